This is an optimization exercise on Yosys and OpenROAD, whose aim is small area, a short achievable clock period and few clock cycles, not a production implementation.
In this exercise RTL edits were held to simulation tests only and were not proved equivalent to the original.
The runs stand in the order in which they began. Some may have run side by side, so a run need not build on the results above it, and the first need not be the original design.
Some runs may be left out. An edit can pass the tests and still lose a function that they never use.
Power and IR drop assume default switching activity.

`flow/run.sh`:
```
#!/bin/bash
# synth_recipe.tcl (not shown) runs the flow's synth.tcl, then flattens the netlist and writes it again
# the make line also repeats each setting of config.mk as NAME=value (left out here)
make -C /OpenROAD-flow-scripts/flow DESIGN_CONFIG=/design/flow/config.mk WORK_HOME=/design/flow/orfs CLKGATE_MAP_FILE= SYNTH_SCRIPT=/design/flow/synth_recipe.tcl finish
```
`flow/config.mk`:
```
export PLATFORM = sky130hd
export DESIGN_NAME = core_top
export DESIGN_NICKNAME = core_top
export VERILOG_FILES = /design/flow/design.v
export SDC_FILE = /design/flow/constraint.sdc
export NUM_CORES = 4
export LEC_CHECK = 0
export CAP_MARGIN = 20
export CORE_MARGIN = 2
export CORE_UTILIZATION = 40
export SLEW_MARGIN = 20
```
`flow/constraint.sdc`:
```
create_clock -name core_clock -period 6.5 [get_ports {clk}]
set_input_delay 1.3000 -clock core_clock [delete_from_list [all_inputs] [get_ports {clk}]]
set_output_delay 1.3000 -clock core_clock [all_outputs]
set_load 0.01 [all_outputs]
```
`flow/design.v`:
```
`timescale 1ns/1ps
module core_top (
    input  logic                  clk,
    input  logic                  arst_n,
    input  logic                  hold,
    input  logic                  mem_done,
    input  logic [31:0]           mem_instr,
    output logic                  mem_req,
    output logic [32-1:0] mem_pc,
    output logic                  wb_valid,
    output logic [3:0]            wb_rd,
    output logic [32-1:0] wb_data,
    output logic [32-1:0] wb_pc
);
    logic        started;    
    logic        outst;      
    logic        stale;      
    logic        pend;       
    logic [31:2] req_pc;     
    logic [31:2] nxt_pc;     
    logic        iv;         
    logic        i_we;       
    logic        i_br;       
    logic        i_sub;
    logic [1:0]  i_fn;       
    logic [3:0]  i_rd;
    logic [31:0] opa;
    logic [31:0] opb;        
    logic [31:2] i_pc;
    logic [31:2] i_tgt;      
    logic [31:0] rf [1:15];
    logic        ex;
    logic        eq;
    logic        tk_sel;
    logic        taken;
    logic [31:0] sum;
    logic [31:0] res;
    assign ex     = iv && !hold;
    assign eq     = (opa == opb);
    assign tk_sel = iv && i_br && eq;
    assign taken  = tk_sel && !hold;
    assign sum    = opa + (opb ^ {32{i_sub}}) + {31'd0, i_sub};
    always_comb begin
        case (i_fn)
            2'd0:    res = sum;
            2'd1:    res = opa & opb;
            2'd2:    res = opa | opb;
            default: res = opa ^ opb;
        endcase
    end
    logic        arr;        
    logic        blocked;    
    logic        acc;        
    logic [31:2] pc_sel;
    assign arr     = mem_done && outst;
    assign blocked = iv && hold;
    assign acc     = arr && !stale && !blocked && !tk_sel;
    assign pc_sel  = tk_sel ? i_tgt : nxt_pc;
    assign mem_req = (arr || pend) && !blocked;
    assign mem_pc  = {pc_sel, 2'b00};
    always_ff @(posedge clk or negedge arst_n) begin
        if (!arst_n) begin
            started <= 1'b0;
            outst   <= 1'b0;
            stale   <= 1'b0;
            pend    <= 1'b0;
            req_pc  <= '0;
            nxt_pc  <= '0;
        end else begin
            started <= 1'b1;
            if (!started) begin
                pend <= 1'b1;
            end else if (mem_req) begin
                outst  <= 1'b1;
                stale  <= 1'b0;
                pend   <= 1'b0;
                req_pc <= pc_sel;
                nxt_pc <= pc_sel + 30'd1;
            end else if (arr || pend) begin
                outst <= 1'b0;
                stale <= 1'b0;
                pend  <= 1'b1;
                if (arr && !stale) nxt_pc <= req_pc;
            end else if (taken) begin
                stale  <= 1'b1;
                nxt_pc <= i_tgt;
            end
        end
    end
    logic [3:0]  f_op;
    logic [3:0]  f_rd;
    logic [3:0]  f_rs1;
    logic [3:0]  f_rs2;
    logic [31:0] f_imm;
    logic        f_alu;
    logic [31:0] rd1;
    logic [31:0] rd2;
    assign f_op  = mem_instr[31:28];
    assign f_rd  = mem_instr[27:24];
    assign f_rs1 = mem_instr[23:20];
    assign f_rs2 = mem_instr[19:16];
    assign f_imm = {{16{mem_instr[15]}}, mem_instr[15:0]};
    assign f_alu = (f_op >= 4'd1) && (f_op <= 4'd6);
    always_comb begin
        rd1 = (f_rs1 == 4'd0) ? 32'd0 : rf[f_rs1];
        rd2 = (f_rs2 == 4'd0) ? 32'd0 : rf[f_rs2];
        if (ex && i_we && i_rd == f_rs1) rd1 = res;
        if (ex && i_we && i_rd == f_rs2) rd2 = res;
    end
    always_ff @(posedge clk or negedge arst_n) begin
        if (!arst_n) begin
            iv <= 1'b0;
        end else if (acc) begin
            iv <= 1'b1;
        end else if (ex) begin
            iv <= 1'b0;
        end
    end
    always_ff @(posedge clk) begin
        if (acc) begin
            i_we  <= f_alu && (f_rd != 4'd0);
            i_br  <= (f_op == 4'd7);
            i_sub <= (f_op == 4'd2);
            case (f_op)
                4'd3:    i_fn <= 2'd1;
                4'd4:    i_fn <= 2'd2;
                4'd5:    i_fn <= 2'd3;
                default: i_fn <= 2'd0;
            endcase
            i_rd  <= f_rd;
            opa   <= rd1;
            opb   <= (f_op == 4'd6) ? f_imm : rd2;
            i_pc  <= req_pc;
            i_tgt <= req_pc + f_imm[29:0];
        end
    end
    always_ff @(posedge clk or negedge arst_n) begin
        if (!arst_n) begin
            wb_valid <= 1'b0;
        end else begin
            wb_valid <= ex && i_we;
        end
    end
    always_ff @(posedge clk) begin
        wb_rd   <= i_rd;
        wb_data <= res;
        wb_pc   <= {i_pc, 2'b00};
        if (ex && i_we) begin
            rf[i_rd] <= res;
        end
    end
endmodule
```
==> results of run 1 <==
## placed cells by master, fill, tap and decap left out, types with 87 or more instances in the layout
master / n
ha_1: 131
clkbuf_16: 87
o21ai_0: 111
nand2_1: 180
edfxtp_1: 613
nor2_1: 160
inv_1: 172
clkdlybuf4s50_1: 124
mux4_2: 267
mux2i_1: 103
a21oi_1: 154
## how the worst max path moves through the flow
stage / startpoint / end / slack, ns / depth (start not counted)
floorplan: hold / i_br$_DFFE_PP_ / 0.93 / 4
global placement: opa[25]$_DFFE_PP_ / mem_pc[5] / 1.53 / 8
detailed placement: opa[25]$_DFFE_PP_ / mem_pc[5] / 1.50 / 8
CTS: opa[25]$_DFFE_PP_ / mem_pc[5] / 0.78 / 8
global route: opa[25]$_DFFE_PP_ / mem_pc[5] / 0.58 / 8
finish: opa[25]$_DFFE_PP_ / mem_pc[5] / 0.79 / 8
## state kept, by name, summed over array words and instances (netlist names), 2 cells and up
| register | cells |
|---|---|
| opb | 32 |
| wb_rd | 4 |
| i_tgt | 30 |
| i_rd | 4 |
| i_fn | 2 |
| i_pc | 30 |
| wb_data | 32 |
| rf | 480 |
| wb_pc | 30 |
| req_pc | 30 |
| opa | 32 |
| nxt_pc | 30 |
## metal layers
metal | vias up | share of wire [%] | global-route usage [%]
met5 | - | 0.023 | 0
met4 | 4 | 2.6 | 6.873
met3 | 170 | 6.5 | 3.120
met2 | 963 | 48 | 36.36
met1 | 12781 | 43 | 31.42
li1 | 10909 | - | -
## stage by stage
stage	utilization, %	total power [mW]	cells	setup slack [ns]
after floorplan	-	8.591	2770	0.9323
after global placement	43.43	9.940	4065	1.526
after detailed placement	43.44	10.02	4066	1.501
after CTS	46.39	14.87	4221	0.7759
after global routing	46.40	15.46	4221	0.5772
final	46.40	14.78	4221	0.7890
## area by class of cell
type / count / area, µm²
clock buffers: 100 / 2266
clock inverters: 55 / 538.0
fillers: 8249 / 50850
inverters: 174 / 653.1
multi-input cells: 1691 / 15760
flip-flops and latches: 745 / 21380
well taps: 1265 / 1583
repair buffers: 191 / 1839
## report_power, final
part           internal (mW)  switching (mW)  total [mW]
Sequential              5.98           0.423        6.40
Combinational           1.44            2.11        3.55
Clock                   2.80            2.03        4.83
## kinds of logic (layout without fill, tap and decap cells)
family	Yosys count	in the layout	synth area share, %
flops	745	745	55.88
simple gates	563	563	7.024
compound gates	508	508	8.283
mux	375	375	18.56
other cells	2	5	0.01963
xor+xnor	107	107	2.449
fa+ha+maj	133	133	4.388
buf+inv	334	520	3.397
## worst max-delay path, delay by kind of cell, from the launching register on
| kind | cells | cell delay, ns |
|---|---|---|
| fa+ha+maj | 1 | 0.32 |
| buf+inv | 3 | 0.77 |
| mux | 1 | 0.55 |
| flops | 1 | 0.40 |
| simple gates | 3 | 1.68 |
==> out/qor.csv, run 1 <==
stage;metric;value;unit
global_routing;grt_pass1_wl;164.5;mm
finish;syn_to_final_growth;15.04;%
synthesis;post-synth-top-count-cell;edfxtp_1;
clocking;cts_resized;0;
clocking;clk_latency;0.67;ns
clocking;clock-sinks;745;
synthesis;ys_seq_area_share;55.88;%
min_path;whs_endpoint;wb_pc[2]$_DFF_P_;
clocking;cts_hold_buffers;0;
finish;stdcell_area;44020;µm²
power_and_ir_drop;power.density;335.8;nW/µm²
clocking;numCtsBuffers;84;
synthesis;ys.flop_type;edfxtp_1;
sta;drv_slew;0;
clocking;path_clk_slew;0.06;ns
sta;slew_headroom;26.56;%
global_routing;grt_max_degree;103;
floorplan;die_h;313.3;µm
critical_path;crit_chain;inv_1, ha_1, nor4_2, nand3_2, nor3_4, mux2i_1, inv_1, clkdlybuf4s50_1;
critical_path;reg2reg_from;i_sub$_DFFE_PP_;
finish;antenna_cells;0;
placed_design;io_buffer_count;133;
outcome;status;complete, no violations;
critical_path;r2r_slack;1.40;ns
sta;timing.hold.ws;0.3384;ns
floorplan;die_area;98150;µm²
routing;first_pass_iters;6;
sta;clock_skew;0.02565;ns
min_path;whs_path_depth;0;
routing;wirelength;109.8;mm
critical_path;critPathSlowestCell;nor3_4;
clocking;clockBufferDepth;3;
synthesis;yosysTopAreaCellShare;48.11;%
critical_path;crit_required;5.20;ns
sta;grt_setup_unrepaired;no;
critical_path;rr_worst_depth;11;
routing;vias;24827;
clocking;htreeDepth;3;
critical_path;crit_path_max_fanout;18;
routing;ant_nets;0;
placed_design;gp_congestion;0.8894;
sta;worst_pin_slew;1.098;ns
clocking;post_cts_buffers;0;
sta;clock.fmax;175.1;MHz
synthesis;async_flop_share;8.859;%
floorplan;num_rows;113;
routing;drt_iter0_drc;2753;
routing;routedWlPerCell;26.02;µm
sta;finalCritPeriodShare;87.86;%
min_path;hold_class;flip-flop to flip-flop;
floorplan;initial_core_util;40.33;%
critical_path;crit_type;flip-flop to output pin;
synthesis;ys_ff_latch;745;
power_and_ir_drop;peakVddDrop;0.2214;mV
critical_path;worstPathArrival;4.41;ns
routing;drt-vias-per-instance;5.882;
floorplan;ios;138;
clocking;cts_root_buf;clkbuf_16;
synthesis;synth.avg_cell_area;13.83;µm²
synthesis;synth.distinct_cells;81;
synthesis;synth_area;38260;µm²
floorplan;core;94870;µm²
clocking;cts_tree;done;
critical_path;timing.rr.end;rf[9][26]$_DFFE_PP_;
routing;drcViolationCount;0;
sta;hold_viol;0;
synthesis;synthCells;2767;
synthesis;synth_edf_count;613;
synthesis;synthTopCellsByArea;edfxtp_1 (48%), mux4_2 (16%), dfrtp_1 (4.3%);
synthesis;synth_area_leader_cell;edfxtp_1;
critical_path;crit_top_cell;inv_1;
synthesis;synth_commonest_cells;edfxtp_1 (613), mux4_2 (267), nand2_1 (181);
sta;finalSetupTns;0;ns
critical_path;critPathLaunchType;flip-flop;
sta;setup_viol;0;
job;maxCapViolations;0;
global_routing;grt_use_total;22.40;%
floorplan;dieWidth;313.3;µm
sta;period_needed;5.711;ns
finish;fin_nets;3056;
finish;drive_above_1_share;17.73;%
placed_design;hpwl;70.74;mm
placed_design;place_area;41210;µm²
global_routing;antenna_found_initial;4;
power_and_ir_drop;p_leak;15.95;nW
global_routing;grt_pass1_vias;25346;
global_routing;grt_overflow;0;
critical_path;slowest_delay;0.85;ns
critical_path;cp-end-kind;output pin;
synthesis;yosys_warnings;1;
min_path;worstHoldStart;i_pc[2]$_DFFE_PP_;
Testbench counts, summed over its fixed seeds: cycles 27,652.
==> inputs of run 2 (changes only) <==
==> flow/design.v (replaced) <==
`timescale 1ns/1ps
module core_top (
    input  logic                  clk,
    input  logic                  arst_n,
    input  logic                  hold,
    input  logic                  mem_done,
    input  logic [31:0]           mem_instr,
    output logic                  mem_req,
    output logic [32-1:0] mem_pc,
    output logic                  wb_valid,
    output logic [3:0]            wb_rd,
    output logic [32-1:0] wb_data,
    output logic [32-1:0] wb_pc
);
    logic        started;    
    logic        outst;      
    logic        stale;      
    logic        pend;       
    logic [31:2] cur_pc;     
    logic [31:2] nxt_pc;     
    logic        iv;
    logic        i_we;       
    logic        i_unc;      
    logic        i_br;       
    logic        i_sub;
    logic [1:0]  i_fn;       
    logic [3:0]  i_rd;
    logic        byp_a;      
    logic        byp_b;      
    logic [31:0] opa;
    logic [31:0] opb;        
    logic [31:2] i_pc;       
    logic [31:0] rf [1:15];
    logic        ex;
    logic        blocked;    
    logic        tk_sel;     
    logic        taken;
    logic        mispred;    
    logic [31:0] a;
    logic [31:0] b;          
    logic [31:0] bs;         
    logic [31:0] sum;
    logic [31:0] res;
    assign a       = byp_a ? wb_data : opa;
    assign b       = byp_b ? wb_data : opb;
    assign bs      = byp_b ? (wb_data ^ {32{i_sub}}) : opb;
    assign ex      = iv && !hold;
    assign blocked = iv && hold;
    assign tk_sel  = iv && i_unc;
    assign taken   = tk_sel && !hold;
    assign mispred = ex && i_br && (a == b);
    logic [31:0] kg [0:5];
    logic [31:0] kp [0:5];
    always_comb begin
        kg[0] = a & bs;
        kp[0] = a ^ bs;
        kg[0][0] = kg[0][0] | (kp[0][0] & i_sub);
        for (int l = 0; l < 5; l++) begin
            for (int i = 0; i < 32; i++) begin
                if (i >= (1 << l)) begin
                    kg[l+1][i] = kg[l][i] | (kp[l][i] & kg[l][i - (1 << l)]);
                    kp[l+1][i] = kp[l][i] & kp[l][i - (1 << l)];
                end else begin
                    kg[l+1][i] = kg[l][i];
                    kp[l+1][i] = kp[l][i];
                end
            end
        end
        sum = kp[0] ^ {kg[5][30:0], i_sub};
    end
    always_comb begin
        case (i_fn)
            2'd0:    res = sum;
            2'd1:    res = a & b;
            2'd2:    res = a | b;
            default: res = a ^ b;
        endcase
    end
    logic        arr;        
    logic        acc;        
    logic [31:2] pc_sel;
    assign arr     = mem_done && outst;
    assign acc     = arr && !stale && !blocked && !tk_sel;
    assign pc_sel  = tk_sel ? i_pc : nxt_pc;
    assign mem_req = (arr || pend) && !blocked;
    assign mem_pc  = {pc_sel, 2'b00};
    always_ff @(posedge clk or negedge arst_n) begin
        if (!arst_n) begin
            started <= 1'b0;
            outst   <= 1'b0;
            stale   <= 1'b0;
            pend    <= 1'b0;
            cur_pc  <= '0;
            nxt_pc  <= '0;
        end else begin
            started <= 1'b1;
            if (!started) begin
                pend <= 1'b1;
            end else if (mispred) begin
                outst  <= 1'b1;
                stale  <= 1'b1;
                pend   <= 1'b0;
                nxt_pc <= i_pc;
                if (mem_req) cur_pc <= pc_sel;
            end else if (mem_req) begin
                outst  <= 1'b1;
                stale  <= 1'b0;
                pend   <= 1'b0;
                cur_pc <= pc_sel;
                nxt_pc <= pc_sel + 30'd1;
            end else if (blocked) begin
                if (arr) begin
                    outst <= 1'b0;
                    pend  <= 1'b1;
                end else if (outst) begin
                    stale <= 1'b1;
                end
                nxt_pc <= cur_pc - 30'd1;
            end else if (taken) begin
                stale  <= 1'b1;
                nxt_pc <= i_pc;
            end
        end
    end
    logic [3:0]  f_op;
    logic [3:0]  f_rd;
    logic [3:0]  f_rs1;
    logic [3:0]  f_rs2;
    logic [31:0] f_imm;
    logic        f_alu;
    logic        f_beq;
    logic        f_addi;
    logic        wr_x;
    logic [31:2] f_tgt;
    logic [31:0] rd1;
    logic [31:0] rd2;
    always_comb begin
        rd1 = (f_rs1 == 4'd0) ? 32'd0 : rf[f_rs1];
        rd2 = (f_rs2 == 4'd0) ? 32'd0 : rf[f_rs2];
        if (wb_valid && wb_rd == f_rs1) rd1 = wb_data;
        if (wb_valid && wb_rd == f_rs2) rd2 = wb_data;
    end
    assign f_op   = mem_instr[31:28];
    assign f_rd   = mem_instr[27:24];
    assign f_rs1  = mem_instr[23:20];
    assign f_rs2  = mem_instr[19:16];
    assign f_imm  = {{16{mem_instr[15]}}, mem_instr[15:0]};
    assign f_alu  = (f_op >= 4'd1) && (f_op <= 4'd6);
    assign f_beq  = (f_op == 4'd7);
    assign f_addi = (f_op == 4'd6);
    assign wr_x   = ex && i_we;
    logic [16:0] t_lo;
    logic [13:0] t_hi;
    logic [13:0] hi_inc;
    logic [13:0] hi_dec;
    logic        t_same;
    logic        t_up;
    logic        t_dn;
    logic [15:0] tg [0:4];
    logic [15:0] tp [0:4];
    always_comb begin
        tg[0] = cur_pc[17:2] & mem_instr[15:0];
        tp[0] = cur_pc[17:2] ^ mem_instr[15:0];
        for (int l = 0; l < 4; l++) begin
            for (int i = 0; i < 16; i++) begin
                if (i >= (1 << l)) begin
                    tg[l+1][i] = tg[l][i] | (tp[l][i] & tg[l][i - (1 << l)]);
                    tp[l+1][i] = tp[l][i] & tp[l][i - (1 << l)];
                end else begin
                    tg[l+1][i] = tg[l][i];
                    tp[l+1][i] = tp[l][i];
                end
            end
        end
        t_lo = {tg[4][15], tp[0] ^ {tg[4][14:0], 1'b0}};
    end
    assign hi_inc = cur_pc[31:18] + 14'd1;
    assign hi_dec = cur_pc[31:18] - 14'd1;
    assign t_same = t_lo[16] == mem_instr[15];
    assign t_up   = t_lo[16] && !mem_instr[15];
    assign t_dn   = !t_lo[16] && mem_instr[15];
    assign t_hi   = ({14{t_same}} & cur_pc[31:18]) | ({14{t_up}} & hi_inc) |
                    ({14{t_dn}} & hi_dec);
    assign f_tgt  = {t_hi, t_lo[15:0]};
    always_ff @(posedge clk or negedge arst_n) begin
        if (!arst_n) begin
            iv <= 1'b0;
        end else begin
            iv <= acc && !mispred;
        end
    end
    always_ff @(posedge clk) begin
        i_we  <= f_alu && (f_rd != 4'd0);
        i_unc <= f_beq && (f_rs1 == f_rs2);
        i_br  <= f_beq && (f_rs1 != f_rs2);
        i_sub <= (f_op == 4'd2);
        case (f_op)
            4'd3:    i_fn <= 2'd1;
            4'd4:    i_fn <= 2'd2;
            4'd5:    i_fn <= 2'd3;
            default: i_fn <= 2'd0;
        endcase
        i_rd  <= f_rd;
        byp_a <= wr_x && (i_rd == f_rs1);
        byp_b <= wr_x && (i_rd == f_rs2) && !f_addi;
        opa   <= rd1;
        opb   <= f_addi ? f_imm : ((f_op == 4'd2) ? ~rd2 : rd2);
        i_pc  <= f_beq ? f_tgt : cur_pc;
    end
    always_ff @(posedge clk or negedge arst_n) begin
        if (!arst_n) begin
            wb_valid <= 1'b0;
        end else begin
            wb_valid <= wr_x;
        end
    end
    always_ff @(posedge clk) begin
        wb_rd   <= i_rd;
        wb_data <= res;
        wb_pc   <= {i_pc, 2'b00};
        if (wb_valid) begin
            rf[wb_rd] <= wb_data;
        end
    end
endmodule
==> flow/flow/run.sh (new file) <==
#!/bin/bash
# The standard layout (standard.sh: the standard flow's synthesis and ORFS flow), with two changes:
# ports get plain buf_2 buffers instead of the default delay-cell buffers, and the
# resizer may swap a cell for any other of the same function, not only its own footprint.
# make's output goes to standard.log; each ORFS step logs under orfs/logs/.
set -o pipefail
bash standard.sh "BUFFER_PORTS_ARGS=-buffer_cell sky130_fd_sc_hd__buf_2" MATCH_CELL_FOOTPRINT=0 finish > standard.log 2>&1
==> flow/standard.sh (new file) <==
#!/bin/bash
# synth_recipe.tcl (not shown) runs the flow's synth.tcl, then flattens the netlist and writes it again
# the make line also repeats each setting of config.mk as NAME=value (left out here)
make -C /OpenROAD-flow-scripts/flow DESIGN_CONFIG=/design/flow/config.mk WORK_HOME=/design/flow/orfs CLKGATE_MAP_FILE= SYNTH_SCRIPT=/design/flow/synth_recipe.tcl "${@:-finish}"
--- a/flow/config.mk
+++ b/flow/config.mk
@@ -5,7 +5,9 @@
 export SDC_FILE = /design/flow/constraint.sdc
 export NUM_CORES = 4
 export LEC_CHECK = 0
+export ABC_CLOCK_PERIOD_IN_PS = 3000
 export CAP_MARGIN = 20
 export CORE_MARGIN = 2
-export CORE_UTILIZATION = 40
+export CORE_UTILIZATION = 55
+export SETUP_SLACK_MARGIN = 3.3
 export SLEW_MARGIN = 20
removed: flow/run.sh
==> run 2 against run 1 <==
Global-route usage up 10 points; utilization up 23 points; non-clock buffer count grew 229; combinational power rose by 28%; die area decreased by 28%; hold slack improved by 0.052 ns.
==> out/qor.csv, run 2 <==
stage;metric;value;unit;change
finish;drive_above_1_share;32.68;%;was 17.73%
clocking;clk_latency;0.63;ns;was 0.67 ns
global_routing;grt_pass1_vias;27751;;was 25346
synthesis;synthTopCellsByArea;edfxtp_1 (38%), mux4_2 (12%), dfxtp_1 (9.1%);;was edfxtp_1 (48%), mux4_2 (16%), dfrtp_1 (4.3%)
sta;layout_setup_ws;2.860;ns;was 0.7890 ns
finish;syn_to_final_growth;24.52;%;was 15.04%
sta;clock_skew;0.02253;ns;was 0.02565 ns
min_path;worstHoldStart;i_pc[28]$_DFF_P_;;was i_pc[2]$_DFFE_PP_
clocking;cts_hold_buffers;0;;unchanged
placed_design;io_buffer_count;133;;unchanged
finish;stdcell_count;4255;;was 4221
finish;largest_register_ffs;480;;unchanged
synthesis;ys.flop_type;edfxtp_1;;unchanged
global_routing;grt_pass1_wl;173.3;mm;was 164.5 mm
placed_design;hpwl;66.44;mm;was 70.74 mm
critical_path;critPathLaunchType;input pin;;was flip-flop
floorplan;ios;138;;unchanged
critical_path;crit_type;input pin to flip-flop;;was flip-flop to output pin
floorplan;initial_core_util;55.80;%;was 40.33%
finish;top_register;rf;;unchanged
synthesis;post-synth-top-count-cell;edfxtp_1;;unchanged
clocking;numCtsBuffers;79;;was 84
critical_path;cp-end-kind;flip-flop;;was output pin
min_path;whs_path_depth;0;;unchanged
critical_path;reg2reg_from;cur_pc[2]$_DFFE_PN0P_;;was i_sub$_DFFE_PP_
global_routing;grt_overflow;0;;unchanged
power_and_ir_drop;p_leak;17.46;nW;was 15.95 nW
global_routing;grt_use_total;32.70;%;was 22.40%
clocking;cts_tree;done;;unchanged
clocking;cts_root_buf;clkbuf_16;;unchanged
routing;drcViolationCount;0;;unchanged
placed_design;place_area;39360;µm²;was 41210 µm²
synthesis;ys_seq_area_share;51.78;%;was 55.88%
floorplan;die_h;265.7;µm;was 313.3 µm
sta;setup_viol;0;;unchanged
min_path;hold_class;flip-flop to flip-flop;;unchanged
clocking;htreeDepth;3;;unchanged
synthesis;synth_area_leader_cell;edfxtp_1;;unchanged
floorplan;die_area;70610;µm²;was 98150 µm²
synthesis;yosysTopAreaCellShare;38.26;%;was 48.11%
finish;layout_commonest_cell;edfxtp_1;;unchanged
critical_path;timing.rr.end;i_pc[31]$_DFF_P_;;was rf[9][26]$_DFFE_PP_
routing;routedWlPerCell;28.33;µm;was 26.02 µm
synthesis;ys_ff_latch;718;;was 745
critical_path;crit_required;7.01;ns;was 5.20 ns
routing;wirelength;120.5;mm;was 109.8 mm
synthesis;async_flop_share;9.192;%;was 8.859%
clocking;path_clk_slew;0.06;ns;about the same
routing;drt_iter0_drc;3074;;was 2753
sta;period_needed;3.640;ns;was 5.711 ns
global_routing;grt_max_degree;97;;was 103
sta;drv_slew;0;;unchanged
clocking;clockBufferDepth;3;;unchanged
synthesis;synth.distinct_cells;75;;was 81
outcome;status;complete, no violations;;unchanged
power_and_ir_drop;peakVddDrop;0.2640;mV;was 0.2214 mV
placed_design;pre_cts_ws;1.928;ns;was 1.501 ns
placed_design;post-place-cells;3873;;was 4066
synthesis;synthCells;3033;;was 2767
global_routing;antenna_found_initial;0;;was 4
finish;fillers;4699;;was 8249
floorplan;dieWidth;265.7;µm;was 313.3 µm
synthesis;yosys_warnings;5;;was 1
critical_path;worstPathArrival;4.15;ns;was 4.41 ns
critical_path;crit_path_max_fanout;6;;was 18
sta;worst_pin_slew;1.167;ns;was 1.098 ns
finish;stdcell_area;46910;µm²;was 44020 µm²
sta;grt_setup_unrepaired;yes;;was no
floorplan;core;67510;µm²;was 94870 µm²
critical_path;rr_worst_depth;15;;was 11
sta;clock.fmax;274.7;MHz;was 175.1 MHz
power_and_ir_drop;power.density;342.0;nW/µm²;was 335.8 nW/µm²
synthesis;synth.avg_cell_area;12.42;µm²;was 13.83 µm²
routing;drt-vias-per-instance;6.611;;was 5.882
sta;finalSetupTns;0;ns;unchanged
sta;finalCritPeriodShare;56.00;%;was 87.86%
job;maxCapViolations;0;;unchanged
min_path;whs_endpoint;wb_pc[28]$_DFF_P_;;was wb_pc[2]$_DFF_P_
floorplan;num_rows;95;;was 113
synthesis;synth_commonest_cells;edfxtp_1 (480), nor2_1 (226), mux2i_1 (218);;was edfxtp_1 (613), mux4_2 (267), nand2_1 (181)
finish;layout_common_cells;edfxtp_1 (480), nor2_1 (207), a211oi_1 (201);;was edfxtp_1 (613), mux4_2 (267), nand2_1 (180)
sta;hold_viol;0;;unchanged
synthesis;synth_edf_count;480;;was 613
finish;fin_nets;3474;;was 3056
routing;vias;28131;;was 24827
sta;slew_headroom;21.92;%;was 26.56%
placed_design;gp_congestion;0.9022;;was 0.8894
routing;ant_nets;0;;unchanged
sta;timing.hold.ws;0.3903;ns;was 0.3384 ns
clocking;clock-sinks;718;;was 745
routing;first_pass_iters;5;;was 6
critical_path;r2r_slack;2.99;ns;was 1.40 ns
synthesis;synth_area;37670;µm²;was 38260 µm²
-- run 2: changes by cell type in the layout (fill, tap and decap cells not counted), sizes merged, moves of 43 or more --
cell | before | now
mux2i | 104 | 218
inv | 181 | 122
a211oi | 36 | 209
xnor2 | 54 | 97
clkdlybuf4s50 | 124 | 0
nor2 | 172 | 226
mux4 | 267 | 195
buf | 65 | 406
edfxtp | 613 | 480
dfxtp | 66 | 172
a21oi | 155 | 206
-- run 2: timing repair --
action	CTS	global route
cloned	11	9
setup endpoints to repair	141	135
pin swaps	79	88
endpoints found under the hold margin	0	0
resized for setup	333	248
setup buffers	154	64
-- run 2: how the worst max path moves through the flow --
stage | from | endpoint | slack, ns | depth (start not counted)
final | mem_instr[2] | i_pc[31]$_DFF_P_ | 2.86 | 15
after CTS | mem_instr[0] | i_pc[26]$_DFF_P_ | 2.93 | 16
after global placement | mem_instr[0] | i_pc[31]$_DFF_P_ | 1.95 | 16
after detailed placement | mem_instr[0] | i_pc[26]$_DFF_P_ | 1.93 | 16
after floorplan | mem_instr[0] | i_pc[26]$_DFF_P_ | 2.45 | 16
after global routing | mem_instr[0] | i_pc[31]$_DFF_P_ | 2.76 | 16
-- run 2: per-layer routing --
layer | vias to the layer above | part of all wire (%) | GRT usage [%] | routed length [µm]
met3 | 285 | 7.5 | 4.889 | 9016
met1 | 14387 | 42 | 46.81 | 50850
met4 | 0 | 3.8 | 10.22 | 4523
li1 | 12180 | - | - | -
met5 | - | 0 | 0 | 0
met2 | 1279 | 47 | 51.93 | 56130
-- run 2: cell type report --
cell class / instances / area, µm² / share of cell area, %
clock buffers: 103 / 2161 / 4.606
clock inverters: 40 / 490.5 / 1.045
inverters: 121 / 456.7 / 0.9735
repair buffers: 420 / 4041 / 8.615
diodes: 1 / 2.502 / 0.005334
multi-input cells: 1979 / 19090 / 40.69
flip-flops and latches: 718 / 19580 / 41.74
well taps: 873 / 1092 / 2.328
-- run 2: report_power, final --
part           switching, mW  leakage [nW]  internal [mW]  total (mW)
logic                   2.37          9.60           2.18        4.56
registers               1.06          6.57           5.78        6.84
clock network           1.86          1.28           2.78        4.64
total                   5.30          17.5           10.7        16.0
-- run 2: logic make-up (layout without fill, tap and decap cells) --
group / Yosys count / after routing / synth area share [%]
adders and majority gates: 119 / 119 / 4.012
muxes: 427 / 427 / 17.87
and+or+nand+nor: 551 / 556 / 6.699
xor gates and xnor gates: 174 / 174 / 4.045
other: 2 / 6 / 0.01993
DFF: 718 / 718 / 51.78
AOI/OAI and AO/OA: 698 / 698 / 12.02
buffers and inverters: 344 / 684 / 3.560
-- run 2: per-stage QoR --
stage          power [mW]  utilization, %
4_1_cts             15.40           66.89
6_report            16.04           69.48
3_3_place_gp        9.864           58.29
5_1_grt             16.66           69.48
3_5_place_dp        9.960           58.29
2_1_floorplan       8.691               -
-- run 2: worst max-delay path, stage by stage --
cell and delay, ns:
buf_2 0.15, ha_4 0.29, a21o_1 0.13, a21oi_2 0.07, o21ba_4 0.21, o21ai_2 0.13, nand2_1 0.08, o2111a_2 0.28
o31ai_4 0.26, nand3_2 0.15, nand2_2 0.12, ha_4 0.19, or2_4 0.27, a222oi_1 0.44, inv_1 0.07
Testbench counts for the RTL of run 2, summed over its fixed seeds: cycles 28,001.
==> inputs of run 3 (changes only) <==
--- a/flow/design.v
+++ b/flow/design.v
@@ -30,6 +30,9 @@
     logic [31:0] opa;
     logic [31:0] opb;        
     logic [31:2] i_pc;       
+    logic [31:18] i_hi1;     
+    logic        i_cy;
+    logic [31:2] tgt;
     logic [31:0] rf [1:15];
     logic        ex;
     logic        blocked;    
@@ -81,7 +84,8 @@
     logic [31:2] pc_sel;
     assign arr     = mem_done && outst;
     assign acc     = arr && !stale && !blocked && !tk_sel;
-    assign pc_sel  = tk_sel ? i_pc : nxt_pc;
+    assign tgt     = {i_cy ? i_hi1 : i_pc[31:18], i_pc[17:2]};
+    assign pc_sel  = tk_sel ? tgt : nxt_pc;
     assign mem_req = (arr || pend) && !blocked;
     assign mem_pc  = {pc_sel, 2'b00};
     always_ff @(posedge clk or negedge arst_n) begin
@@ -100,7 +104,7 @@
                 outst  <= 1'b1;
                 stale  <= 1'b1;
                 pend   <= 1'b0;
-                nxt_pc <= i_pc;
+                nxt_pc <= tgt;
                 if (mem_req) cur_pc <= pc_sel;
             end else if (mem_req) begin
                 outst  <= 1'b1;
@@ -118,7 +122,7 @@
                 nxt_pc <= cur_pc - 30'd1;
             end else if (taken) begin
                 stale  <= 1'b1;
-                nxt_pc <= i_pc;
+                nxt_pc <= tgt;
             end
         end
     end
@@ -131,7 +135,6 @@
     logic        f_beq;
     logic        f_addi;
     logic        wr_x;
-    logic [31:2] f_tgt;
     logic [31:0] rd1;
     logic [31:0] rd2;
     always_comb begin
@@ -150,38 +153,11 @@
     assign f_addi = (f_op == 4'd6);
     assign wr_x   = ex && i_we;
     logic [16:0] t_lo;
-    logic [13:0] t_hi;
     logic [13:0] hi_inc;
     logic [13:0] hi_dec;
-    logic        t_same;
-    logic        t_up;
-    logic        t_dn;
-    logic [15:0] tg [0:4];
-    logic [15:0] tp [0:4];
-    always_comb begin
-        tg[0] = cur_pc[17:2] & mem_instr[15:0];
-        tp[0] = cur_pc[17:2] ^ mem_instr[15:0];
-        for (int l = 0; l < 4; l++) begin
-            for (int i = 0; i < 16; i++) begin
-                if (i >= (1 << l)) begin
-                    tg[l+1][i] = tg[l][i] | (tp[l][i] & tg[l][i - (1 << l)]);
-                    tp[l+1][i] = tp[l][i] & tp[l][i - (1 << l)];
-                end else begin
-                    tg[l+1][i] = tg[l][i];
-                    tp[l+1][i] = tp[l][i];
-                end
-            end
-        end
-        t_lo = {tg[4][15], tp[0] ^ {tg[4][14:0], 1'b0}};
-    end
+    assign t_lo   = {1'b0, cur_pc[17:2]} + {1'b0, mem_instr[15:0]};
     assign hi_inc = cur_pc[31:18] + 14'd1;
     assign hi_dec = cur_pc[31:18] - 14'd1;
-    assign t_same = t_lo[16] == mem_instr[15];
-    assign t_up   = t_lo[16] && !mem_instr[15];
-    assign t_dn   = !t_lo[16] && mem_instr[15];
-    assign t_hi   = ({14{t_same}} & cur_pc[31:18]) | ({14{t_up}} & hi_inc) |
-                    ({14{t_dn}} & hi_dec);
-    assign f_tgt  = {t_hi, t_lo[15:0]};
     always_ff @(posedge clk or negedge arst_n) begin
         if (!arst_n) begin
             iv <= 1'b0;
@@ -205,7 +181,10 @@
         byp_b <= wr_x && (i_rd == f_rs2) && !f_addi;
         opa   <= rd1;
         opb   <= f_addi ? f_imm : ((f_op == 4'd2) ? ~rd2 : rd2);
-        i_pc  <= f_beq ? f_tgt : cur_pc;
+        i_pc[17:2]  <= f_beq ? t_lo[15:0] : cur_pc[17:2];
+        i_pc[31:18] <= (f_beq && mem_instr[15]) ? hi_dec : cur_pc[31:18];
+        i_hi1       <= mem_instr[15] ? cur_pc[31:18] : hi_inc;
+        i_cy        <= t_lo[16];
     end
     always_ff @(posedge clk or negedge arst_n) begin
         if (!arst_n) begin
==> run 3 against run 2 <==
Still clean on timing, DRC and antenna; synthesized cell count about the same; total power is 0.96% lower; cell count about the same; critical path type is now flip-flop to flip-flop; highest routed layer unchanged.
==> out/qor.csv, run 3 <==
stage;metric;value;unit;change
outcome;status;complete, no violations;;unchanged
routing;ant_nets;0;;unchanged
synthesis;ys_seq_area_share;51.88;%;was 51.78%
finish;final_util;67.17;%;was 69.48%
critical_path;crit_required;6.99;ns;was 7.01 ns
critical_path;path_delay_family;compound AO/OA/AOI/OAI gates;;unchanged
routing;routedWlPerCell;26.97;µm;was 28.33 µm
clocking;clockBufferDepth;3;;unchanged
placed_design;io_buffer_count;133;;unchanged
critical_path;cp.buffers_inverters;4;;was 2
power_and_ir_drop;power;15.89;mW;was 16.04 mW
clocking;cts_tree;done;;unchanged
finish;largest_register_ffs;480;;unchanged
synthesis;async_flop_share;9.004;%;was 9.192%
floorplan;initial_core_util;55.57;%;was 55.80%
critical_path;critPathLaunchType;flip-flop;;was input pin
sta;clock.fmax;300.8;MHz;was 274.7 MHz
sta;hold_viol;0;;unchanged
sta;finalCritPeriodShare;51.15;%;was 56.00%
finish;top_register;rf;;unchanged
global_routing;grt-busiest-layer;met2;;unchanged
synthesis;synthTopCellsByArea;edfxtp_1 (38%), mux4_2 (12%), dfxtp_1 (9.8%);;was edfxtp_1 (38%), mux4_2 (12%), dfxtp_1 (9.1%)
synthesis;synth_area;38180;µm²;was 37670 µm²
global_routing;grt_max_degree;92;;was 97
critical_path;crit_type;flip-flop to flip-flop;;was input pin to flip-flop
finish;layout_commonest_cell;edfxtp_1;;unchanged
finish;drive_above_1_share;29.68;%;was 32.68%
finish;fin_nets;3411;;was 3474
power_and_ir_drop;power.density;344.3;nW/µm²;was 342.0 nW/µm²
synthesis;ys_ff_latch;733;;was 718
placed_design;place_area;39840;µm²;was 39360 µm²
critical_path;slowest_delay;0.44;ns;about the same
finish;syn_to_final_growth;20.87;%;was 24.52%
power_and_ir_drop;p_leak;17.08;nW;was 17.46 nW
synthesis;yosys_warnings;3;;was 5
clocking;path_clk_slew;0.06;ns;about the same
global_routing;antenna_found_initial;2;;was 0
placed_design;hpwl;67.06;mm;was 66.44 mm
routing;first_pass_iters;6;;was 5
synthesis;yosysTopAreaCellShare;37.75;%;was 38.26%
sta;clock_skew;0.03355;ns;was 0.02253 ns
critical_path;crit_chain;buf_12, buf_12, mux2i_4, inv_2, ha_4, a21o_1, a21o_1, a21oi_2, buf_4, a2bb2oi_2, o31ai_4, o311a_1, a41oi_2, xor2_1, a21oi_1;;was buf_2, ha_4, a21o_1, a21oi_2, o21ba_4, o21ai_2, nand2_1, o2111a_2, o31ai_4, nand3_2, nand2_2, ha_4, or2_4, a222oi_1, inv_1
sta;worst_pin_slew;0.9648;ns;was 1.167 ns
clocking;numCtsBuffers;81;;was 79
sta;drv_slew;0;;unchanged
sta;grt_setup_unrepaired;yes;;unchanged
global_routing;grt_use_total;32.12;%;was 32.70%
floorplan;die_h;267.5;µm;was 265.7 µm
clocking;clock-sinks;733;;was 718
clocking;htreeDepth;3;;unchanged
placed_design;gp_congestion;0.8869;;was 0.9022
synthesis;ys.flop_type;edfxtp_1;;unchanged
global_routing;use_met3;4.643;%;was 4.889%
floorplan;core;68710;µm²;was 67510 µm²
global_routing;grt_overflow;0;;unchanged
critical_path;critPathSlowestCell;dfxtp_4;;was a222oi_1
synthesis;synth.distinct_cells;97;;was 75
critical_path;cp-end-kind;flip-flop;;unchanged
routing;drt-vias-per-instance;6.371;;was 6.611
floorplan;die_area;71540;µm²;was 70610 µm²
floorplan;ios;138;;unchanged
critical_path;crit_path_max_fanout;8;;was 6
critical_path;worstPathArrival;3.82;ns;was 4.15 ns
sta;period_needed;3.325;ns;was 3.640 ns
sta;slew_headroom;35.68;%;was 21.92%
synthesis;synth_area_leader_cell;edfxtp_1;;unchanged
clocking;cts_root_buf;clkbuf_16;;unchanged
sta;finalSetupTns;0;ns;unchanged
routing;drcViolationCount;0;;unchanged
global_routing;grt_pass1_vias;27141;;was 27751
routing;drt_iter0_drc;2981;;was 3074
synthesis;synthCells;3034;;was 3033
global_routing;grtUsageMet1;43.78;%;was 46.81%
floorplan;num_rows;96;;was 95
synthesis;post-synth-top-count-cell;edfxtp_1;;unchanged
global_routing;gr-usage-met2;52.25;%;was 51.93%
finish;antenna_cells;0;;was 1
floorplan;dieWidth;267.5;µm;was 265.7 µm
finish;fillers;4983;;was 4699
finish;layout_common_cells;edfxtp_1 (480), a211oi_1 (205), mux4_2 (197);;was edfxtp_1 (480), nor2_1 (207), a211oi_1 (201)
min_path;hold_class;flip-flop to flip-flop;;unchanged
routing;wirelength;114.8;mm;was 120.5 mm
power_and_ir_drop;peakVddDrop;0.2703;mV;was 0.2640 mV
job;maxCapViolations;0;;unchanged
synthesis;synth_commonest_cells;edfxtp_1 (480), mux2i_1 (213), a211oi_1 (210);;was edfxtp_1 (480), nor2_1 (226), mux2i_1 (218)
clocking;clk_latency;0.65;ns;was 0.63 ns
synthesis;synth.avg_cell_area;12.58;µm²;was 12.42 µm²
sta;setup_viol;0;;unchanged
routing;vias;27121;;was 28131
finish;stdcell_area;46150;µm²;was 46910 µm²
synthesis;synth_edf_count;480;;unchanged
global_routing;grt_pass1_wl;170.5;mm;was 173.3 mm
-- run 3: cell types whose count changed in the layout (fill, tap and decap cells not counted), sizes merged, moves of 17 or more --
cell	delta
xnor2	+17
a21oi	-42
nand2	+25
nor2	-33
o21ai	+29
buf	-61
-- run 3: cell type report --
type / count / area [µm²] / share of cell area [%]
sequential: 733 / 19870 / 43.05
tap: 931 / 1165 / 2.524
inverter: 108 / 412.9 / 0.8947
multi-input combinational: 1981 / 18780 / 40.70
clock inverter: 34 / 434.2 / 0.9408
clock buffer: 117 / 2342 / 5.076
timing repair buffer: 353 / 3146 / 6.816
-- run 3: timing repair --
item	CTS	global route
gates resized for setup	272	152
setup endpoints to repair	177	132
pin swaps	41	60
cloned	10	4
hold buffers	0	0
setup buffers	101	52
-- run 3: kinds of logic (layout without fill, tap and decap cells) --
group                    Yosys count  after routing  synth area share (%)
AND/OR/NAND/NOR                  546            552                 6.748
adder cells (fa/ha/maj)          117            117                 3.893
XOR/XNOR                         197            197                 4.519
multiplexers                     426            426                 17.68
flip-flops                       733            733                 51.88
other                              2              5               0.01967
buffers and inverters            329            612                 3.510
AO/OA/AOI/OAI                    684            684                 11.75
-- run 3: layer usage --
layer	routed length, µm	up-vias
met5	0	-
met4	4497	0
met3	8025	253
met2	55700	1198
met1	46590	13656
li1	-	12014
-- run 3: final timing paths --
path                                  start                      to  slack [ns]  cells after the start
max                           byp_a$_DFF_P_     wb_data[26]$_DFF_P_        3.18                     15
max in group asynchronous            arst_n            iv$_DFF_PN0_        4.93                      2
max reg2reg                   byp_a$_DFF_P_     wb_data[26]$_DFF_P_        3.18                     15
min                        i_pc[25]$_DFF_P_       wb_pc[25]$_DFF_P_        0.36                      0
min in group asynchronous            arst_n  cur_pc[23]$_DFFE_PN0P_        0.88                      2
min reg2reg                i_pc[25]$_DFF_P_       wb_pc[25]$_DFF_P_        0.36                      0
-- run 3: worst reg2reg max path, stage by stage (launching register included) --
cell       delay [ns]
dfxtp_4          0.44
buf_12           0.18
buf_12           0.15
mux2i_4          0.24
inv_2            0.08
ha_4             0.25
a21o_1           0.21
a21o_1           0.21
a21oi_2          0.15
buf_4            0.15
a2bb2oi_2        0.17
o31ai_4          0.12
o311a_1          0.41
a41oi_2          0.16
xor2_1           0.17
a21oi_1          0.08
-- run 3: power by group --
group	internal [mW]	switching, mW
logic	2.00	2.43
clock network	2.84	1.93
registers	5.86	0.824
total	10.7	5.19
-- run 3: stage by stage --
step	setup WS, ns	hold slack (ns)	cells
after CTS	3.160	0.3641	4200
final	3.175	0.3622	4257
after global routing	3.077	0.3682	4257
after global placement	1.639	0.3326	3938
after detailed placement	1.550	0.3382	3938
after floorplan	3.252	0.3301	3037
Testbench counts for the RTL of run 3, summed over its fixed seeds: cycles 28,001.
==> inputs of run 4 (changes only) <==
--- a/flow/design.v
+++ b/flow/design.v
@@ -25,14 +25,14 @@
     logic        i_sub;
     logic [1:0]  i_fn;       
     logic [3:0]  i_rd;
-    logic        byp_a;      
-    logic        byp_b;      
     logic [31:0] opa;
     logic [31:0] opb;        
-    logic [31:2] i_pc;       
+    logic [31:2] i_tgt;       
     logic [31:18] i_hi1;     
     logic        i_cy;
     logic [31:2] tgt;
+    logic [31:2] pc_x;       
+    assign pc_x = cur_pc - 30'd1;
     logic [31:0] rf [1:15];
     logic        ex;
     logic        blocked;    
@@ -40,13 +40,13 @@
     logic        taken;
     logic        mispred;    
     logic [31:0] a;
-    logic [31:0] b;          
+    logic [31:0] b;
     logic [31:0] bs;         
     logic [31:0] sum;
     logic [31:0] res;
-    assign a       = byp_a ? wb_data : opa;
-    assign b       = byp_b ? wb_data : opb;
-    assign bs      = byp_b ? (wb_data ^ {32{i_sub}}) : opb;
+    assign a       = opa;
+    assign b       = opb;
+    assign bs      = opb ^ {32{i_sub}};
     assign ex      = iv && !hold;
     assign blocked = iv && hold;
     assign tk_sel  = iv && i_unc;
@@ -84,7 +84,7 @@
     logic [31:2] pc_sel;
     assign arr     = mem_done && outst;
     assign acc     = arr && !stale && !blocked && !tk_sel;
-    assign tgt     = {i_cy ? i_hi1 : i_pc[31:18], i_pc[17:2]};
+    assign tgt     = {i_cy ? i_hi1 : i_tgt[31:18], i_tgt[17:2]};
     assign pc_sel  = tk_sel ? tgt : nxt_pc;
     assign mem_req = (arr || pend) && !blocked;
     assign mem_pc  = {pc_sel, 2'b00};
@@ -119,7 +119,7 @@
                 end else if (outst) begin
                     stale <= 1'b1;
                 end
-                nxt_pc <= cur_pc - 30'd1;
+                nxt_pc <= pc_x;
             end else if (taken) begin
                 stale  <= 1'b1;
                 nxt_pc <= tgt;
@@ -137,11 +137,23 @@
     logic        wr_x;
     logic [31:0] rd1;
     logic [31:0] rd2;
+    logic [15:1] sel1;
+    logic [15:1] sel2;
     always_comb begin
-        rd1 = (f_rs1 == 4'd0) ? 32'd0 : rf[f_rs1];
-        rd2 = (f_rs2 == 4'd0) ? 32'd0 : rf[f_rs2];
+        for (int k = 1; k < 16; k++) begin
+            sel1[k] = (f_rs1 == 4'(k));
+            sel2[k] = (f_rs2 == 4'(k));
+        end
+        rd1 = '0;
+        rd2 = '0;
+        for (int k = 1; k < 16; k++) begin
+            rd1 = rd1 | ({32{sel1[k]}} & rf[k]);
+            rd2 = rd2 | ({32{sel2[k]}} & rf[k]);
+        end
         if (wb_valid && wb_rd == f_rs1) rd1 = wb_data;
         if (wb_valid && wb_rd == f_rs2) rd2 = wb_data;
+        if (wr_x && i_rd == f_rs1) rd1 = res;
+        if (wr_x && i_rd == f_rs2) rd2 = res;
     end
     assign f_op   = mem_instr[31:28];
     assign f_rd   = mem_instr[27:24];
@@ -177,12 +189,10 @@
             default: i_fn <= 2'd0;
         endcase
         i_rd  <= f_rd;
-        byp_a <= wr_x && (i_rd == f_rs1);
-        byp_b <= wr_x && (i_rd == f_rs2) && !f_addi;
         opa   <= rd1;
-        opb   <= f_addi ? f_imm : ((f_op == 4'd2) ? ~rd2 : rd2);
-        i_pc[17:2]  <= f_beq ? t_lo[15:0] : cur_pc[17:2];
-        i_pc[31:18] <= (f_beq && mem_instr[15]) ? hi_dec : cur_pc[31:18];
+        opb   <= f_addi ? f_imm : rd2;
+        i_tgt[17:2]  <= t_lo[15:0];
+        i_tgt[31:18] <= mem_instr[15] ? hi_dec : cur_pc[31:18];
         i_hi1       <= mem_instr[15] ? cur_pc[31:18] : hi_inc;
         i_cy        <= t_lo[16];
     end
@@ -196,7 +206,7 @@
     always_ff @(posedge clk) begin
         wb_rd   <= i_rd;
         wb_data <= res;
-        wb_pc   <= {i_pc, 2'b00};
+        wb_pc   <= {pc_x, 2'b00};
         if (wb_valid) begin
             rf[wb_rd] <= wb_data;
         end
--- a/flow/config.mk
+++ b/flow/config.mk
@@ -5,7 +5,6 @@
 export SDC_FILE = /design/flow/constraint.sdc
 export NUM_CORES = 4
 export LEC_CHECK = 0
-export ABC_CLOCK_PERIOD_IN_PS = 3000
 export CAP_MARGIN = 20
 export CORE_MARGIN = 2
 export CORE_UTILIZATION = 55
==> run 4 against run 3 <==
Register-to-register slack better by 0.07 ns; clock power down 3%; via count up 12%; worst setup slack worse by 0.039 ns; design area down 8.0%; routed wire length up 22%; highest routed layer is now met5; critical endpoint is now mem_pc[10].
==> out/qor.csv, run 4 <==
stage;metric;value;unit;change
outcome;status;complete, no violations;;unchanged
critical_path;crit_type;flip-flop to output pin;;was flip-flop to flip-flop
routing;wirelength;140.0;mm;was 114.8 mm
finish;fin_nets;3539;;was 3411
routing;routedWlPerCell;32.56;µm;was 26.97 µm
synthesis;yosysTopAreaCellShare;40.96;%;was 37.75%
synthesis;synthCells;3156;;was 3034
sta;finalCritPeriodShare;51.74;%;was 51.15%
sta;clock_skew;0.05431;ns;was 0.03355 ns
global_routing;grt_max_degree;91;;was 92
placed_design;io_buffer_count;133;;unchanged
floorplan;initial_core_util;55.69;%;was 55.57%
finish;syn_to_final_growth;20.60;%;was 20.87%
clocking;clk_latency;0.67;ns;was 0.65 ns
finish;fillers;4705;;was 4983
synthesis;async_flop_share;9.029;%;was 9.004%
global_routing;grt_use_total;40.84;%;was 32.12%
placed_design;hpwl;84.26;mm;was 67.06 mm
floorplan;ios;138;;unchanged
critical_path;r2r_slack;3.25;ns;was 3.18 ns
sta;setup_viol;0;;unchanged
critical_path;rr_worst_depth;12;;was 15
placed_design;pre_cts_ws;2.042;ns;was 1.550 ns
critical_path;reg2reg_from;i_sub$_DFF_P_;;was byp_a$_DFF_P_
power_and_ir_drop;power.internal;10.43;mW;was 10.70 mW
sta;drv_slew;0;;unchanged
clocking;numCtsBuffers;79;;was 81
clocking;path_clk_slew;0.06;ns;about the same
critical_path;timing.rr.end;opb[23]$_DFF_P_;;was wb_data[26]$_DFF_P_
critical_path;crit_path_max_fanout;7;;was 8
sta;finalSetupTns;0;ns;unchanged
power_and_ir_drop;comb_power_share;27.7;%;was 27.9%
global_routing;grt_pass1_vias;28854;;was 27141
routing;vias;30300;;was 27121
floorplan;die_area;66030;µm²;was 71540 µm²
floorplan;die_h;257.0;µm;was 267.5 µm
power_and_ir_drop;power_frac_clock;29.1;%;was 30.1%
routing;drt_iter0_drc;5417;;was 2981
synthesis;synth.avg_cell_area;11.15;µm²;was 12.58 µm²
sta;slew_headroom;32.06;%;was 35.68%
synthesis;ys_ff_latch;731;;was 733
synthesis;synth_edf_count;480;;unchanged
finish;drive_above_1_share;22.58;%;was 29.68%
sta;hold_viol;0;;unchanged
sta;grt_setup_unrepaired;yes;;unchanged
synthesis;yosys_warnings;3;;unchanged
routing;drcViolationCount;0;;unchanged
min_path;whs_endpoint;wb_rd[3]$_DFF_P_;;was wb_pc[25]$_DFF_P_
synthesis;synth_area;35190;µm²;was 38180 µm²
power_and_ir_drop;peakVddDrop;0.2976;mV;was 0.2703 mV
finish;top_register;rf;;unchanged
min_path;worstHoldStart;i_rd[3]$_DFF_P_;;was i_pc[25]$_DFF_P_
finish;layout_commonest_cell;edfxtp_1;;unchanged
synthesis;synth_area_leader_cell;edfxtp_1;;unchanged
critical_path;critPathLaunchType;flip-flop;;unchanged
clocking;clockBufferDepth;3;;unchanged
power_and_ir_drop;p_leak;16.02;nW;was 17.08 nW
floorplan;core;63200;µm²;was 68710 µm²
critical_path;worstPathArrival;2.06;ns;was 3.82 ns
sta;clock.fmax;297.3;MHz;was 300.8 MHz
global_routing;antenna_found_initial;5;;was 2
finish;largest_register_ffs;480;;unchanged
global_routing;grt_overflow;0;;unchanged
power_and_ir_drop;seq_power_share;43.2;%;was 42.1%
power_and_ir_drop;swShare;34.68;%;was 32.64%
routing;drt-vias-per-instance;7.050;;was 6.371
sta;layout_setup_ws;3.137;ns;was 3.175 ns
global_routing;grt_pass1_wl;197.2;mm;was 170.5 mm
clocking;clock-sinks;731;;was 733
min_path;hold_class;flip-flop to flip-flop;;unchanged
synthesis;post-synth-top-count-cell;edfxtp_1;;unchanged
synthesis;synthTopCellsByArea;edfxtp_1 (41%), dfxtp_1 (11%), a22oi_1 (6.7%);;was edfxtp_1 (38%), mux4_2 (12%), dfxtp_1 (9.8%)
synthesis;synth_commonest_cells;edfxtp_1 (480), a22oi_1 (316), nor2_1 (227);;was edfxtp_1 (480), mux2i_1 (213), a211oi_1 (210)
job;maxCapViolations;0;;unchanged
clocking;cts_tree;done;;unchanged
clocking;htreeDepth;3;;unchanged
routing;ant_nets;0;;unchanged
clocking;cts_root_buf;clkbuf_16;;unchanged
synthesis;synth.distinct_cells;87;;was 97
sta;worst_pin_slew;1.019;ns;was 0.9648 ns
floorplan;dieWidth;257.0;µm;was 267.5 µm
finish;final_util;67.16;%;was 67.17%
sta;period_needed;3.363;ns;was 3.325 ns
floorplan;num_rows;92;;was 96
synthesis;ys_seq_area_share;56.17;%;was 51.88%
critical_path;cp-end-kind;output pin;;was flip-flop
power_and_ir_drop;power.density;376.4;nW/µm²;was 344.3 nW/µm²
routing;first_pass_iters;8;;was 6
finish;layout_common_cells;edfxtp_1 (480), a22oi_1 (316), nand2_1 (213);;was edfxtp_1 (480), a211oi_1 (205), mux4_2 (197)
placed_design;gp_congestion;0.9404;;was 0.8869
min_path;whs_path_depth;0;;unchanged
synthesis;ys.flop_type;edfxtp_1;;unchanged
critical_path;crit_required;5.20;ns;was 6.99 ns
power_and_ir_drop;p_sw;5.540;mW;was 5.186 mW
[run 4: worst max-delay path, cell delays in order (launching register included)]
cell	delay, ns
dfxtp_2	0.34
buf_12	0.13
and2_4	0.19
buf_12	0.17
buf_8	0.12
mux2i_4	0.24
inv_2	0.08
buf_6	0.12
[run 4: through the flow]
step	std cells	cell area [µm²]	hold WS, ns	total power [mW]
6_report	4298	42440	0.4037	15.97
2_1_floorplan	3159	35260	0.3732	8.869
4_1_cts	4232	41250	0.4086	15.43
3_3_place_gp	4003	37130	0.4015	10.38
5_1_grt	4296	42440	0.4268	16.51
3_5_place_dp	4003	37130	0.4030	10.47
[run 4: routing by layer]
| metal | up-vias | wire (µm) | global-route usage, % |
|---|---|---|---|
| li1 | 12463 | - | - |
| met1 | 14682 | 50540 | 53.00 |
| met2 | 2544 | 62400 | 63.21 |
| met3 | 607 | 18170 | 10.47 |
| met4 | 4 | 8815 | 21.74 |
| met5 | - | 31 | 0 |
[run 4: cell type report]
| class | instances | area (µm²) | share of cell area, % |
|---|---|---|---|
| timing repair buffer | 368 | 2899 | 6.831 |
| clock buffer | 105 | 2206 | 5.197 |
| inverter | 130 | 490.5 | 1.156 |
| multi-input combinational | 2076 | 15510 | 36.55 |
| sequential | 731 | 19790 | 46.62 |
| antenna | 2 | 5.005 | 0.01179 |
| tap | 846 | 1059 | 2.494 |
| clock inverter | 40 | 484.2 | 1.141 |
[run 4: power groups by stage]
stage          Sequential [mW]  Combinational [mW]  Clock [mW]
4_1_cts                   6.85                3.92        4.66
3_3_place_gp              6.88                3.49           0
6_report                  6.90                4.42        4.65
3_5_place_dp              6.91                3.56           0
2_1_floorplan             6.59                2.28           0
5_1_grt                   6.98                4.68        4.86
[run 4: kinds of logic (layout without fill, tap and decap cells)]
group                      count (synthesis)  after routing  synth area share [%]
AOI/OAI and AO/OA                        927            927                 18.54
xor gates and xnor gates                 167            167                 4.156
adders and majority gates                117            117                 4.202
buffers and inverters                    354            643                 3.950
DFF                                      731            731                 56.17
muxes                                     54             54                 1.817
other                                      2              7               0.02134
and+or+nand+nor                          804            806                 11.14
[run 4: how the worst max path moves through the flow]
| stage | end | startpoint | depth (start not counted) |
|---|---|---|---|
| after floorplan | opb[3]$_DFF_P_ | mem_instr[17] | 10 |
| after global placement | opb[27]$_DFF_P_ | i_sub$_DFF_P_ | 12 |
| after detailed placement | opb[27]$_DFF_P_ | i_sub$_DFF_P_ | 12 |
| after CTS | mem_pc[23] | iv$_DFF_PN0_ | 5 |
| after global routing | mem_pc[10] | i_unc$_DFF_P_ | 7 |
| final | mem_pc[10] | i_unc$_DFF_P_ | 7 |
[run 4: timing repair]
item,CTS,global route
pin swaps,36,59
hold endpoints to repair,0,0
hold buffers,0,0
setup buffers,81,63
resized for setup,139,156
cloned,3,1
endpoints found under the setup margin,152,128
Testbench counts for the RTL of run 4, summed over its fixed seeds: cycles 28,001.
==> inputs of run 5 (changes only) <==
--- a/flow/design.v
+++ b/flow/design.v
@@ -27,7 +27,7 @@
     logic [3:0]  i_rd;
     logic [31:0] opa;
     logic [31:0] opb;        
-    logic [31:2] i_tgt;       
+    logic [31:2] i_tgt;      
     logic [31:18] i_hi1;     
     logic        i_cy;
     logic [31:2] tgt;
@@ -37,8 +37,6 @@
     logic        ex;
     logic        blocked;    
     logic        tk_sel;     
-    logic        taken;
-    logic        mispred;    
     logic [31:0] a;
     logic [31:0] b;
     logic [31:0] bs;         
@@ -50,8 +48,6 @@
     assign ex      = iv && !hold;
     assign blocked = iv && hold;
     assign tk_sel  = iv && i_unc;
-    assign taken   = tk_sel && !hold;
-    assign mispred = ex && i_br && (a == b);
     logic [31:0] kg [0:5];
     logic [31:0] kp [0:5];
     always_comb begin
@@ -86,44 +82,59 @@
     assign acc     = arr && !stale && !blocked && !tk_sel;
     assign tgt     = {i_cy ? i_hi1 : i_tgt[31:18], i_tgt[17:2]};
     assign pc_sel  = tk_sel ? tgt : nxt_pc;
-    assign mem_req = (arr || pend) && !blocked;
+    assign mem_req = arr || pend;
     assign mem_pc  = {pc_sel, 2'b00};
+    logic        mp0;        
+    logic        outst0;
+    logic        stale0;
+    logic        pend0;
+    logic [31:2] nxt0;
+    assign mp0 = iv && i_br && (a == b);
+    always_comb begin
+        outst0 = outst;
+        stale0 = stale;
+        pend0  = pend;
+        nxt0   = nxt_pc;
+        if (mp0) begin
+            outst0 = 1'b1;
+            stale0 = 1'b1;
+            pend0  = 1'b0;
+            nxt0   = tgt;
+        end else if (mem_req) begin
+            outst0 = 1'b1;
+            stale0 = 1'b0;
+            pend0  = 1'b0;
+            nxt0   = pc_sel + 30'd1;
+        end else if (tk_sel) begin
+            stale0 = 1'b1;
+            nxt0   = tgt;
+        end
+    end
     always_ff @(posedge clk or negedge arst_n) begin
         if (!arst_n) begin
             started <= 1'b0;
             outst   <= 1'b0;
             stale   <= 1'b0;
             pend    <= 1'b0;
-            cur_pc  <= '0;
             nxt_pc  <= '0;
+        end else if (!started) begin
+            started <= 1'b1;
+            pend    <= 1'b1;
+        end else if (blocked) begin
+            outst  <= 1'b1;
+            stale  <= 1'b1;
+            pend   <= 1'b0;
+            nxt_pc <= pc_x;
         end else begin
-            started <= 1'b1;
-            if (!started) begin
-                pend <= 1'b1;
-            end else if (mispred) begin
-                outst  <= 1'b1;
-                stale  <= 1'b1;
-                pend   <= 1'b0;
-                nxt_pc <= tgt;
-                if (mem_req) cur_pc <= pc_sel;
-            end else if (mem_req) begin
-                outst  <= 1'b1;
-                stale  <= 1'b0;
-                pend   <= 1'b0;
-                cur_pc <= pc_sel;
-                nxt_pc <= pc_sel + 30'd1;
-            end else if (blocked) begin
-                if (arr) begin
-                    outst <= 1'b0;
-                    pend  <= 1'b1;
-                end else if (outst) begin
-                    stale <= 1'b1;
-                end
-                nxt_pc <= pc_x;
-            end else if (taken) begin
-                stale  <= 1'b1;
-                nxt_pc <= tgt;
-            end
+            outst  <= outst0;
+            stale  <= stale0;
+            pend   <= pend0;
+            nxt_pc <= nxt0;
+        end
+    end
+    always_ff @(posedge clk) begin
+        if (mem_req) begin
+            cur_pc <= pc_sel;
         end
     end
     logic [3:0]  f_op;
@@ -137,21 +148,25 @@
     logic        wr_x;
     logic [31:0] rd1;
     logic [31:0] rd2;
+    logic [15:1] wsel;
     logic [15:1] sel1;
     logic [15:1] sel2;
+    logic        wb1;
+    logic        wb2;
     always_comb begin
         for (int k = 1; k < 16; k++) begin
-            sel1[k] = (f_rs1 == 4'(k));
-            sel2[k] = (f_rs2 == 4'(k));
-        end
-        rd1 = '0;
-        rd2 = '0;
+            wsel[k] = wb_valid && (wb_rd == 4'(k));
+            sel1[k] = (f_rs1 == 4'(k)) && !wsel[k];
+            sel2[k] = (f_rs2 == 4'(k)) && !wsel[k];
+        end
+        wb1 = wb_valid && (wb_rd == f_rs1);
+        wb2 = wb_valid && (wb_rd == f_rs2);
+        rd1 = {32{wb1}} & wb_data;
+        rd2 = {32{wb2}} & wb_data;
         for (int k = 1; k < 16; k++) begin
             rd1 = rd1 | ({32{sel1[k]}} & rf[k]);
             rd2 = rd2 | ({32{sel2[k]}} & rf[k]);
         end
-        if (wb_valid && wb_rd == f_rs1) rd1 = wb_data;
-        if (wb_valid && wb_rd == f_rs2) rd2 = wb_data;
         if (wr_x && i_rd == f_rs1) rd1 = res;
         if (wr_x && i_rd == f_rs2) rd2 = res;
     end
@@ -174,7 +189,7 @@
         if (!arst_n) begin
             iv <= 1'b0;
         end else begin
-            iv <= acc && !mispred;
+            iv <= acc && !mp0;
         end
     end
     always_ff @(posedge clk) begin
--- a/flow/config.mk
+++ b/flow/config.mk
@@ -8,5 +8,7 @@
 export CAP_MARGIN = 20
 export CORE_MARGIN = 2
 export CORE_UTILIZATION = 55
+export CTS_CLUSTER_DIAMETER = 150
+export CTS_CLUSTER_SIZE = 30
 export SETUP_SLACK_MARGIN = 3.3
 export SLEW_MARGIN = 20
==> run 5 against run 4 <==
Clock-buffer cell count shrank 55; synthesized cell count shrank 6.6%; sequential power shrank 3.6%; global-route usage shrank 1.3 points; utilization shrank 2.4 points; fmax shrank 3.1%; clock skew shrank 0.018 ns; hold slack lost 0.0033 ns; critical path depth grew 5; combinational power shrank 33%.
==> out/qor.csv, run 5 <==
stage;metric;value;unit;change
outcome;status;complete, no violations;;unchanged
routing;drt-vias-per-instance;7.197;;was 7.050
clocking;clock-sinks;731;;unchanged
min_path;hold_class;flip-flop to flip-flop;;unchanged
sta;hold_viol;0;;unchanged
critical_path;critPathCapture;opa[30]$_DFF_P_;;was mem_pc[10]
global_routing;grt_overflow;0;;unchanged
placed_design;gp_congestion;0.9439;;was 0.9404
power_and_ir_drop;power;11.93;mW;was 15.97 mW
clocking;path_clk_slew;0.12;ns;was 0.06 ns
critical_path;crit_path_max_fanout;4;;was 7
finish;syn_to_final_growth;16.14;%;was 20.60%
synthesis;yosys_warnings;3;;unchanged
floorplan;die_area;64660;µm²;was 66030 µm²
sta;period_needed;3.472;ns;was 3.363 ns
critical_path;crit_required;7.06;ns;was 5.20 ns
power_and_ir_drop;p_leak;14.44;nW;was 16.02 nW
synthesis;synth_edf_count;510;;was 480
clocking;cts_root_buf;clkbuf_16;;unchanged
global_routing;grt_use_total;39.58;%;was 40.84%
global_routing;grtUsageMet1;53.87;%;was 53.00%
job;maxCapViolations;0;;unchanged
critical_path;crit_type;flip-flop to flip-flop;;was flip-flop to output pin
finish;stdcell_count;3984;;was 4298
placed_design;hpwl;76.23;mm;was 84.26 mm
synthesis;synth_area;34450;µm²;was 35190 µm²
routing;wirelength;131.7;mm;was 140.0 mm
floorplan;die_h;254.3;µm;was 257.0 µm
finish;final_util;64.72;%;was 67.16%
finish;top_register;rf;;unchanged
synthesis;synthCells;2949;;was 3156
routing;drt_iter0_drc;5228;;was 5417
finish;largest_register_ffs;480;;unchanged
synthesis;synth_commonest_cells;edfxtp_1 (510), a22oi_1 (218), dfxtp_1 (185);;was edfxtp_1 (480), a22oi_1 (316), nor2_1 (227)
critical_path;worstPathArrival;4.03;ns;was 2.06 ns
clocking;htreeDepth;1;;was 3
clocking;clockBufferDepth;3;;unchanged
critical_path;cp-end-kind;flip-flop;;was output pin
floorplan;ios;138;;unchanged
routing;first_pass_iters;9;;was 8
global_routing;grt-busiest-layer;met2;;unchanged
synthesis;synth.distinct_cells;76;;was 87
sta;setup_viol;0;;unchanged
sta;worst_pin_slew;1.101;ns;was 1.019 ns
sta;slew_headroom;26.60;%;was 32.06%
finish;drive_above_1_share;20.32;%;was 22.58%
sta;drv_slew;0;;unchanged
synthesis;ys.flop_type;edfxtp_1;;unchanged
synthesis;async_flop_share;4.925;%;was 9.029%
synthesis;synth.avg_cell_area;11.68;µm²;was 11.15 µm²
finish;layout_common_cells;edfxtp_1 (510), a22oi_1 (217), dfxtp_1 (178);;was edfxtp_1 (480), a22oi_1 (316), nand2_1 (213)
power_and_ir_drop;peakVddDrop;0.2600;mV;was 0.2976 mV
sta;clock.fmax;288.0;MHz;was 297.3 MHz
finish;fin_nets;3275;;was 3539
global_routing;grt_pass1_wl;185.1;mm;was 197.2 mm
routing;drcViolationCount;0;;unchanged
finish;layout_commonest_cell;edfxtp_1;;unchanged
sta;finalSetupTns;0;ns;unchanged
clocking;numCtsBuffers;28;;was 79
synthesis;yosysTopAreaCellShare;44.45;%;was 40.96%
clocking;cts_tree;done;;unchanged
floorplan;initial_core_util;55.72;%;was 55.69%
synthesis;post-synth-top-count-cell;edfxtp_1;;unchanged
global_routing;grt_pass1_vias;27318;;was 28854
synthesis;synthTopCellsByArea;edfxtp_1 (44%), dfxtp_1 (11%), a22oi_1 (4.8%);;was edfxtp_1 (41%), dfxtp_1 (11%), a22oi_1 (6.7%)
routing;routedWlPerCell;33.07;µm;was 32.56 µm
sta;finalCritPeriodShare;53.41;%;was 51.74%
synthesis;synth_area_leader_cell;edfxtp_1;;unchanged
power_and_ir_drop;power.density;298.2;nW/µm²;was 376.4 nW/µm²
critical_path;r2r_slack;3.03;ns;was 3.25 ns
global_routing;grt_max_degree;69;;was 91
routing;ant_nets;0;;unchanged
clocking;clk_latency;0.67;ns;about the same
critical_path;critPathLaunchType;flip-flop;;unchanged
floorplan;core;61830;µm²;was 63200 µm²
routing;vias;28672;;was 30300
sta;clock_skew;0.03663;ns;was 0.05431 ns
critical_path;reg2reg_from;i_sub$_DFF_P_;;unchanged
global_routing;use_met3;13.13;%;was 10.47%
sta;grt_setup_unrepaired;yes;;unchanged
placed_design;post-place-cells;3803;;was 4003
synthesis;ys_ff_latch;731;;unchanged
global_routing;antenna_found_initial;3;;was 5
placed_design;io_buffer_count;133;;unchanged
global_routing;gr-usage-met2;58.98;%;was 63.21%
critical_path;timing.rr.end;opa[30]$_DFF_P_;;was opb[23]$_DFF_P_
critical_path;critPathLaunch;i_sub$_DFF_P_;;was i_unc$_DFF_P_
floorplan;dieWidth;254.3;µm;was 257.0 µm
synthesis;ys_seq_area_share;57.82;%;was 56.17%
critical_path;rr_worst_depth;12;;unchanged
floorplan;num_rows;91;;was 92
[run 5: power breakdown]
part	leakage [nW]	internal [mW]	switching, mW	total, mW
Sequential	6.59	5.81	0.833	6.65
Combinational	7.46	1.27	1.70	2.97
Clock	0.394	0.859	1.46	2.32
[run 5: per-stage QoR]
step	instance area [µm²]	setup WS (ns)	hold WS, ns
detailed placement	36530	2.117	0.3937
CTS	38770	3.094	0.4055
global placement	36530	2.237	0.3989
finish	40010	3.028	0.4003
floorplan	34770	3.197	0.3732
global route	40010	2.979	0.4180
[run 5: area by class of cell]
cell class | count | area (µm²)
well taps | 837 | 1047
multi-input cells | 1894 | 14960
diodes | 2 | 5.005
clock inverters | 2 | 25.02
inverters | 141 | 533.0
repair inverters | 1 | 5.005
repair buffers | 326 | 2695
clock buffers | 50 | 804.5
fillers | 4731 | 21810
flip-flops and latches | 731 | 19940
[run 5: how the worst min path moves through the flow]
stage                    startpoint               end  slack (ns)  depth (start not counted)
global placement    i_rd[2]$_DFF_P_  wb_rd[2]$_DFF_P_        0.40                          0
floorplan           i_rd[2]$_DFF_P_  wb_rd[2]$_DFF_P_        0.37                          0
global route        i_rd[2]$_DFF_P_  wb_rd[2]$_DFF_P_        0.42                          0
finish              i_rd[2]$_DFF_P_  wb_rd[2]$_DFF_P_        0.40                          0
detailed placement  i_rd[2]$_DFF_P_  wb_rd[2]$_DFF_P_        0.39                          0
CTS                 i_rd[2]$_DFF_P_  wb_rd[2]$_DFF_P_        0.41                          0
[run 5: layer usage]
metal / part of all wire [%] / vias to the layer above
li1: - / 11741
met1: 37 / 13996
met2: 43 / 2431
met3: 15 / 504
met4: 5.1 / 0
met5: 0 / -
[run 5: what timing repair did]
action,in CTS,in global routing
setup buffers,65,53
pin swaps,54,94
cloned,5,4
setup endpoints to repair,139,113
resized for setup,215,175
hold buffers,0,0
[run 5: cells by family after synthesis]
group                    after synthesis  synth area share, %
XOR/XNOR                             162                4.119
other                                  2              0.02180
buffers and inverters                330                3.737
flip-flops                           731                57.82
AND/OR/NAND/NOR                      659                9.272
adder cells (fa/ha/maj)              116                4.257
AO/OA/AOI/OAI                        902                19.05
multiplexers                          47                1.721
[run 5: critical path: stages (launching register included)]
cell and delay (ns):
dfxtp_4 0.41, buf_12 0.15, xor2_1 0.16, ha_1 0.31, nand2_2 0.08, or4b_4 0.46, o22a_4 0.22, o21ai_4 0.30
o21a_1 0.25, o31ai_4 0.10, xor2_1 0.16, mux4_2 0.52, o22a_1 0.23
Testbench counts for the RTL of run 5, summed over its fixed seeds: cycles 28,001.
==> inputs of run 6 (changes only) <==
--- a/flow/design.v
+++ b/flow/design.v
@@ -20,7 +20,7 @@
     logic [31:2] nxt_pc;     
     logic        iv;
     logic        i_we;       
-    logic        i_unc;      
+    logic        i_tk;       
     logic        i_br;       
     logic        i_sub;
     logic [1:0]  i_fn;       
@@ -47,7 +47,7 @@
     assign bs      = opb ^ {32{i_sub}};
     assign ex      = iv && !hold;
     assign blocked = iv && hold;
-    assign tk_sel  = iv && i_unc;
+    assign tk_sel  = i_tk;
     logic [31:0] kg [0:5];
     logic [31:0] kp [0:5];
     always_comb begin
@@ -187,14 +187,15 @@
     assign hi_dec = cur_pc[31:18] - 14'd1;
     always_ff @(posedge clk or negedge arst_n) begin
         if (!arst_n) begin
-            iv <= 1'b0;
+            iv   <= 1'b0;
+            i_tk <= 1'b0;
         end else begin
-            iv <= acc && !mp0;
+            iv   <= acc && !mp0;
+            i_tk <= acc && !mp0 && f_beq && (f_rs1 == f_rs2);
         end
     end
     always_ff @(posedge clk) begin
         i_we  <= f_alu && (f_rd != 4'd0);
-        i_unc <= f_beq && (f_rs1 == f_rs2);
         i_br  <= f_beq && (f_rs1 != f_rs2);
         i_sub <= (f_op == 4'd2);
         case (f_op)
--- a/flow/config.mk
+++ b/flow/config.mk
@@ -7,8 +7,8 @@
 export LEC_CHECK = 0
 export CAP_MARGIN = 20
 export CORE_MARGIN = 2
-export CORE_UTILIZATION = 55
-export CTS_CLUSTER_DIAMETER = 150
-export CTS_CLUSTER_SIZE = 30
+export CORE_UTILIZATION = 70
+export CTS_CLUSTER_DIAMETER = 100
+export CTS_CLUSTER_SIZE = 20
 export SETUP_SLACK_MARGIN = 3.3
 export SLEW_MARGIN = 20
==> run 6 against run 5 <==
Die area shrank 20%; clock power rose by 22%; area after synthesis is 1.4% higher; design area is the same; sequential share of layout area about the same; first-iteration DRC count rose by 29%; sequential power is essentially flat; critical path depth is 1 lower; combinational power decreased by 3%; clock-buffer cell count grew 24; non-clock buffer count up 2; critical endpoint is now opb[27]$_DFF_P_.
==> out/qor.csv, run 6 <==
stage;metric;value;unit;change
synthesis;synth.avg_cell_area;11.77;µm²;was 11.68 µm²
global_routing;grt_pass1_wl;181.3;mm;was 185.1 mm
floorplan;die_area;51720;µm²;was 64660 µm²
synthesis;yosysTopAreaCellShare;43.83;%;was 44.45%
sta;finalCritPeriodShare;52.48;%;was 53.41%
synthesis;yosys_warnings;3;;unchanged
critical_path;crit_top_cell;nand2_1;;was xor2_1
critical_path;cp-end-kind;flip-flop;;unchanged
finish;largest_register_ffs;480;;unchanged
synthesis;async_flop_share;5.062;%;was 4.925%
synthesis;synthTopCellsByArea;edfxtp_1 (44%), dfxtp_1 (11%), a22oi_1 (5.1%);;was edfxtp_1 (44%), dfxtp_1 (11%), a22oi_1 (4.8%)
routing;drt-vias-per-instance;7.827;;was 7.197
power_and_ir_drop;power.density;309.0;nW/µm²;was 298.2 nW/µm²
routing;vias;30211;;was 28672
clocking;cts_tree;done;;unchanged
synthesis;post-synth-top-count-cell;edfxtp_1;;unchanged
synthesis;synth_area_leader_cell;edfxtp_1;;unchanged
critical_path;crit_type;input pin to flip-flop;;was flip-flop to flip-flop
critical_path;critPathLaunchType;input pin;;was flip-flop
finish;layout_commonest_cell;edfxtp_1;;unchanged
clocking;numCtsBuffers;42;;was 28
clocking;path_clk_slew;0.08;ns;was 0.12 ns
synthesis;synth_edf_count;510;;unchanged
sta;hold_viol;0;;unchanged
critical_path;crit_chain;buf_2, nand2_1, nor3_4, buf_6, buf_4, a22oi_1, nand2_1, nor2_1, a31oi_1, o21ai_1, a41oi_1;;was buf_12, xor2_1, ha_1, nand2_2, or4b_4, o22a_4, o21ai_4, o21a_1, o31ai_4, xor2_1, mux4_2, o22a_1
synthesis;synth.distinct_cells;99;;was 76
floorplan;ios;138;;unchanged
finish;fin_nets;3307;;was 3275
placed_design;gp_congestion;0.9951;;was 0.9439
clocking;clockBufferDepth;3;;unchanged
synthesis;ys.flop_type;edfxtp_1;;unchanged
routing;first_pass_iters;17;;was 9
power_and_ir_drop;p_leak;14.56;nW;was 14.44 nW
routing;drcViolationCount;0;;unchanged
sta;layout_setup_ws;3.089;ns;was 3.028 ns
global_routing;grt_use_total;48.69;%;was 39.58%
sta;period_needed;3.411;ns;was 3.472 ns
finish;final_util;81.40;%;was 64.72%
global_routing;grt_overflow;0;;unchanged
placed_design;io_buffer_count;133;;unchanged
sta;grt_setup_unrepaired;yes;;unchanged
critical_path;rr_worst_depth;10;;was 12
sta;setup_viol;0;;unchanged
critical_path;critPathSlowestCell;nor3_4;;was mux4_2
clocking;htreeDepth;2;;was 1
critical_path;worstPathArrival;3.93;ns;was 4.03 ns
job;maxCapViolations;0;;unchanged
sta;worst_pin_slew;0.9410;ns;was 1.101 ns
finish;drive_above_1_share;19.41;%;was 20.32%
outcome;status;complete, no violations;;unchanged
synthesis;synth_commonest_cells;edfxtp_1 (510), a22oi_1 (239), nand2_1 (191);;was edfxtp_1 (510), a22oi_1 (218), dfxtp_1 (185)
min_path;whs_path_depth;0;;unchanged
routing;ant_nets;0;;unchanged
critical_path;slowest_delay;0.53;ns;was 0.52 ns
finish;layout_common_cells;edfxtp_1 (510), a22oi_1 (239), nand2_1 (188);;was edfxtp_1 (510), a22oi_1 (217), dfxtp_1 (178)
global_routing;grt_max_degree;77;;was 69
floorplan;num_rows;81;;was 91
sta;finalSetupTns;0;ns;unchanged
global_routing;antenna_found_initial;3;;unchanged
floorplan;die_h;227.4;µm;was 254.3 µm
floorplan;core;49150;µm²;was 61830 µm²
synthesis;synthCells;2970;;was 2949
sta;slew_headroom;36.92;%;was 26.60%
clocking;clk_latency;0.63;ns;was 0.67 ns
min_path;hold_class;flip-flop to flip-flop;;unchanged
global_routing;grt_pass1_vias;28343;;was 27318
power_and_ir_drop;power;12.36;mW;was 11.93 mW
sta;drv_slew;0;;unchanged
finish;top_register;rf;;unchanged
critical_path;crit_required;7.02;ns;was 7.06 ns
floorplan;dieWidth;227.4;µm;was 254.3 µm
synthesis;ys_ff_latch;731;;unchanged
placed_design;pre_cts_ws;2.298;ns;was 2.117 ns
critical_path;crit_path_max_fanout;17;;was 4
synthesis;ys_seq_area_share;57.02;%;was 57.82%
finish;syn_to_final_growth;14.51;%;was 16.14%
clocking;cts_root_buf;clkbuf_16;;unchanged
placed_design;hpwl;77.75;mm;was 76.23 mm
routing;drt_iter0_drc;6748;;was 5228
synthesis;synth_area;34940;µm²;was 34450 µm²
floorplan;initial_core_util;71.09;%;was 55.72%
sta;clock.fmax;293.1;MHz;was 288.0 MHz
routing;wirelength;130.4;mm;was 131.7 mm
clocking;clock-sinks;731;;unchanged
sta;clock_skew;0.03042;ns;was 0.03663 ns
routing;routedWlPerCell;33.78;µm;was 33.07 µm
power_and_ir_drop;peakVddDrop;0.3941;mV;was 0.2600 mV
## run 6: worst paths after layout
path / endpoint / slack [ns] / from
max: opb[27]$_DFF_P_ / 3.09 / mem_instr[19]
min: wb_rd[0]$_DFF_P_ / 0.40 / i_rd[0]$_DFF_P_
max reg2reg: opa[12]$_DFF_P_ / 3.14 / wb_rd[2]$_DFF_P_
min reg2reg: wb_rd[0]$_DFF_P_ / 0.40 / i_rd[0]$_DFF_P_
max in group asynchronous: i_tk$_DFF_PN0_ / 5.26 / arst_n
min in group asynchronous: nxt_pc[31]$_DFFE_PN0P_ / 0.77 / arst_n
## run 6: what timing repair did
action	in CTS	in global routing
setup buffers	56	55
gates cloned	3	0
pin swaps	24	61
hold buffers	0	0
endpoints found under the setup margin	130	102
resized for setup	108	147
## run 6: power by group
part	internal [mW]	total [mW]	leakage, nW	switching, mW
logic	1.18	2.89	7.36	1.71
registers	5.81	6.63	6.61	0.822
clock network	1.30	2.84	0.595	1.54
## run 6: cell type report
type                    count  area, µm²
clock inverters             4      70.07
repair inverters            1      5.005
well taps                 664      830.8
fillers                  2723       9141
inverters                 137      518.0
flip-flops and latches    731      19950
multi-input cells        1914      14910
clock buffers              74       1192
repair buffers            328       2524
diodes                      7      17.52
## run 6: worst max-delay path: cells and delay by family
family                 cells  cell delay [ns]
and+or+nand+nor            4             1.01
buffers and inverters      3             0.96
AOI/OAI and AO/OA          4             0.65
## run 6: layer usage
| layer | GRT usage (%) | vias up | part of all wire, % |
|---|---|---|---|
| met5 | 0 | - | 0.27 |
| met4 | 29.66 | 4 | 8.3 |
| met1 | 60.60 | 14034 | 32 |
| met3 | 20.50 | 968 | 18 |
| met2 | 70.91 | 3348 | 42 |
| li1 | - | 11857 | - |
## run 6: cells by family after synthesis
logic type | count (synthesis) | share of synthesized area (%)
fa+ha+maj | 116 | 4.197
simple gates | 664 | 9.854
compound gates | 916 | 19.12
mux | 49 | 1.815
buf+inv | 328 | 3.864
flops | 731 | 57.02
other cells | 2 | 0.02149
xor+xnor | 164 | 4.111
## run 6: through the flow
| stage | std cells | hold slack (ns) | cell area, µm² |
|---|---|---|---|
| 2_1_floorplan | 2973 | 0.3732 | 35040 |
| 3_3_place_gp | 3660 | 0.3923 | 36610 |
| 3_5_place_dp | 3661 | 0.3965 | 36630 |
| 4_1_cts | 3798 | 0.4071 | 38890 |
| 5_1_grt | 3853 | 0.4131 | 39990 |
| 6_report | 3860 | 0.4005 | 40010 |
Testbench counts for the RTL of run 6, summed over its fixed seeds: cycles 28,001.
==> inputs of run 7 (changes only) <==
--- a/flow/config.mk
+++ b/flow/config.mk
@@ -7,7 +7,7 @@
 export LEC_CHECK = 0
 export CAP_MARGIN = 20
 export CORE_MARGIN = 2
-export CORE_UTILIZATION = 70
+export CORE_UTILIZATION = 55
 export CTS_CLUSTER_DIAMETER = 100
 export CTS_CLUSTER_SIZE = 20
 export SETUP_SLACK_MARGIN = 3.3
==> run 7 against run 6 <==
Combinational power grew 1%; largest power group unchanged; die area grew 27%; critical endpoint is now mem_pc[20]; sequential share of layout area shrank 0.069 points; still clean; routed wire length grew 2.6%; via count shrank 5.1%.
==> out/qor.csv, run 7 <==
stage;metric;value;unit;change
routing;vias;28666;;was 30211
synthesis;synthCells;2970;;unchanged
critical_path;worstPathArrival;2.01;ns;was 3.93 ns
floorplan;dieWidth;256.1;µm;was 227.4 µm
clocking;clock-sinks;731;;unchanged
global_routing;grt_max_degree;75;;was 77
global_routing;grt_pass1_wl;190.2;mm;was 181.3 mm
critical_path;r2r_slack;3.21;ns;was 3.14 ns
clocking;cts_root_buf;clkbuf_16;;unchanged
sta;grt_setup_unrepaired;yes;;unchanged
clocking;clockBufferDepth;3;;unchanged
routing;routedWlPerCell;33.25;µm;was 33.78 µm
global_routing;antenna_found_initial;6;;was 3
placed_design;hpwl;81.54;mm;was 77.75 mm
synthesis;synthTopCellsByArea;edfxtp_1 (44%), dfxtp_1 (11%), a22oi_1 (5.1%);;unchanged
routing;ant_nets;0;;unchanged
sta;clock_skew;0.03555;ns;was 0.03042 ns
sta;finalCritPeriodShare;50.95;%;was 52.48%
routing;first_pass_iters;8;;was 17
synthesis;ys.flop_type;edfxtp_1;;unchanged
synthesis;yosys_warnings;3;;unchanged
finish;layout_common_cells;edfxtp_1 (510), a22oi_1 (239), nand2_1 (184);;was edfxtp_1 (510), a22oi_1 (239), nand2_1 (188)
sta;finalSetupTns;0;ns;unchanged
placed_design;place_area;36880;µm²;was 36630 µm²
sta;worst_pin_slew;1.098;ns;was 0.9410 ns
finish;layout_commonest_cell;edfxtp_1;;unchanged
min_path;whs_endpoint;wb_rd[0]$_DFF_P_;;unchanged
clocking;cts_tree;done;;unchanged
sta;drv_slew;0;;unchanged
finish;stdcell_area;40060;µm²;was 40010 µm²
finish;stdcell_count;4026;;was 3860
floorplan;num_rows;92;;was 81
sta;hold_viol;0;;unchanged
floorplan;ios;138;;unchanged
synthesis;synth_commonest_cells;edfxtp_1 (510), a22oi_1 (239), nand2_1 (191);;unchanged
outcome;status;complete, no violations;;unchanged
routing;wirelength;133.8;mm;was 130.4 mm
finish;fillers;4854;;was 2723
clocking;htreeDepth;2;;unchanged
placed_design;io_buffer_count;133;;unchanged
clocking;numCtsBuffers;43;;was 42
critical_path;timing.rr.end;opa[20]$_DFF_P_;;was opa[12]$_DFF_P_
placed_design;gp_congestion;0.9676;;was 0.9951
sta;slew_headroom;26.21;%;was 36.92%
floorplan;core;62970;µm²;was 49150 µm²
synthesis;synth.avg_cell_area;11.77;µm²;unchanged
min_path;worstHoldStart;i_rd[0]$_DFF_P_;;unchanged
critical_path;reg2reg_from;i_sub$_DFF_P_;;was wb_rd[2]$_DFF_P_
synthesis;yosysTopAreaCellShare;43.83;%;unchanged
critical_path;crit_type;flip-flop to output pin;;was input pin to flip-flop
clocking;clk_latency;0.64;ns;was 0.63 ns
clocking;path_clk_slew;0.09;ns;was 0.08 ns
sta;timing.hold.ws;0.4064;ns;was 0.4005 ns
finish;syn_to_final_growth;14.65;%;was 14.51%
job;maxCapViolations;0;;unchanged
synthesis;synth_area_leader_cell;edfxtp_1;;unchanged
routing;drcViolationCount;0;;unchanged
synthesis;synth_edf_count;510;;unchanged
min_path;whs_path_depth;0;;unchanged
finish;fin_nets;3295;;was 3307
finish;drive_above_1_share;19.52;%;was 19.41%
routing;drt-vias-per-instance;7.120;;was 7.827
finish;top_register;rf;;unchanged
floorplan;die_h;256.1;µm;was 227.4 µm
sta;setup_viol;0;;unchanged
synthesis;synth.distinct_cells;99;;unchanged
sta;period_needed;3.311;ns;was 3.411 ns
floorplan;initial_core_util;55.49;%;was 71.09%
synthesis;async_flop_share;5.062;%;unchanged
finish;largest_register_ffs;480;;unchanged
critical_path;critPathLaunchType;flip-flop;;was input pin
critical_path;crit_path_max_fanout;9;;was 17
power_and_ir_drop;power.density;310.7;nW/µm²;was 309.0 nW/µm²
floorplan;die_area;65560;µm²;was 51720 µm²
power_and_ir_drop;peakVddDrop;0.2656;mV;was 0.3941 mV
synthesis;ys_seq_area_share;57.02;%;unchanged
global_routing;grt_pass1_vias;27538;;was 28343
global_routing;grt_use_total;39.60;%;was 48.69%
placed_design;post-place-cells;3846;;was 3661
synthesis;post-synth-top-count-cell;edfxtp_1;;unchanged
power_and_ir_drop;p_leak;14.49;nW;was 14.56 nW
sta;clock.fmax;302.0;MHz;was 293.1 MHz
min_path;hold_class;flip-flop to flip-flop;;unchanged
global_routing;grt_overflow;0;;unchanged
synthesis;ys_ff_latch;731;;unchanged
critical_path;cp-end-kind;output pin;;was flip-flop
synthesis;synth_area;34940;µm²;unchanged
critical_path;crit_required;5.20;ns;was 7.02 ns
routing;drt_iter0_drc;4984;;was 6748
critical_path;rr_worst_depth;13;;was 10
-- run 7: changes by cell type in the layout (fill, tap and decap cells not counted), sizes merged --
| cell | before | now |
|---|---|---|
| clkinvlp | 3 | 2 |
| buf | 325 | 312 |
| inv | 134 | 137 |
| bufinv | 1 | 0 |
| diode | 7 | 3 |
-- run 7: where the power goes --
group	total [mW]	internal (mW)	switching [mW]	leakage [nW]
Clock	2.90	1.30	1.61	0.607
Combinational	2.93	1.19	1.74	7.28
Sequential	6.61	5.81	0.803	6.61
-- run 7: worst max path at each step --
stage / from / end / slack (ns) / cells after the start
2_1_floorplan: mem_done / mem_req / 3.16 / 2
3_3_place_gp: mem_instr[16] / opb[31]$_DFF_P_ / 2.33 / 9
3_5_place_dp: i_sub$_DFF_P_ / opb[16]$_DFF_P_ / 2.32 / 12
4_1_cts: i_tk$_DFF_PN0_ / mem_pc[7] / 3.19 / 5
5_1_grt: i_sub$_DFF_P_ / opa[20]$_DFF_P_ / 3.13 / 13
6_report: i_tk$_DFF_PN0_ / mem_pc[20] / 3.19 / 4
-- run 7: per-stage QoR --
stage | utilization [%] | worst slack [ns] | total power [mW]
CTS | 62.08 | 3.194 | 12.08
global route | 63.62 | 3.131 | 12.88
global placement | 58.56 | 2.331 | 9.012
detailed placement | 58.57 | 2.316 | 9.072
finish | 63.63 | 3.189 | 12.45
floorplan | - | 3.162 | 7.910
-- run 7: repair_timing --
action                     4_1_cts  5_1_grt
pin swaps                       31       36
cloned                           1        3
setup endpoints to repair      133       98
setup buffers                   56       38
hold buffers                     0        0
gates resized for setup        108      136
-- run 7: cell families (layout without fill, tap and decap cells) --
family	after synthesis	in the layout	synth area share, %
compound gates	916	916	19.12
flops	731	731	57.02
simple gates	664	664	9.854
buf+inv	328	532	3.864
xor+xnor	164	164	4.111
fa+ha+maj	116	116	4.197
mux	49	49	1.815
other cells	2	8	0.02149
-- run 7: cell type report --
class / count / area, µm² / area share, %
antenna: 3 / 7.507 / 0.01874
clock buffer: 74 / 1214 / 3.029
clock inverter: 5 / 61.31 / 0.1530
inverter: 137 / 518.0 / 1.293
multi-input combinational: 1914 / 14880 / 37.14
sequential: 731 / 19940 / 49.78
tap: 846 / 1059 / 2.642
timing repair buffer: 315 / 2375 / 5.928
timing repair inverter: 1 / 5.005 / 0.01249
-- run 7: worst max-delay path: stages, from the launching register on --
cell and delay, ns:
dfrtp_4 0.61, buf_4 0.19, clkbuf_16 0.17, a21oi_4 0.24, buf_2 0.18
-- run 7: metal layers --
metal / vias up / share of wire (%) / GRT usage (%) / wire length [µm]
li1: 11835 / - / - / -
met1: 13816 / 36 / 52.33 / 48520
met2: 2443 / 43 / 59.79 / 58190
met3: 564 / 14 / 11.90 / 19140
met4: 8 / 5.9 / 19.17 / 7953
met5: - / 0.034 / 0 / 46

static timing again, ports no longer ideal:
The results above use ideal ports. As a check the final layouts listed here were re-extracted and re-timed, cells and wires unchanged.
Step 1 assumes that a clkbuf_16 drives the clock port and a buf_2 every other input.
Step 2 moves the port delays by t, midway between the first and last clock arrival at a register: inputs arrive t later, outputs are due t later. That takes back most of the time a late clock gives input paths.
Slacks: no drivers / after step 1 / after step 2; pairs: no drivers / after step 1.
| run | t (ns) | setup slack, ns | worst hold slack (ns) | slew at the worst register clock pin (ns) | pins driven straight from the clock port |
|---|---|---|---|---|---|
| run 1 | 0.724 | 0.789 / 0.720 / 1.401 | 0.338 / 0.338 / 0.338 | 0.07 / 0.07 | 1 |
| run 2 | 0.686 | 2.860 / 2.871 / 2.185 | 0.390 / 0.390 / 0.390 | 0.07 / 0.07 | 1 |
| run 3 | 0.698 | 3.175 / 3.132 / 2.721 | 0.362 / 0.362 / 0.362 | 0.07 / 0.07 | 1 |
| run 4 | 0.713 | 3.137 / 3.067 / 2.517 | 0.404 / 0.404 / 0.404 | 0.07 / 0.07 | 1 |
| run 5 | 0.714 | 3.028 / 3.028 / 2.583 | 0.400 / 0.400 / 0.400 | 0.12 / 0.12 | 1 |
| run 6 | 0.674 | 3.089 / 3.104 / 2.430 | 0.401 / 0.401 / 0.401 | 0.09 / 0.09 | 1 |
| run 7 | 0.692 | 3.189 / 3.116 / 2.604 | 0.406 / 0.406 / 0.406 | 0.10 / 0.10 | 1 |
After both steps setup and hold are still met in every run listed. For run 2, which loses most, drivers alone change the setup slack by +0.011 ns; drivers and shift together by -0.675 ns.
